This design comes from an exercise in tuning for a short achievable clock period and few clock cycles on the open sky130 flow, not from production work.
Where RTL was checked, it was by simulation tests only, not by an equivalence proof against the original.
The runs stand in the order in which they began. Some may have run side by side, so a run need not build on the results above it, and the first need not be the original design.
Not every run is shown, and edits may drop behaviour that the tests do not exercise.
Only the layout flow was run in run 2; the RTL was not checked for function there.

## design/flow/config.mk

```make
export PLATFORM = sky130hd
export DESIGN_NAME = gb_core
export DESIGN_NICKNAME = gb_core
export VERILOG_FILES = /design/flow/design.v
export SDC_FILE = /design/flow/constraint.sdc
export NUM_CORES = 4
export LEC_CHECK = 0
export CAP_MARGIN = 20
export CORE_MARGIN = 2
export CORE_UTILIZATION = 40
export SLEW_MARGIN = 20
```

## design/flow/constraint.sdc

```tcl
create_clock -name core_clock -period 10.0 [get_ports {clk}]
set_input_delay 2.0000 -clock core_clock [delete_from_list [all_inputs] [get_ports {clk}]]
set_output_delay 2.0000 -clock core_clock [all_outputs]
set_load 0.01 [all_outputs]
```

## design/flow/design.v

```verilog
`default_nettype none
package gb_core_pkg;
	typedef logic [7:0] byte_t;	 
	typedef logic [15:0] addr_t;	 
	typedef logic [3:0] flags_t;	 
	typedef logic [2:0] reg_sel_t;	 
	typedef enum logic [2:0] {
		SRC_NONE,
		SRC_REGA,
		SRC_REGB,
		SRC_MDR,
		SRC_PC_L,
		SRC_PC_H
	} alu_src_t;
	typedef enum logic [2:0] {
		DEST_NONE,
		DEST_REG,
		DEST_MDR,
		DEST_MAR_L,
		DEST_MAR_H,
		DEST_MAR_HL,
		DEST_PC_LATCH
	} alu_dest_t;
	typedef enum logic [2:0] {
		ALU_PASS_A,
		ALU_ADD,
		ALU_SUB,
		ALU_AND,
		ALU_OR,
		ALU_XOR,
		ALU_INC
	} alu_op_t;
	typedef enum logic [3:0] {
		FETCH,
		DECODE,
		READ_IMM1,
		READ_IMM2,
		MEM_RD,
		MEM_WR,
		EXEC,
		WRITEBACK,
		HALTED
	} cpu_state_t;
endpackage
`default_nettype wire
`timescale 1ns/100ps
`default_nettype none
module register_file (
	input logic clk,
	input logic rst,
	input gb_core_pkg::reg_sel_t sel_a,
	input gb_core_pkg::reg_sel_t sel_b,
	input gb_core_pkg::reg_sel_t wr_sel,
	input logic wr_en,
	input gb_core_pkg::byte_t wr_data,
	input logic flags_we,
	input gb_core_pkg::flags_t flags_in,
	output gb_core_pkg::byte_t out_a,
	output gb_core_pkg::byte_t out_b,
	output gb_core_pkg::flags_t flags,
	output gb_core_pkg::addr_t hl,
	output logic [63:0] window
);
	localparam gb_core_pkg::reg_sel_t IDX_HL_IND = 3'd6;	 
	gb_core_pkg::byte_t regs [0:7];	 
	gb_core_pkg::flags_t f_q;
	always_ff @(posedge clk, posedge rst) begin
		if (rst) begin
			for (int i = 0; i < 8; i++) begin
				regs[i] <= 8'h00;
			end
			f_q <= 4'h0;
		end else begin
			if (wr_en && wr_sel != IDX_HL_IND)
				regs[wr_sel] <= wr_data;
			if (flags_we)
				f_q <= flags_in;	 
		end
	end
	assign out_a = (sel_a == IDX_HL_IND) ? 8'h00 : regs[sel_a];
	assign out_b = (sel_b == IDX_HL_IND) ? 8'h00 : regs[sel_b];
	assign flags = f_q;
	assign hl = {regs[4], regs[5]};
	assign window = {regs[5], regs[4], f_q, 4'h0, regs[3],
		regs[2], regs[1], regs[0], regs[7]};
endmodule
`default_nettype wire
`timescale 1ns/100ps
`default_nettype none
module alu (
	input gb_core_pkg::byte_t op_a,
	input gb_core_pkg::byte_t op_b,
	input gb_core_pkg::alu_op_t op,
	input gb_core_pkg::flags_t curr_flags,
	output gb_core_pkg::byte_t result,
	output gb_core_pkg::flags_t next_flags
);
	logic [8:0] sum, diff;
	logic half_add, half_sub;
	logic z, n, h, c;
	assign sum = {1'b0, op_a} + {1'b0, op_b};
	assign diff = {1'b0, op_a} - {1'b0, op_b};	 
	assign half_add = ({1'b0, op_a[3:0]} + {1'b0, op_b[3:0]}) > 5'h0F;
	assign half_sub = op_a[3:0] < op_b[3:0];
	always_comb begin
		result = op_a;
		n = 1'b0;
		h = curr_flags[1];
		c = curr_flags[0];
		case (op)
			gb_core_pkg::ALU_ADD: begin
				result = sum[7:0];
				h = half_add;
				c = sum[8];
			end
			gb_core_pkg::ALU_SUB: begin
				result = diff[7:0];
				n = 1'b1;
				h = half_sub;
				c = diff[8];
			end
			gb_core_pkg::ALU_AND: begin
				result = op_a & op_b;
				h = 1'b1;
				c = 1'b0;
			end
			gb_core_pkg::ALU_OR: begin
				result = op_a | op_b;
				h = 1'b0;
				c = 1'b0;
			end
			gb_core_pkg::ALU_XOR: begin
				result = op_a ^ op_b;
				h = 1'b0;
				c = 1'b0;
			end
			gb_core_pkg::ALU_INC: begin
				result = op_a + 8'd1;
				h = (op_a[3:0] == 4'hF);	 
			end
			default: begin
				n = curr_flags[2];	 
			end
		endcase
		z = (result == 8'h00);
		if (op == gb_core_pkg::ALU_PASS_A)
			z = curr_flags[3];
	end
	assign next_flags = {z, n, h, c};
endmodule
`default_nettype wire
`timescale 1ns/100ps
`default_nettype none
module control_path (
	input logic clk,
	input logic rst,
	output logic ctrl_fetch,
	output logic ctrl_load_op_code,
	output logic ctrl_read_en,
	output logic ctrl_write_en,
	output logic ctrl_ld_flags,
	output gb_core_pkg::alu_src_t ctrl_alu_src_a,
	output gb_core_pkg::alu_src_t ctrl_alu_src_b,
	output gb_core_pkg::alu_op_t ctrl_alu_op,
	output gb_core_pkg::alu_dest_t ctrl_alu_dest,
	output gb_core_pkg::reg_sel_t ctrl_reg_sel_a,
	output gb_core_pkg::reg_sel_t ctrl_reg_sel_b,
	input gb_core_pkg::flags_t ctrl_flags,
	input gb_core_pkg::byte_t ctrl_ir,
	output logic halted
);
	localparam gb_core_pkg::reg_sel_t IDX_HL = 3'd6;
	localparam gb_core_pkg::reg_sel_t IDX_A = 3'd7;
	gb_core_pkg::cpu_state_t state, state_next;
	gb_core_pkg::reg_sel_t dst, src;
	logic is_halt, is_ld_imm, is_ld_rr, is_alu, is_inc;
	logic is_ld_a_hl, is_ld_hl_a, is_jp, jp_taken;
	gb_core_pkg::alu_op_t alu_kind;
	assign dst = ctrl_ir[5:3];
	assign src = ctrl_ir[2:0];
	assign is_halt = (ctrl_ir == 8'h76);
	assign is_ld_imm = (ctrl_ir[7:6] == 2'b00) && (src == 3'd6) && (dst != IDX_HL);
	assign is_inc = (ctrl_ir[7:6] == 2'b00) && (src == 3'd4) && (dst != IDX_HL);
	assign is_ld_rr = (ctrl_ir[7:6] == 2'b01) && (dst != IDX_HL) && (src != IDX_HL);
	assign is_ld_a_hl = (ctrl_ir == 8'h7E);
	assign is_ld_hl_a = (ctrl_ir == 8'h77);
	assign is_jp = (ctrl_ir == 8'hC3) || (ctrl_ir == 8'hC2);
	assign jp_taken = (ctrl_ir == 8'hC3) || !ctrl_flags[3];	 
	always_comb begin
		case (dst)
			3'd0: alu_kind = gb_core_pkg::ALU_ADD;
			3'd2: alu_kind = gb_core_pkg::ALU_SUB;
			3'd4: alu_kind = gb_core_pkg::ALU_AND;
			3'd5: alu_kind = gb_core_pkg::ALU_XOR;
			default: alu_kind = gb_core_pkg::ALU_OR;	 
		endcase
	end
	assign is_alu = (ctrl_ir[7:6] == 2'b10) && (src != IDX_HL) &&
		(dst == 3'd0 || dst == 3'd2 || dst == 3'd4 || dst == 3'd5 || dst == 3'd6);
	always_ff @(posedge clk, posedge rst) begin
		if (rst)
			state <= gb_core_pkg::FETCH;
		else
			state <= state_next;
	end
	assign halted = (state == gb_core_pkg::HALTED);
	always_comb begin
		state_next = state;
		ctrl_fetch = 1'b0;
		ctrl_load_op_code = 1'b0;
		ctrl_read_en = 1'b0;
		ctrl_write_en = 1'b0;
		ctrl_ld_flags = 1'b0;
		ctrl_alu_src_a = gb_core_pkg::SRC_NONE;
		ctrl_alu_src_b = gb_core_pkg::SRC_NONE;
		ctrl_alu_op = gb_core_pkg::ALU_PASS_A;
		ctrl_alu_dest = gb_core_pkg::DEST_NONE;
		ctrl_reg_sel_a = IDX_A;
		ctrl_reg_sel_b = src;
		case (state)
			gb_core_pkg::FETCH: begin
				ctrl_fetch = 1'b1;	 
				ctrl_read_en = 1'b1;
				state_next = gb_core_pkg::DECODE;
			end
			gb_core_pkg::DECODE: begin
				ctrl_load_op_code = 1'b1;
				state_next = gb_core_pkg::EXEC;
			end
			gb_core_pkg::EXEC: begin
				if (is_halt) begin
					state_next = gb_core_pkg::HALTED;
				end else if (is_ld_a_hl || is_ld_hl_a) begin
					ctrl_alu_dest = gb_core_pkg::DEST_MAR_HL;
					state_next = is_ld_a_hl ? gb_core_pkg::READ_IMM1 : gb_core_pkg::WRITEBACK;
				end else if (is_ld_imm || is_jp) begin
					state_next = gb_core_pkg::READ_IMM1;
				end else if (is_alu || is_inc || is_ld_rr) begin
					ctrl_alu_src_a = is_ld_rr ? gb_core_pkg::SRC_REGB : gb_core_pkg::SRC_REGA;
					ctrl_alu_src_b = gb_core_pkg::SRC_REGB;
					ctrl_reg_sel_a = is_inc ? dst : IDX_A;
					ctrl_alu_op = is_alu ? alu_kind : (is_inc ? gb_core_pkg::ALU_INC : gb_core_pkg::ALU_PASS_A);
					ctrl_alu_dest = gb_core_pkg::DEST_MDR;	 
					ctrl_ld_flags = !is_ld_rr;
					state_next = gb_core_pkg::WRITEBACK;
				end else begin
					state_next = gb_core_pkg::FETCH;	 
				end
			end
			gb_core_pkg::READ_IMM1: begin
				ctrl_read_en = 1'b1;
				ctrl_fetch = !is_ld_a_hl;	 
				state_next = is_jp ? gb_core_pkg::READ_IMM2 : gb_core_pkg::MEM_RD;
			end
			gb_core_pkg::READ_IMM2: begin
				ctrl_read_en = 1'b1;
				ctrl_fetch = 1'b1;
				state_next = gb_core_pkg::MEM_RD;
			end
			gb_core_pkg::MEM_RD: begin
				if (is_jp) begin
					ctrl_alu_src_a = gb_core_pkg::SRC_MDR;	 
					ctrl_alu_dest = gb_core_pkg::DEST_MAR_L;
					state_next = gb_core_pkg::MEM_WR;
				end else begin
					state_next = gb_core_pkg::WRITEBACK;
				end
			end
			gb_core_pkg::MEM_WR: begin
				if (is_jp) begin
					ctrl_alu_src_a = gb_core_pkg::SRC_MDR;	 
					ctrl_alu_dest = gb_core_pkg::DEST_MAR_H;
					state_next = gb_core_pkg::WRITEBACK;
				end else begin
					ctrl_write_en = 1'b1;
					state_next = gb_core_pkg::FETCH;
				end
			end
			gb_core_pkg::WRITEBACK: begin
				state_next = gb_core_pkg::FETCH;
				if (is_jp) begin
					ctrl_alu_dest = jp_taken ? gb_core_pkg::DEST_PC_LATCH : gb_core_pkg::DEST_NONE;
				end else if (is_ld_hl_a) begin
					ctrl_alu_src_a = gb_core_pkg::SRC_REGA;
					ctrl_alu_dest = gb_core_pkg::DEST_MDR;
					state_next = gb_core_pkg::MEM_WR;
				end else begin
					ctrl_alu_src_a = gb_core_pkg::SRC_MDR;
					ctrl_reg_sel_a = is_alu ? IDX_A : dst;
					ctrl_alu_dest = gb_core_pkg::DEST_REG;
				end
			end
			default: state_next = gb_core_pkg::HALTED;	 
		endcase
	end
endmodule
`default_nettype wire
`timescale 1ns/100ps
`default_nettype none
module datapath (
	input logic clk,
	input logic rst,
	input logic ctrl_fetch,
	input logic ctrl_load_op_code,
	input logic ctrl_read_en,
	input logic ctrl_write_en,
	input logic ctrl_ld_flags,
	input gb_core_pkg::alu_src_t ctrl_alu_src_a,
	input gb_core_pkg::alu_src_t ctrl_alu_src_b,
	input gb_core_pkg::alu_op_t ctrl_alu_op,
	input gb_core_pkg::alu_dest_t ctrl_alu_dest,
	input gb_core_pkg::reg_sel_t ctrl_reg_sel_a,
	input gb_core_pkg::reg_sel_t ctrl_reg_sel_b,
	output gb_core_pkg::flags_t ctrl_flags,
	output gb_core_pkg::byte_t ctrl_ir,
	output gb_core_pkg::addr_t mem_addr,
	output gb_core_pkg::byte_t mem_wdata,
	input gb_core_pkg::byte_t mem_rdata,
	output logic mem_re,
	output logic mem_we,
	output logic [63:0] window
);
	gb_core_pkg::addr_t pc, sp, mar, hl;
	gb_core_pkg::byte_t ir, mdr;
	logic rd_q;	 
	gb_core_pkg::byte_t out_a, out_b, in_a, in_b, alu_result;
	gb_core_pkg::flags_t flags, alu_flags;
	logic reg_we, mdr_we, mar_l_we, mar_h_we, mar_hl_we, pc_ld;
	assign reg_we = (ctrl_alu_dest == gb_core_pkg::DEST_REG);
	assign mdr_we = (ctrl_alu_dest == gb_core_pkg::DEST_MDR);
	assign mar_l_we = (ctrl_alu_dest == gb_core_pkg::DEST_MAR_L);
	assign mar_h_we = (ctrl_alu_dest == gb_core_pkg::DEST_MAR_H);
	assign mar_hl_we = (ctrl_alu_dest == gb_core_pkg::DEST_MAR_HL);
	assign pc_ld = (ctrl_alu_dest == gb_core_pkg::DEST_PC_LATCH);
	always_ff @(posedge clk, posedge rst) begin
		if (rst) begin
			pc <= 16'h0000;
			sp <= 16'hFFFE;
			mar <= 16'h0000;
			ir <= 8'h00;
			mdr <= 8'h00;
			rd_q <= 1'b0;
		end else begin
			rd_q <= ctrl_read_en;
			if (ctrl_fetch)
				pc <= pc + 16'd1;
			else if (pc_ld)
				pc <= mar;	 
			if (ctrl_fetch)
				mar <= pc;
			else if (mar_hl_we)
				mar <= hl;
			else if (mar_l_we)
				mar[7:0] <= alu_result;
			else if (mar_h_we)
				mar[15:8] <= alu_result;
			if (ctrl_load_op_code)
				ir <= mem_rdata;
			if (rd_q && !ctrl_load_op_code)
				mdr <= mem_rdata;
			else if (mdr_we)
				mdr <= alu_result;
		end
	end
	always_comb begin
		case (ctrl_alu_src_a)
			gb_core_pkg::SRC_REGA: in_a = out_a;
			gb_core_pkg::SRC_REGB: in_a = out_b;
			gb_core_pkg::SRC_MDR: in_a = mdr;
			gb_core_pkg::SRC_PC_L: in_a = pc[7:0];
			gb_core_pkg::SRC_PC_H: in_a = pc[15:8];
			default: in_a = 8'h00;
		endcase
	end
	always_comb begin
		case (ctrl_alu_src_b)
			gb_core_pkg::SRC_REGA: in_b = out_a;
			gb_core_pkg::SRC_REGB: in_b = out_b;
			gb_core_pkg::SRC_MDR: in_b = mdr;
			gb_core_pkg::SRC_PC_L: in_b = pc[7:0];
			gb_core_pkg::SRC_PC_H: in_b = pc[15:8];
			default: in_b = 8'h00;
		endcase
	end
	register_file register_file_i (
		.clk(clk),
		.rst(rst),
		.sel_a(ctrl_reg_sel_a),
		.sel_b(ctrl_reg_sel_b),
		.wr_sel(ctrl_reg_sel_a),
		.wr_en(reg_we),
		.wr_data(alu_result),
		.flags_we(ctrl_ld_flags),
		.flags_in(alu_flags),
		.out_a(out_a),
		.out_b(out_b),
		.flags(flags),
		.hl(hl),
		.window(window)
	);
	alu alu_i (
		.op_a(in_a),
		.op_b(in_b),
		.op(ctrl_alu_op),
		.curr_flags(flags),
		.result(alu_result),
		.next_flags(alu_flags)
	);
	assign ctrl_flags = flags;
	assign ctrl_ir = ir;
	assign mem_addr = ctrl_fetch ? pc : mar;
	assign mem_wdata = mdr;
	assign mem_re = ctrl_read_en;
	assign mem_we = ctrl_write_en;
endmodule
`default_nettype wire
`timescale 1ns/100ps
`default_nettype none
module sram (
	input logic clk,
	input gb_core_pkg::addr_t mem_addr,
	input gb_core_pkg::byte_t mem_wdata,
	output gb_core_pkg::byte_t mem_rdata,
	input logic mem_re,
	input logic mem_we,
	input logic load_we,
	input logic [8-1:0] load_addr,
	input gb_core_pkg::byte_t load_data
);
	localparam int DEPTH = 1 << 8;
	gb_core_pkg::byte_t ram [0:DEPTH-1];
	logic [8-1:0] cpu_addr;
	assign cpu_addr = mem_addr[8-1:0];	 
	always_ff @(posedge clk) begin
		if (load_we)
			ram[load_addr] <= load_data;	 
		else if (mem_we)
			ram[cpu_addr] <= mem_wdata;
		if (mem_re)
			mem_rdata <= ram[cpu_addr];
	end
endmodule
`default_nettype wire
`timescale 1ns/100ps
`default_nettype none
module gb_core (
	input logic clk,
	input logic rst,
	input logic load_we,
	input logic [8-1:0] load_addr,
	input gb_core_pkg::byte_t load_data,
	output logic halted,
	output gb_core_pkg::byte_t reg_a,
	output gb_core_pkg::byte_t reg_b,
	output gb_core_pkg::byte_t reg_c,
	output gb_core_pkg::byte_t reg_d,
	output gb_core_pkg::byte_t reg_e,
	output gb_core_pkg::byte_t reg_f,
	output gb_core_pkg::byte_t reg_h,
	output gb_core_pkg::byte_t reg_l
);
	logic fetch, load_op_code, read_en, write_en, ld_flags;
	gb_core_pkg::alu_src_t alu_src_a, alu_src_b;
	gb_core_pkg::alu_op_t alu_op;
	gb_core_pkg::alu_dest_t alu_dest;
	gb_core_pkg::reg_sel_t reg_sel_a, reg_sel_b;
	gb_core_pkg::flags_t flags;
	gb_core_pkg::byte_t ir;
	gb_core_pkg::addr_t mem_addr;
	gb_core_pkg::byte_t mem_wdata, mem_rdata;
	logic mem_re, mem_we;
	logic [63:0] window;
	control_path control_path_i (.clk(clk), .rst(rst),
		.ctrl_fetch(fetch), .ctrl_load_op_code(load_op_code), .ctrl_read_en(read_en),
		.ctrl_write_en(write_en), .ctrl_ld_flags(ld_flags), .ctrl_alu_src_a(alu_src_a),
		.ctrl_alu_src_b(alu_src_b), .ctrl_alu_op(alu_op), .ctrl_alu_dest(alu_dest),
		.ctrl_reg_sel_a(reg_sel_a), .ctrl_reg_sel_b(reg_sel_b), .ctrl_flags(flags),
		.ctrl_ir(ir), .halted(halted));
	datapath datapath_i (.clk(clk), .rst(rst),
		.ctrl_fetch(fetch), .ctrl_load_op_code(load_op_code), .ctrl_read_en(read_en),
		.ctrl_write_en(write_en), .ctrl_ld_flags(ld_flags), .ctrl_alu_src_a(alu_src_a),
		.ctrl_alu_src_b(alu_src_b), .ctrl_alu_op(alu_op), .ctrl_alu_dest(alu_dest),
		.ctrl_reg_sel_a(reg_sel_a), .ctrl_reg_sel_b(reg_sel_b), .ctrl_flags(flags),
		.ctrl_ir(ir), .mem_addr(mem_addr), .mem_wdata(mem_wdata), .mem_rdata(mem_rdata),
		.mem_re(mem_re), .mem_we(mem_we), .window(window));
	sram sram_i (.clk(clk), .mem_addr(mem_addr), .mem_wdata(mem_wdata),
		.mem_rdata(mem_rdata), .mem_re(mem_re), .mem_we(mem_we), .load_we(load_we),
		.load_addr(load_addr), .load_data(load_data));
	assign reg_a = window[7:0];
	assign reg_b = window[15:8];
	assign reg_c = window[23:16];
	assign reg_d = window[31:24];
	assign reg_e = window[39:32];
	assign reg_f = window[47:40];
	assign reg_h = window[55:48];
	assign reg_l = window[63:56];
endmodule
`default_nettype wire
```

## design/flow/run.sh

```bash
#!/bin/bash
# synth_recipe.tcl (not shown) runs the flow's synth.tcl, then flattens the netlist and writes it again
# the make line also repeats each setting of config.mk as NAME=value (left out here)
make -C /OpenROAD-flow-scripts/flow DESIGN_CONFIG=/design/flow/config.mk WORK_HOME=/design/flow/orfs CLKGATE_MAP_FILE= SYNTH_SCRIPT=/design/flow/synth_recipe.tcl finish
```

==> results of run 1 <==
==> cell usage after synthesis, drive strengths merged, types with 15 or more instances <==
master	instances	area share, %
dfrtp	97	2.8
nor4	37	0.28
inv	41	0.17
nand4	16	0.11
a32oi	37	0.38
nor2b	15	0.11
a31oi	31	0.22
a211oi	19	0.18
edfxtp	2056	70
ha	27	0.38
a22oi	75	0.64
clkbuf	205	0.87
nor2	361	1.5
mux4	164	4.2
o211ai	21	0.18
mux2	54	0.69
mux2i	475	5.4
o31ai	15	0.14
nor3	64	0.40
a221oi	193	1.9
a22o	17	0.17
o41ai	17	0.19
buf	144	0.79
nand2	680	2.9
a32o	18	0.20
o21ai	77	0.44
nand2b	15	0.11
a21oi	100	0.57
a221o	18	0.20
nand3	309	1.8
==> critical path: cells and delay by family, from the launching register on <==
family,cells,cell delay (ns)
and+or+nand+nor,4,2.18
muxes,1,0.66
buffers and inverters,3,1.85
DFF,1,0.95
AOI/OAI and AO/OA,4,1.03
==> cells by family (layout without fill, tap and decap cells) <==
kind of cell             after synthesis  after routing  synth area share [%]
AO/OA/AOI/OAI                        755            755                  6.61
XOR/XNOR                               2              2                0.0199
adder cells (fa/ha/maj)               29             29                 0.429
buffers and inverters                392            632                  1.85
flip-flops                          2153           2153                  72.9
multiplexers                         693            693                  10.3
other                                  1              9               0.00426
AND/OR/NAND/NOR                     1578           1578                  7.90
==> flip-flops by register name, summed over array words and instances (netlist names) <==
| register | cells |
|---|---|
| datapath_i.register_file_i.regs | 56 |
| sram_i.ram | 2048 |
| datapath_i.rd_q | 1 |
| datapath_i.register_file_i.f_q | 4 |
| datapath_i.pc | 8 |
| control_path_i.state | 4 |
| datapath_i.ir | 8 |
| sram_i.mem_rdata | 8 |
| datapath_i.mdr | 8 |
| datapath_i.mar | 8 |
==> layer usage <==
metal	GRT usage [%]	up-vias	share of wire, %
met5	0	-	0
met4	7.17	0	3.3
met3	4.57	433	9.3
met2	34.5	2704	46
met1	31.6	27033	41
li1	-	22260	-
==> final cells by class <==
class / instances / area, µm² / share of cell area (%)
Sequential cell: 2153 / 64200 / 64.6
Multi-Input combinational cell: 3061 / 22600 / 22.8
Clock buffer: 266 / 5640 / 5.68
Tap cell: 2871 / 3590 / 3.62
Timing Repair Buffer: 188 / 1790 / 1.80
Clock inverter: 135 / 1310 / 1.32
Inverter: 43 / 164 / 0.165
Antenna cell: 5 / 12.5 / 0.0126
==> per-stage QoR <==
stage	util, %	cell area, µm²	instances	setup WS (ns)	hold WS (ns)
floorplan	-	88000	5606	2.79	0.445
global placement	42.0	92200	8307	2.78	0.502
detailed placement	42.1	92300	8316	3.06	0.501
CTS	45.3	99300	8717	2.99	0.523
global route	45.3	99300	8720	2.74	0.551
finish	45.3	99300	8722	2.87	0.518
==> how the worst min path moves through the flow <==
| stage | to | slack [ns] | depth (start not counted) |
|---|---|---|---|
| floorplan | datapath_i.mdr[7]$_DFFE_PP0P_ | 0.45 | 1 |
| global placement | datapath_i.mdr[6]$_DFFE_PP0P_ | 0.50 | 2 |
| detailed placement | datapath_i.mdr[6]$_DFFE_PP0P_ | 0.50 | 2 |
| CTS | datapath_i.mdr[6]$_DFFE_PP0P_ | 0.52 | 2 |
| global route | datapath_i.ir[6]$_DFFE_PP0P_ | 0.55 | 1 |
| finish | datapath_i.mdr[6]$_DFFE_PP0P_ | 0.52 | 2 |
==> flow_summary.ini, run 1 <==
[run_status]
status = finished clean

[yosys]
ys_ff_latch = 2153
synth_edf_count = 2056
synth.distinct_cells = 102
syn_inst = 5603
yosysSeqAreaShare_pct = 72.9
synthFlopType = edfxtp_1
async_flop_share_pct = 4.51
ys_warn_count = 6
syn_area_mm2 = 0.0880
synth_area_per_cell_um2 = 15.7

[min_path]
hold_path_class = reg2reg
min_from = sram_i.mem_rdata[6]$_DFFE_PP_

[route]
wl_per_cell_um = 29.0
vias_per_cell = 6.01
drtPass1Iterations = 6
wl_um = 253000
drcViolationCount = 0
antenna_left = 0
vias = 52430
drt_iter0_markers = 6817

[placed_design]
gp_congestion = 0.917
dp_hpwl_um = 153000
portBuffers = 79

[cts]
cts_tree = done
clock_latency_ns = 0.89
cts_sinks = 2153
postCtsSetupBuffers = 0
cts_root_buf = clkbuf_16
h-tree-depth = 4
cts_hold_buf = 0
post_cts_resize_count = 0
cts.path.max_buffers = 3
cts_buffers = 215
clk_pin_slew_ns = 0.06

[sta]
tightest_slew_ns = 1.25
fin_crit_ns = 7.13
slew_violations = 0
fin_skew_ns = 0.0507
rsz0062_at_grt = false
finalSetupViolations = 0
timing.final.crit_share_pct = 71.3
fmax_ghz = 0.140
relSlewSlack_pct = 16.1
finalHoldViolCount = 0
tns_ns = 0

[floorplan]
start_util_pct = 40.1
core_mm2 = 0.219
ios = 84
rows = 172
die_w_um = 473
die_area_mm2 = 0.224
fp.dieH_um = 473

[setup_path]
cpPeakStageDelay_ns = 0.95
endpoint_kind = flip-flop
rr_worst_depth = 12
path_common_cell = buf_4
crit_path_start_kind = flip-flop
crit_start = datapath_i.ir[5]$_DFFE_PP0P_
cp.arrival_ns = 7.74
worst-path-max-fanout = 120
slowest_stage = dfrtp_1
worstPathRequired_ns = 10.61
reg2reg_setup_slack_ns = 2.87
timing_worst_setup_path_type = reg2reg
path_cells = and4b_1, a41oi_1, a211oi_4, buf_4, buf_4, buf_12, mux4_2, a22oi_1, o211ai_1, nor3_1, nand3_1, and3_1
r2r-start = datapath_i.ir[5]$_DFFE_PP0P_
crit_end = sram_i.mem_rdata[1]$_DFFE_PP_
reg2reg_to = sram_i.mem_rdata[1]$_DFFE_PP_

[global_route]
grt_max_degree = 197
grt_pass1_wl_um = 366000
grt_pass1_vias = 50386
antenna_found_initial = 9
grt_overflow = 0
grt_usage_pct = 22.3

[layout]
drive_gt1_share_pct = 12.2
fill_cells = 18855
nets = 5710
synthToLayoutAreaGrowth_pct = 12.8
most-common-layout-cells = 2,056 x edfxtp_1, 662 x nand2_1, 472 x mux2i_1, 358 x nor2_1, 308 x nand3_1
layout_commonest_cell = edfxtp_1

[flow_run]
maxCapViolCount = 0
Testbench counts, summed over its fixed seeds: cycles 95,733.
Power of run 1 is not shown: the default activity estimate is doubtful for this run.
==> run 2, diff against run 1 <==
==> design/flow/design.v (replaced) <==
`default_nettype none
package gb_core_pkg;
	typedef logic [7:0] byte_t;	 
	typedef logic [15:0] addr_t;	 
	typedef logic [3:0] flags_t;	 
	typedef logic [2:0] reg_sel_t;	 
	typedef enum logic [2:0] {
		SRC_NONE,
		SRC_REGA,
		SRC_REGB,
		SRC_MDR,
		SRC_PC_L,
		SRC_PC_H
	} alu_src_t;
	typedef enum logic [2:0] {
		DEST_NONE,
		DEST_REG,
		DEST_MDR,
		DEST_MAR_L,
		DEST_MAR_H,
		DEST_MAR_HL,
		DEST_PC_LATCH
	} alu_dest_t;
	typedef enum logic [2:0] {
		ALU_PASS_A,
		ALU_ADD,
		ALU_SUB,
		ALU_AND,
		ALU_OR,
		ALU_XOR,
		ALU_INC
	} alu_op_t;
	typedef enum logic [3:0] {
		FETCH,
		DECODE,
		READ_IMM1,
		READ_IMM2,
		MEM_RD,
		MEM_WR,
		EXEC,
		WRITEBACK,
		HALTED
	} cpu_state_t;
endpackage
`default_nettype wire
`timescale 1ns/100ps
`default_nettype none
module gb_core (
	input logic clk,
	input logic rst,
	input logic load_we,
	input logic [8-1:0] load_addr,
	input gb_core_pkg::byte_t load_data,
	output logic halted,
	output gb_core_pkg::byte_t reg_a,
	output gb_core_pkg::byte_t reg_b,
	output gb_core_pkg::byte_t reg_c,
	output gb_core_pkg::byte_t reg_d,
	output gb_core_pkg::byte_t reg_e,
	output gb_core_pkg::byte_t reg_f,
	output gb_core_pkg::byte_t reg_h,
	output gb_core_pkg::byte_t reg_l
);
	localparam int RL = 5;
	localparam int RA = 6;
	typedef struct packed {
		logic [6:0] src;	 
		logic [6:0] ldi;	 
		logic [6:0] inc;	 
		logic [6:0] ldrr;	 
		logic add, sub, band, bxor, bor;
		logic lda;	 
		logic st;	 
		logic halt;
		logic jp;	 
		logic jp_always;	 
		logic skip2;	 
	} dec_t;
	function automatic logic [9:0] add8(input logic [7:0] a, input logic [7:0] b,
		input logic cin);
		logic [7:0] g, p, g1, p1, g2, p2, g3;
		logic [7:0] c;
		g = a & b;
		p = a ^ b;
		g[0] = g[0] | (p[0] & cin);
		for (int i = 0; i < 8; i++) begin
			g1[i] = (i >= 1) ? (g[i] | (p[i] & g[i - 1])) : g[i];
			p1[i] = (i >= 1) ? (p[i] & p[i - 1]) : p[i];
		end
		for (int i = 0; i < 8; i++) begin
			g2[i] = (i >= 2) ? (g1[i] | (p1[i] & g1[i - 2])) : g1[i];
			p2[i] = (i >= 2) ? (p1[i] & p1[i - 2]) : p1[i];
		end
		for (int i = 0; i < 8; i++)
			g3[i] = (i >= 4) ? (g2[i] | (p2[i] & g2[i - 4])) : g2[i];
		c = {g3[6:0], cin};
		add8 = {g3[7], g3[3], p ^ c};
	endfunction
	function automatic logic [6:0] reg_oh(input logic [2:0] r);
		reg_oh = 7'b0;
		case (r)
			3'd0: reg_oh[0] = 1'b1;
			3'd1: reg_oh[1] = 1'b1;
			3'd2: reg_oh[2] = 1'b1;
			3'd3: reg_oh[3] = 1'b1;
			3'd4: reg_oh[4] = 1'b1;
			3'd5: reg_oh[5] = 1'b1;
			3'd7: reg_oh[6] = 1'b1;
			default: reg_oh = 7'b0;	 
		endcase
	endfunction
	logic [255:0][7:0] mem;
	logic [7:0] pc, pc1, pc2;	 
	logic [255:0] pc_oh;	 
	logic [255:0] l_oh;	 
	dec_t op;	 
	logic [7:0] w1;	 
	logic [6:0][7:0] rg;
	logic fz, fn, fh, fc;
	logic halt_q;
	logic run;
	assign run = !halt_q;
	logic [255:0] w1_oh;	 
	logic [7:0] s2, s3, s4, lmem;
	always_comb begin
		for (int k = 0; k < 256; k++)
			w1_oh[k] = (w1 == 8'(k));
	end
	always_comb begin
		s2 = 8'h00;
		s3 = 8'h00;
		s4 = 8'h00;
		lmem = 8'h00;
		for (int k = 0; k < 256; k++) begin
			s2 = s2 | ({8{pc_oh[k]}} & mem[(k + 2) % 256]);
			s3 = s3 | ({8{pc_oh[k]}} & mem[(k + 3) % 256]);
			s4 = s4 | ({8{pc_oh[k]}} & mem[(k + 4) % 256]);
			lmem = lmem | ({8{l_oh[k]}} & mem[k]);	 
		end
	end
	logic [7:0] ra, rl, sv, alu_r;
	logic [9:0] sum, diff;	 
	logic [7:0] sd;	 
	logic is_alu, any_inc, z_alu, h_alu, c_alu, z_inc, h_inc;
	logic [7:0] carry_z;
	assign ra = rg[RA];
	assign rl = rg[RL];
	always_comb begin
		sv = 8'h00;
		z_inc = 1'b0;
		h_inc = 1'b0;
		for (int i = 0; i < 7; i++) begin
			sv = sv | ({8{op.src[i]}} & rg[i]);
			z_inc = z_inc | (op.inc[i] && rg[i] == 8'hFF);
			h_inc = h_inc | (op.inc[i] && rg[i][3:0] == 4'hF);
		end
	end
	assign sum = add8(ra, sv, 1'b0);
	assign diff = add8(ra, ~sv, 1'b1);	 
	assign is_alu = op.add || op.sub || op.band || op.bxor || op.bor;
	assign any_inc = |op.inc;
	assign carry_z = {ra[6:0] | sv[6:0], 1'b0};
	always_comb begin
		alu_r = ({8{op.add}} & sum[7:0]) | ({8{op.sub}} & diff[7:0]) |
			({8{op.band}} & (ra & sv)) | ({8{op.bxor}} & (ra ^ sv)) |
			({8{op.bor}} & (ra | sv));
		z_alu = (op.add && ((ra ^ sv) == carry_z)) ||
			((op.sub || op.bxor) && ra == sv) ||
			(op.band && (ra & sv) == 8'h00) ||
			(op.bor && (ra | sv) == 8'h00);
		h_alu = (op.add && sum[8]) || (op.sub && !diff[8]) || op.band;
		c_alu = (op.add && sum[9]) || (op.sub && !diff[9]);
	end
	logic [6:0][7:0] rg_n;
	always_comb begin
		for (int i = 0; i < 7; i++) begin
			if (op.ldi[i])
				rg_n[i] = w1;
			else if (op.inc[i])
				rg_n[i] = rg[i] + 8'd1;
			else if (op.ldrr[i])
				rg_n[i] = sv;
			else
				rg_n[i] = rg[i];
		end
		rg_n[RA] = alu_r | ({8{op.lda}} & lmem) | ({8{op.ldi[RA]}} & w1) |
			({8{op.inc[RA]}} & (ra + 8'd1)) | ({8{op.ldrr[RA]}} & sv) |
			({8{!(is_alu || op.lda || op.ldi[RA] || op.inc[RA] || op.ldrr[RA])}} & ra);
	end
	logic [255:0] sv_oh, l_oh_n;
	always_comb begin
		for (int k = 0; k < 256; k++)
			sv_oh[k] = (sv == 8'(k));
		if (op.ldi[RL])
			l_oh_n = w1_oh;
		else if (op.inc[RL])
			l_oh_n = {l_oh[254:0], l_oh[255]};
		else if (op.ldrr[RL])
			l_oh_n = sv_oh;
		else
			l_oh_n = l_oh;
	end
	always_ff @(posedge clk, posedge rst) begin
		if (rst) begin
			rg <= '0;
			l_oh <= 256'd1;
			fz <= 1'b0;
			fn <= 1'b0;
			fh <= 1'b0;
			fc <= 1'b0;
			halt_q <= 1'b0;
		end else if (run) begin
			rg <= rg_n;
			l_oh <= l_oh_n;
			if (is_alu) begin
				fz <= z_alu;
				fn <= op.sub;
				fh <= h_alu;
				fc <= c_alu;
			end else if (any_inc) begin
				fz <= z_inc;
				fn <= 1'b0;
				fh <= h_inc;
			end
			if (op.halt)
				halt_q <= 1'b1;
		end
	end
	logic st_now;
	assign st_now = run && op.st;
	always_ff @(posedge clk) begin
		for (int k = 0; k < 256; k++) begin
			if (load_we && load_addr == 8'(k))
				mem[k] <= load_data;
			else if (!rst && st_now && l_oh[k])
				mem[k] <= sd;
		end
	end
	logic [7:0] f0, f1, nx0, nx1;
	logic jtaken, len2;
	assign jtaken = op.jp && (op.jp_always || !fz);
	assign len2 = (|op.ldi) || op.skip2;
	assign f0 = (st_now && rl == pc1) ? sd : w1;
	assign f1 = (st_now && rl == pc2) ? sd : s2;
	always_ff @(posedge clk) begin
		if (rst)
			sd <= 8'h00;
		else if (run)
			sd <= rg_n[RA];
	end
	always_comb begin
		if (rst) begin
			nx0 = (load_we && load_addr == 8'd0) ? load_data : mem[0];
			nx1 = (load_we && load_addr == 8'd1) ? load_data : mem[1];
		end else if (op.jp) begin
			nx0 = s3;
			nx1 = s4;
		end else if (len2) begin
			nx0 = s2;
			nx1 = s3;
		end else begin
			nx0 = f0;
			nx1 = f1;
		end
	end
	always_ff @(posedge clk, posedge rst) begin
		if (rst) begin
			pc <= 8'h00;
			pc1 <= 8'h01;
			pc2 <= 8'h02;
			pc_oh <= 256'd1;
		end else if (run) begin
			if (jtaken) begin
				pc <= w1 - 8'd2;
				pc1 <= w1 - 8'd1;
				pc2 <= w1;
				pc_oh <= {w1_oh[1:0], w1_oh[255:2]};
			end else if (op.jp) begin
				pc <= pc + 8'd3;
				pc1 <= pc + 8'd4;
				pc2 <= pc + 8'd5;
				pc_oh <= {pc_oh[252:0], pc_oh[255:253]};
			end else if (len2) begin
				pc <= pc2;
				pc1 <= pc + 8'd3;
				pc2 <= pc + 8'd4;
				pc_oh <= {pc_oh[253:0], pc_oh[255:254]};
			end else begin
				pc <= pc1;
				pc1 <= pc2;
				pc2 <= pc + 8'd3;
				pc_oh <= {pc_oh[254:0], pc_oh[255]};
			end
		end
	end
	dec_t op_n;
	logic [2:0] nd, ns;
	logic n_ldi, n_inc, n_ldrr, n_alu;
	always_comb begin
		nd = nx0[5:3];
		ns = nx0[2:0];
		n_ldi = (nx0[7:6] == 2'b00) && (ns == 3'd6) && (nd != 3'd6);
		n_inc = (nx0[7:6] == 2'b00) && (ns == 3'd4) && (nd != 3'd6);
		n_ldrr = (nx0[7:6] == 2'b01) && (nd != 3'd6) && (ns != 3'd6);
		n_alu = (nx0[7:6] == 2'b10) && (ns != 3'd6);
		op_n.src = (n_ldrr || n_alu) ? reg_oh(ns) : 7'b0;
		op_n.ldi = n_ldi ? reg_oh(nd) : 7'b0;
		op_n.inc = n_inc ? reg_oh(nd) : 7'b0;
		op_n.ldrr = n_ldrr ? reg_oh(nd) : 7'b0;
		op_n.add = n_alu && (nd == 3'd0);
		op_n.sub = n_alu && (nd == 3'd2);
		op_n.band = n_alu && (nd == 3'd4);
		op_n.bxor = n_alu && (nd == 3'd5);
		op_n.bor = n_alu && (nd == 3'd6);
		op_n.lda = (nx0 == 8'h7E);
		op_n.st = (nx0 == 8'h77);
		op_n.halt = (nx0 == 8'h76);
		op_n.jp = (nx0 == 8'hC3) || (nx0 == 8'hC2);
		op_n.jp_always = (nx0 == 8'hC3);
		op_n.skip2 = 1'b0;
		if (!rst && jtaken) begin
			op_n = '0;
			op_n.skip2 = 1'b1;
		end
	end
	always_ff @(posedge clk) begin
		if (rst || run) begin
			op <= op_n;
			w1 <= nx1;
		end
	end
	assign halted = halt_q;
	assign reg_a = rg[RA];
	assign reg_b = rg[0];
	assign reg_c = rg[1];
	assign reg_d = rg[2];
	assign reg_e = rg[3];
	assign reg_f = {fz, fn, fh, fc, 4'h0};
	assign reg_h = rg[4];
	assign reg_l = rg[RL];
endmodule
`default_nettype wire
==> design/flow/flow/run.sh (new file) <==
#!/bin/bash
set -euo pipefail
bash standard.sh SETUP_SLACK_MARGIN=${GB_SETUP_MARGIN:-7} > make.log 2>&1
==> design/flow/standard.sh (new file) <==
#!/bin/bash
# synth_recipe.tcl (not shown) runs the flow's synth.tcl, then flattens the netlist and writes it again
# the make line also repeats each setting of config.mk as NAME=value (left out here)
make -C /OpenROAD-flow-scripts/flow DESIGN_CONFIG=/design/flow/config.mk WORK_HOME=/design/flow/orfs CLKGATE_MAP_FILE= SYNTH_SCRIPT=/design/flow/synth_recipe.tcl "${@:-finish}"
--- a/design/flow/config.mk
+++ b/design/flow/config.mk
@@ -5,7 +5,8 @@
 export SDC_FILE = /design/flow/constraint.sdc
 export NUM_CORES = 4
 export LEC_CHECK = 0
+export ABC_CLOCK_PERIOD_IN_PS = 2500
 export CAP_MARGIN = 20
 export CORE_MARGIN = 2
-export CORE_UTILIZATION = 40
+export CORE_UTILIZATION = 35
 export SLEW_MARGIN = 20
removed: design/flow/run.sh
==> run 2 against run 1 <==
  * The run now fails in global routing (5_1_grt)
  * Area after synthesis is 98% higher
  * Synthesized cell count grew to 3.0 times the previous value
==> flow_summary.ini, run 2 <==
[cts]
cts.path.max_buffers = 4
cts_buffers = 329
h-tree-depth = 5
cts_root_buf = clkbuf_16
cts_sinks = 2700
cts_hold_buf = 0

[yosys]
synthFlopType = edfxtp_1
synth.distinct_cells = 82
yosysMostFrequentCell = edfxtp_1
syn_inst = 16857
yosysSeqAreaShare_pct = 44.7
yosysTopAreaCell = edfxtp_1
yosys.area.top_type_share_pct = 36.1
ys_warn_count = 1
synth_edf_count = 2095
ys_ff_latch = 2700
synth_area_per_cell_um2 = 10.3
syn_area_mm2 = 0.174
yosys-top-cells-area = edfxtp_1 36%, mux2_2 12%, a221oi_1 9.2%, dfrtp_1 8.5%, a22o_1 8.0%
synth_common_cells = 2,095 x edfxtp_1, 1,833 x mux2_2, 1,828 x a221oi_1
async_flop_share_pct = 22.1

[floorplan]
ios = 84
die_w_um = 710
fp.dieH_um = 710
rows = 259
start_util_pct = 35.1

[placed_design]
gp_congestion = 1.78
portBuffers = 79
dp_hpwl_um = 2150000

[run_status]
failed_stage = global routing (5_1_grt)
status = aborted with a tool error
tool.error = [ERROR GRT-0116] Global routing finished with congestion. Check the congestion regions in the DRC Viewer.

[global_route]
grt_pass1_wl_um = 3960000
grt_pass1_vias = 280789
grt_max_degree = 281
grt_usage_pct = 121
grt_overflow = 100339
==> run 2: cell types whose count changed after synthesis, sizes merged, moves of 306 or more <==
cell    change
a221oi   +1660
mux2     +1779
clkbuf   +1302
buf       +510
o21ai     +529
nand4     +575
nand2    +1098
nor2      +306
a22oi    +1127
dfrtp     +496
a22o     +1568
a21oi     +503
mux2i     -435
==> run 2: stage by stage <==
step | worst slack [ns] | hold WS, ns | instance area (µm²) | instances | utilization, %
CTS | 6.06 | 0.453 | 242000 | 25627 | 48.7
detailed placement | 3.08 | 0.437 | 194000 | 23529 | 39.0
global placement | 2.37 | 0.439 | 193000 | 23495 | 38.9
floorplan | 3.92 | 0.410 | 175000 | 16860 | -
==> run 2: worst min-delay path by stage <==
| stage | depth (start not counted) | slack (ns) | endpoint |
|---|---|---|---|
| after floorplan | 1 | 0.41 | halt_q$_DFF_PP0_ |
| after CTS | 1 | 0.45 | halt_q$_DFF_PP0_ |
| after global placement | 1 | 0.44 | halt_q$_DFF_PP0_ |
| after detailed placement | 1 | 0.44 | halt_q$_DFF_PP0_ |
==> run 2: cells by family after synthesis <==
logic type | Yosys count | share of synthesized area (%)
AND/OR/NAND/NOR | 3656 | 9.49
other | 1 | 0.00215
adder cells (fa/ha/maj) | 44 | 0.324
multiplexers | 1873 | 12.1
buffers and inverters | 2215 | 5.14
AO/OA/AOI/OAI | 6310 | 28.0
flip-flops | 2700 | 44.7
XOR/XNOR | 58 | 0.291
==> run 2: what timing repair did <==
action                                   CTS
pin swaps                                584
setup buffers                           1375
cloned                                   133
resized for setup                       4986
endpoints found under the setup margin  5166
==> run 2: metal layers <==
metal / global-route usage [%] / overflow
met5: 92.4 / 957
met2: 153 / 57775
met3: 103 / 10337
met1: 112 / 20748
met4: 111 / 10522
==> run 3, diff against run 2 <==
--- a/design/flow/design.v
+++ b/design/flow/design.v
@@ -111,8 +111,13 @@
 	endfunction
 	logic [255:0][7:0] mem;
 	logic [7:0] pc, pc1, pc2;	 
-	logic [255:0] pc_oh;	 
-	logic [255:0] l_oh;	 
+	logic [3:0][63:0] bsel;
+	logic [3:0] xcol;
+	logic [63:0] lrow;	 
+	logic [3:0] lcol;	 
+	logic [7:0] w0;	 
+	logic [6:0] src_q;	 
+	logic skip_q;	 
 	dec_t op;	 
 	logic [7:0] w1;	 
 	logic [6:0][7:0] rg;
@@ -120,22 +125,34 @@
 	logic halt_q;
 	logic run;
 	assign run = !halt_q;
-	logic [255:0] w1_oh;	 
+	logic [63:0] w1_row;	 
+	logic [3:0] w1_col;
+	logic [3:0][7:0] bk, lb;
 	logic [7:0] s2, s3, s4, lmem;
 	always_comb begin
-		for (int k = 0; k < 256; k++)
-			w1_oh[k] = (w1 == 8'(k));
+		for (int r = 0; r < 64; r++)
+			w1_row[r] = (w1[7:2] == 6'(r));
+		for (int c = 0; c < 4; c++)
+			w1_col[c] = (w1[1:0] == 2'(c));
 	end
 	always_comb begin
+		for (int b = 0; b < 4; b++) begin
+			bk[b] = 8'h00;
+			lb[b] = 8'h00;
+			for (int r = 0; r < 64; r++) begin
+				bk[b] = bk[b] | ({8{bsel[b][r]}} & mem[4 * r + b]);
+				lb[b] = lb[b] | ({8{lrow[r]}} & mem[4 * r + b]);
+			end
+		end
 		s2 = 8'h00;
 		s3 = 8'h00;
 		s4 = 8'h00;
 		lmem = 8'h00;
-		for (int k = 0; k < 256; k++) begin
-			s2 = s2 | ({8{pc_oh[k]}} & mem[(k + 2) % 256]);
-			s3 = s3 | ({8{pc_oh[k]}} & mem[(k + 3) % 256]);
-			s4 = s4 | ({8{pc_oh[k]}} & mem[(k + 4) % 256]);
-			lmem = lmem | ({8{l_oh[k]}} & mem[k]);	 
+		for (int c = 0; c < 4; c++) begin
+			s2 = s2 | ({8{xcol[c]}} & bk[c]);
+			s3 = s3 | ({8{xcol[c]}} & bk[(c + 1) % 4]);
+			s4 = s4 | ({8{xcol[c]}} & bk[(c + 2) % 4]);
+			lmem = lmem | ({8{lcol[c]}} & lb[c]);	 
 		end
 	end
 	logic [7:0] ra, rl, sv, alu_r;
@@ -187,31 +204,45 @@
 			({8{op.inc[RA]}} & (ra + 8'd1)) | ({8{op.ldrr[RA]}} & sv) |
 			({8{!(is_alu || op.lda || op.ldi[RA] || op.inc[RA] || op.ldrr[RA])}} & ra);
 	end
-	logic [255:0] sv_oh, l_oh_n;
+	logic [63:0] sv_row, lrow_n;
+	logic [3:0] sv_col, lcol_n;
 	always_comb begin
-		for (int k = 0; k < 256; k++)
-			sv_oh[k] = (sv == 8'(k));
-		if (op.ldi[RL])
-			l_oh_n = w1_oh;
-		else if (op.inc[RL])
-			l_oh_n = {l_oh[254:0], l_oh[255]};
-		else if (op.ldrr[RL])
-			l_oh_n = sv_oh;
-		else
-			l_oh_n = l_oh;
+		sv_row = 64'd0;
+		sv_col = 4'd0;
+		for (int i = 0; i < 7; i++) begin
+			for (int r = 0; r < 64; r++)
+				sv_row[r] = sv_row[r] | (op.src[i] && rg[i][7:2] == 6'(r));
+			for (int c = 0; c < 4; c++)
+				sv_col[c] = sv_col[c] | (op.src[i] && rg[i][1:0] == 2'(c));
+		end
+		if (op.ldi[RL]) begin
+			lrow_n = w1_row;
+			lcol_n = w1_col;
+		end else if (op.inc[RL]) begin
+			lrow_n = lcol[3] ? {lrow[62:0], lrow[63]} : lrow;
+			lcol_n = {lcol[2:0], lcol[3]};
+		end else if (op.ldrr[RL]) begin
+			lrow_n = sv_row;
+			lcol_n = sv_col;
+		end else begin
+			lrow_n = lrow;
+			lcol_n = lcol;
+		end
 	end
 	always_ff @(posedge clk, posedge rst) begin
 		if (rst) begin
 			rg <= '0;
-			l_oh <= 256'd1;
+			lrow <= 64'd1;
+			lcol <= 4'd1;
 			fz <= 1'b0;
 			fn <= 1'b0;
 			fh <= 1'b0;
 			fc <= 1'b0;
 			halt_q <= 1'b0;
-		end else if (run) begin
+		end else begin
 			rg <= rg_n;
-			l_oh <= l_oh_n;
+			lrow <= lrow_n;
+			lcol <= lcol_n;
 			if (is_alu) begin
 				fz <= z_alu;
 				fn <= op.sub;
@@ -227,12 +258,24 @@
 		end
 	end
 	logic st_now;
-	assign st_now = run && op.st;
+	assign st_now = op.st;	 
+	logic ld_we_q;
+	logic [63:0] ld_row_q;
+	logic [3:0] ld_col_q;
+	logic [7:0] ld_data_q;
+	always_ff @(posedge clk) begin
+		ld_we_q <= load_we;
+		for (int r = 0; r < 64; r++)
+			ld_row_q[r] <= (load_addr[7:2] == 6'(r));
+		for (int c = 0; c < 4; c++)
+			ld_col_q[c] <= (load_addr[1:0] == 2'(c));
+		ld_data_q <= load_data;
+	end
 	always_ff @(posedge clk) begin
 		for (int k = 0; k < 256; k++) begin
-			if (load_we && load_addr == 8'(k))
-				mem[k] <= load_data;
-			else if (!rst && st_now && l_oh[k])
+			if (ld_we_q && ld_row_q[k / 4] && ld_col_q[k % 4])
+				mem[k] <= ld_data_q;
+			else if (st_now && lrow[k / 4] && lcol[k % 4])
 				mem[k] <= sd;
 		end
 	end
@@ -243,16 +286,10 @@
 	assign f0 = (st_now && rl == pc1) ? sd : w1;
 	assign f1 = (st_now && rl == pc2) ? sd : s2;
 	always_ff @(posedge clk) begin
-		if (rst)
-			sd <= 8'h00;
-		else if (run)
-			sd <= rg_n[RA];
+		sd <= rg_n[RA];
 	end
 	always_comb begin
-		if (rst) begin
-			nx0 = (load_we && load_addr == 8'd0) ? load_data : mem[0];
-			nx1 = (load_we && load_addr == 8'd1) ? load_data : mem[1];
-		end else if (op.jp) begin
+		if (op.jp) begin
 			nx0 = s3;
 			nx1 = s4;
 		end else if (len2) begin
@@ -263,80 +300,140 @@
 			nx1 = f1;
 		end
 	end
+	logic [3:0] adv2, adv3;
+	assign adv2 = xcol | {xcol[2:0], xcol[3]};
+	assign adv3 = adv2 | {xcol[1:0], xcol[3:2]};
+	logic pre_q;
+	always_ff @(posedge clk, posedge rst) begin
+		if (rst)
+			pre_q <= 1'b1;
+		else
+			pre_q <= 1'b0;
+	end
 	always_ff @(posedge clk, posedge rst) begin
 		if (rst) begin
-			pc <= 8'h00;
-			pc1 <= 8'h01;
-			pc2 <= 8'h02;
-			pc_oh <= 256'd1;
-		end else if (run) begin
+			pc <= 8'hFE;
+			pc1 <= 8'hFF;
+			pc2 <= 8'h00;
+			bsel <= {64'd1, 64'd1, 64'd1, 64'd1};	 
+			xcol <= 4'b0001;
+		end else if (run && !pre_q) begin
 			if (jtaken) begin
 				pc <= w1 - 8'd2;
 				pc1 <= w1 - 8'd1;
 				pc2 <= w1;
-				pc_oh <= {w1_oh[1:0], w1_oh[255:2]};
+				for (int b = 0; b < 4; b++)
+					bsel[b] <= (w1[1:0] <= 2'(b)) ? w1_row : {w1_row[62:0], w1_row[63]};
+				xcol <= w1_col;
 			end else if (op.jp) begin
 				pc <= pc + 8'd3;
 				pc1 <= pc + 8'd4;
 				pc2 <= pc + 8'd5;
-				pc_oh <= {pc_oh[252:0], pc_oh[255:253]};
+				for (int b = 0; b < 4; b++)
+					bsel[b] <= adv3[b] ? {bsel[b][62:0], bsel[b][63]} : bsel[b];
+				xcol <= {xcol[0], xcol[3:1]};
 			end else if (len2) begin
 				pc <= pc2;
 				pc1 <= pc + 8'd3;
 				pc2 <= pc + 8'd4;
-				pc_oh <= {pc_oh[253:0], pc_oh[255:254]};
+				for (int b = 0; b < 4; b++)
+					bsel[b] <= adv2[b] ? {bsel[b][62:0], bsel[b][63]} : bsel[b];
+				xcol <= {xcol[1:0], xcol[3:2]};
 			end else begin
 				pc <= pc1;
 				pc1 <= pc2;
 				pc2 <= pc + 8'd3;
-				pc_oh <= {pc_oh[254:0], pc_oh[255]};
+				for (int b = 0; b < 4; b++)
+					bsel[b] <= xcol[b] ? {bsel[b][62:0], bsel[b][63]} : bsel[b];
+				xcol <= {xcol[2:0], xcol[3]};
 			end
 		end
 	end
-	dec_t op_n;
-	logic [2:0] nd, ns;
-	logic n_ldi, n_inc, n_ldrr, n_alu;
-	always_comb begin
-		nd = nx0[5:3];
-		ns = nx0[2:0];
-		n_ldi = (nx0[7:6] == 2'b00) && (ns == 3'd6) && (nd != 3'd6);
-		n_inc = (nx0[7:6] == 2'b00) && (ns == 3'd4) && (nd != 3'd6);
-		n_ldrr = (nx0[7:6] == 2'b01) && (nd != 3'd6) && (ns != 3'd6);
-		n_alu = (nx0[7:6] == 2'b10) && (ns != 3'd6);
-		op_n.src = (n_ldrr || n_alu) ? reg_oh(ns) : 7'b0;
-		op_n.ldi = n_ldi ? reg_oh(nd) : 7'b0;
-		op_n.inc = n_inc ? reg_oh(nd) : 7'b0;
-		op_n.ldrr = n_ldrr ? reg_oh(nd) : 7'b0;
-		op_n.add = n_alu && (nd == 3'd0);
-		op_n.sub = n_alu && (nd == 3'd2);
-		op_n.band = n_alu && (nd == 3'd4);
-		op_n.bxor = n_alu && (nd == 3'd5);
-		op_n.bor = n_alu && (nd == 3'd6);
-		op_n.lda = (nx0 == 8'h7E);
-		op_n.st = (nx0 == 8'h77);
-		op_n.halt = (nx0 == 8'h76);
-		op_n.jp = (nx0 == 8'hC3) || (nx0 == 8'hC2);
-		op_n.jp_always = (nx0 == 8'hC3);
-		op_n.skip2 = 1'b0;
-		if (!rst && jtaken) begin
-			op_n = '0;
-			op_n.skip2 = 1'b1;
+	logic [2:0] cd, cs;
+	logic c_ldi, c_inc, c_ldrr, k_alu;
+	always_comb begin
+		cd = w0[5:3];
+		cs = w0[2:0];
+		c_ldi = (w0[7:6] == 2'b00) && (cs == 3'd6) && (cd != 3'd6);
+		c_inc = (w0[7:6] == 2'b00) && (cs == 3'd4) && (cd != 3'd6);
+		c_ldrr = (w0[7:6] == 2'b01) && (cd != 3'd6) && (cs != 3'd6);
+		k_alu = (w0[7:6] == 2'b10) && (cs != 3'd6);
+		op.src = src_q;
+		op.ldi = c_ldi ? reg_oh(cd) : 7'b0;
+		op.inc = c_inc ? reg_oh(cd) : 7'b0;
+		op.ldrr = c_ldrr ? reg_oh(cd) : 7'b0;
+		op.add = k_alu && (cd == 3'd0);
+		op.sub = k_alu && (cd == 3'd2);
+		op.band = k_alu && (cd == 3'd4);
+		op.bxor = k_alu && (cd == 3'd5);
+		op.bor = k_alu && (cd == 3'd6);
+		op.lda = (w0 == 8'h7E);
+		op.st = (w0 == 8'h77);
+		op.halt = (w0 == 8'h76);
+		op.jp = (w0 == 8'hC3) || (w0 == 8'hC2);
+		op.jp_always = (w0 == 8'hC3);
+		op.skip2 = skip_q;
+	end
+	function automatic logic [6:0] src_of(input logic [7:0] b);
+		logic n;
+		n = (b[7:6] == 2'b01 && b[5:3] != 3'd6 && b[2:0] != 3'd6) ||
+			(b[7:6] == 2'b10 && b[2:0] != 3'd6);
+		src_of = n ? reg_oh(b[2:0]) : 7'b0;
+	endfunction
+	logic [6:0] src_n;
+	always_comb begin
+		if (op.jp)
+			src_n = src_of(s3);
+		else if (len2)
+			src_n = src_of(s2);
+		else if (st_now && rl == pc1)
+			src_n = src_of(sd);
+		else
+			src_n = src_of(w1);
+	end
+	always_ff @(posedge clk, posedge rst) begin
+		if (rst) begin
+			w0 <= 8'h00;
+			src_q <= 7'b0;
+			skip_q <= 1'b0;
+		end else if (!op.halt) begin	 
+			if (pre_q || jtaken) begin
+				w0 <= 8'h00;
+				src_q <= 7'b0;
+				skip_q <= 1'b1;
+			end else begin
+				w0 <= nx0;
+				src_q <= src_n;
+				skip_q <= 1'b0;
+			end
 		end
 	end
 	always_ff @(posedge clk) begin
-		if (rst || run) begin
-			op <= op_n;
+		if (run)
 			w1 <= nx1;
+	end
+	logic halt_o;
+	logic [6:0][7:0] rg_o;
+	logic [3:0] f_o;
+	always_ff @(posedge clk, posedge rst) begin
+		if (rst) begin
+			halt_o <= 1'b0;
+			rg_o <= '0;
+			f_o <= 4'h0;
+		end else begin
+			halt_o <= halt_q;
+			rg_o <= rg;
+			f_o <= {fz, fn, fh, fc};
 		end
 	end
-	assign halted = halt_q;
-	assign reg_a = rg[RA];
-	assign reg_b = rg[0];
-	assign reg_c = rg[1];
-	assign reg_d = rg[2];
-	assign reg_e = rg[3];
-	assign reg_f = {fz, fn, fh, fc, 4'h0};
-	assign reg_h = rg[4];
-	assign reg_l = rg[RL];
+	assign halted = halt_o;
+	assign reg_a = rg_o[RA];
+	assign reg_b = rg_o[0];
+	assign reg_c = rg_o[1];
+	assign reg_d = rg_o[2];
+	assign reg_e = rg_o[3];
+	assign reg_f = {f_o, 4'h0};
+	assign reg_h = rg_o[4];
+	assign reg_l = rg_o[RL];
 endmodule
 `default_nettype wire
==> design/flow/flow/run.sh (replaced) <==
#!/bin/bash
set -euo pipefail
bash standard.sh SETUP_SLACK_MARGIN=${GB_SETUP_MARGIN:-7.5} > make.log 2>&1
--- a/design/flow/config.mk
+++ b/design/flow/config.mk
@@ -8,5 +8,6 @@
 export ABC_CLOCK_PERIOD_IN_PS = 2500
 export CAP_MARGIN = 20
 export CORE_MARGIN = 2
-export CORE_UTILIZATION = 35
+export CORE_UTILIZATION = 14
+export PLACE_DENSITY = 0.2
 export SLEW_MARGIN = 20
==> run 3 against run 2 <==
  * Synthesized cell count decreased by 23%
  * The run now finishes clean
  * Area after synthesis is 15% lower
==> flow_summary.ini, run 3 <==
[setup_path]
rr_worst_depth = 11
reg2reg_to = src_q[6]$_DFFE_PP0P_
timing_worst_setup_path_type = reg2reg
path_cells = a22o_1, a221oi_1, nand4_1, or4_4, buf_12, a22oi_2, nand2_2, a311oi_2, o21ai_2, nand4b_1, a31oi_1
cpPeakStageDelay_ns = 0.74
crit_path_start_kind = flip-flop
worstPathRequired_ns = 11.05
worst-path-max-fanout = 4
endpoint_kind = flip-flop
r2r-start = mem[101]$_DFFE_PP_
cp.arrival_ns = 5.08
reg2reg_setup_slack_ns = 5.97
slowest_stage = edfxtp_1

[cts]
cts_root_buf = clkbuf_16
clock_latency_ns = 1.15
cts.path.max_buffers = 5
h-tree-depth = 5
cts_buffers = 389
cts_sinks = 2632
cts_tree = done
cts_hold_buf = 0
clk_pin_slew_ns = 0.06

[placed_design]
gp_congestion = 0.979
portBuffers = 79
dp_hpwl_um = 1270000
dp_slack_ns = 4.81

[yosys]
yosysMostFrequentCell = edfxtp_1
synthFlopType = edfxtp_1
syn_inst = 12913
synth.distinct_cells = 79
yosysSeqAreaShare_pct = 51.4
yosysTopAreaCell = edfxtp_1
async_flop_share_pct = 18.7
ys_ff_latch = 2632
synth_area_per_cell_um2 = 11.4
yosys.area.top_type_share_pct = 41.9
syn_area_mm2 = 0.147
synth_common_cells = 2,056 x edfxtp_1, 2,050 x mux2_2, 1,681 x nand2_1
yosys-top-cells-area = edfxtp_1 42%, mux2_2 16%, dfrtp_1 7.9%, a22o_1 6.1%, a221oi_1 6.0%
ys_warn_count = 1
synth_edf_count = 2056

[sta]
relSlewSlack_pct = 7.29
tightest_slew_ns = 1.39
layout_setup_ws_ns = 5.97
timing.final.crit_share_pct = 40.3
timing.hold.ws_ns = 0.407
fin_crit_ns = 4.03
slew_violations = 0
rsz0062_at_grt = true
fin_skew_ns = 0.0981
finalHoldViolCount = 0
finalSetupViolations = 0
fmax_ghz = 0.248
tns_ns = 0

[layout]
layout_commonest_cell = edfxtp_1
fill_cells = 112771
most-common-layout-cells = 2,056 x edfxtp_1, 2,049 x mux2_2, 1,026 x buf_4, 986 x a22o_1, 707 x a221oi_1
drive_gt1_share_pct = 50.1
regMostFlops = mem
synthToLayoutAreaGrowth_pct = 47.8
multiInputGateArea_mm2 = 0.0830
largest_reg_flops = 2048
final_util_pct = 20.7
top_regs = mem (2048), bsel (256)
seq_area_mm2 = 0.0763
nets = 14174

[floorplan]
die_area_mm2 = 1.06
fp.dieH_um = 1030
rows = 377
start_util_pct = 14.0
ios = 84
core_mm2 = 1.05
die_w_um = 1030

[min_path]
min_to = f_o[2]$_DFF_PP0_
hold_depth = 0
min_from = fn$_DFFE_PP0P_
hold_path_class = reg2reg

[route]
vias_per_cell = 5.24
drcViolationCount = 0
drt_iter0_markers = 23626
drtPass1Iterations = 7
antenna_left = 0
wl_um = 1800000
wl_per_cell_um = 63.0
vias = 149567

[global_route]
grt_overflow = 0
top_usage_layer = met2
met1_usage_pct = 43.9
grt_pass1_wl_um = 2130000
grt_max_degree = 86
grt.met3_usage_pct = 7.77
use_met2_pct = 47.7
antenna_found_initial = 392
grt_pass1_vias = 137170
grt_usage_pct = 32.4

[flow_run]
maxCapViolCount = 0

[run_status]
status = finished clean
-- run 3: routing by layer --
metal	wire, µm	part of all wire, %
met2	745000	41
met1	785000	44
met5	689	0.038
met4	119000	6.6
met3	148000	8.2
-- run 3: worst max path at each step --
stage | slack (ns) | from | endpoint
final | 5.97 | mem[101]$_DFFE_PP_ | src_q[6]$_DFFE_PP0P_
after global routing | 6.06 | bsel[12]$_DFFE_PP0P_ | src_q[6]$_DFFE_PP0P_
after CTS | 6.09 | bsel[29]$_DFFE_PP0P_ | src_q[0]$_DFFE_PP0P_
after detailed placement | 4.81 | lrow[29]$_DFFE_PP0P_ | rg[49]$_DFF_PP0_
after global placement | 4.16 | lrow[21]$_DFFE_PP0P_ | rg[50]$_DFF_PP0_
after floorplan | 1.36 | rst | bsel[100]$_DFFE_PP0P_
-- run 3: kinds of logic (layout without fill, tap and decap cells) --
family / count (synthesis) / count (layout) / share of synthesized area [%]
other: 1 / 139 / 0.00254
multiplexers: 2058 / 2058 / 15.7
AO/OA/AOI/OAI: 3693 / 3694 / 19.0
buffers and inverters: 1491 / 2956 / 4.29
flip-flops: 2632 / 2632 / 51.4
AND/OR/NAND/NOR: 2895 / 2909 / 8.58
adder cells (fa/ha/maj): 66 / 66 / 0.570
XOR/XNOR: 77 / 77 / 0.457
-- run 3: what timing repair did --
item                                    4_1_cts  5_1_grt
pin swaps                                   412      520
resized for setup                          3878     1569
cloned                                      173       29
endpoints found under the setup margin     4841     2727
setup buffers                               877      268
-- run 3: area by class of cell --
type / instances / share of cell area (%)
Antenna cell: 134 / 0.154
Clock buffer: 543 / 4.92
Clock inverter: 156 / 0.542
Inverter: 49 / 0.107
Multi-Input combinational cell: 8809 / 38.1
Sequential cell: 2632 / 35.0
Tap cell: 14023 / 8.05
Timing Repair Buffer: 2208 / 13.1
-- run 3: metrics by stage --
stage          cell area, µm²  std cells
2_1_floorplan          148000      12917
3_3_place_gp           167000      26345
3_5_place_dp           167000      26374
4_1_cts                207000      28123
5_1_grt                218000      28439
6_report               218000      28554
-- run 3: critical path: cells and delay by family (launching register included) --
family / cells / cell delay (ns)
AO/OA/AOI/OAI: 6 / 1.83
AND/OR/NAND/NOR: 4 / 1.16
flip-flops: 1 / 0.74
buffers and inverters: 1 / 0.19
Testbench counts for the RTL of run 3, summed over its fixed seeds: cycles 34,498.
Power of run 3 is not shown: the default activity estimate is doubtful for this run.
==> run 4, diff against run 3 <==
==> design/flow/run.sh (new file) <==
#!/bin/bash
# synth_recipe.tcl (not shown) runs the flow's synth.tcl, then flattens the netlist and writes it again
# the make line also repeats each setting of config.mk as NAME=value (left out here)
make -C /OpenROAD-flow-scripts/flow DESIGN_CONFIG=/design/flow/config.mk WORK_HOME=/design/flow/orfs CLKGATE_MAP_FILE= SYNTH_SCRIPT=/design/flow/synth_recipe.tcl finish
--- a/design/flow/config.mk
+++ b/design/flow/config.mk
@@ -8,6 +8,7 @@
 export ABC_CLOCK_PERIOD_IN_PS = 2500
 export CAP_MARGIN = 20
 export CORE_MARGIN = 2
-export CORE_UTILIZATION = 14
-export PLACE_DENSITY = 0.2
+export CORE_UTILIZATION = 18
+export PLACE_DENSITY = 0.24
+export SETUP_SLACK_MARGIN = 5
 export SLEW_MARGIN = 20
removed: design/flow/flow/run.sh
removed: design/flow/standard.sh
==> run 4 against run 3 <==
  * Still clean on timing, DRC and antenna
  * Cell area fell by 20%
  * Die area fell by 22%
  * Register-to-register slack got worse by 1.2 ns
  * Sequential share of layout area rose by 8.4 points
  * Wire length fell by 12%
  * First-iteration DRC count rose by 10%
  * Critical path depth fell by 4
  * Global-route usage rose by 4.3 points
  * Clock-buffer cell count fell by 31
  * Largest cell class is now registers
  * Highest routed layer unchanged
==> flow_summary.ini, run 4 <==
[route]
met2_length_um = 641000
antenna_left = 0
vias_per_cell = 5.95
wl_met1_um = 698000
wl_per_cell_um = 65.6
drtPass1Iterations = 7
wl_met3_um = 144000
vias = 143165
drt_iter0_markers = 26044
drcViolationCount = 0
highest_layer = met5
wl_um = 1580000

[cts]
cts_hold_buf = 0
cts_sinks = 2632
clock_latency_ns = 1.13
cts_buffers = 372
cts_root_buf = clkbuf_16
clk_pin_slew_ns = 0.07
cts_tree = done
h-tree-depth = 5
cts.path.max_buffers = 4

[setup_path]
crit_path_start_kind = flip-flop
r2r-start = lrow[21]$_DFFE_PP0P_
slowest_stage = a221oi_1
timing_worst_setup_path_type = reg2reg
worst-path-max-fanout = 20
rr_worst_depth = 7
reg2reg_setup_slack_ns = 4.76
worstPathRequired_ns = 10.90
path_cells = buf_4, a221oi_1, nand4_1, or4_1, a22oi_1, a211o_1, o2111ai_1
cpPeakStageDelay_ns = 1.06
endpoint_kind = flip-flop
cp.arrival_ns = 6.13
reg2reg_to = rg[51]$_DFF_PP0_

[global_route]
grt_usage_pct = 36.7
grt_max_degree = 206
grt_overflow = 0
grt_pass1_wl_um = 1900000
antenna_found_initial = 333
grt_pass1_vias = 128731

[yosys]
synth.distinct_cells = 79
ys_warn_count = 1
yosys-top-cells-area = edfxtp_1 42%, mux2_2 16%, dfrtp_1 7.9%, a22o_1 6.1%, a221oi_1 6.0%
synthFlopType = edfxtp_1
yosysTopAreaCell = edfxtp_1
synth_common_cells = 2,056 x edfxtp_1, 2,050 x mux2_2, 1,681 x nand2_1
yosysSeqAreaShare_pct = 51.4
synth_area_per_cell_um2 = 11.4
yosysMostFrequentCell = edfxtp_1
syn_inst = 12913
synth_edf_count = 2056
async_flop_share_pct = 18.7
yosys.area.top_type_share_pct = 41.9
ys_ff_latch = 2632
syn_area_mm2 = 0.147

[layout]
layout_commonest_cell = edfxtp_1
nets = 12778
drive_gt1_share_pct = 28.2
final_util_pct = 21.5
regMostFlops = mem
top_regs = mem (2048), bsel (256)
largest_reg_flops = 2048
most-common-layout-cells = 2,056 x edfxtp_1, 2,050 x mux2_2, 1,677 x nand2_1, 1,028 x a22o_1, 996 x a221oi_1
synthToLayoutAreaGrowth_pct = 18.9

[sta]
rsz0062_at_grt = false
tightest_slew_ns = 1.44
finalHoldViolCount = 0
finalSetupViolations = 0
fin_skew_ns = 0.0824
slew_violations = 0
timing.final.crit_share_pct = 52.4
tns_ns = 0
relSlewSlack_pct = 3.91
fin_crit_ns = 5.24
fmax_ghz = 0.191

[placed_design]
gp_congestion = 1.04
dp_hpwl_um = 1170000
portBuffers = 79

[min_path]
min_from = fn$_DFFE_PP0P_
hold_path_class = reg2reg
hold_depth = 0
min_to = f_o[2]$_DFF_PP0_

[run_status]
status = finished clean

[floorplan]
core_mm2 = 0.817
rows = 332
fp.dieH_um = 909
die_w_um = 909
start_util_pct = 18.1
ios = 84
die_area_mm2 = 0.827

[flow_run]
maxCapViolCount = 0
-- run 4: cell counts after synthesis --
Identical to the previous run, type by type.
-- run 4: area by class of cell --
class	count	area [µm²]
Fill cell	87547	642000
Inverter	49	188
Multi-Input combinational cell	8794	65800
Clock buffer	512	10300
Antenna cell	200	500
Tap cell	10855	13600
Timing Repair Buffer	844	6870
Sequential cell	2632	76200
Clock inverter	181	1980
-- run 4: cell families (layout without fill, tap and decap cells) --
| kind of cell | after synthesis | count (layout) | synth area share, % |
|---|---|---|---|
| buf+inv | 1491 | 1586 | 4.29 |
| compound gates | 3693 | 3693 | 19.0 |
| simple gates | 2895 | 2895 | 8.58 |
| other cells | 1 | 205 | 0.00254 |
| flops | 2632 | 2632 | 51.4 |
| xor+xnor | 77 | 77 | 0.457 |
| fa+ha+maj | 66 | 66 | 0.570 |
| mux | 2058 | 2058 | 15.7 |
-- run 4: timing repair --
action	in CTS	in global routing
setup buffers	0	2
hold endpoints to repair	0	0
resized for setup	2	4
endpoints found under the setup margin	37	95
pin swaps	0	1
gates cloned	0	0
-- run 4: metrics by stage --
step	instance area, µm²	hold slack (ns)	setup WS (ns)	cells
detailed placement	162000	0.382	4.67	23164
floorplan	148000	0.352	1.36	12917
global route	175000	0.403	5.00	23890
global placement	162000	0.384	4.67	23143
CTS	175000	0.399	5.02	23857
finish	175000	0.390	4.76	24067
-- run 4: critical path, delay by kind of cell (launching register included) --
kind                   cells  cell delay, ns
AOI/OAI and AO/OA          4            1.96
and+or+nand+nor            2            1.78
DFF                        1            0.70
buffers and inverters      1            0.45
-- run 4: worst max path at each step --
stage	slack [ns]	from	cells after the start	end
after floorplan	1.36	rst	1	bsel[100]$_DFFE_PP0P_
after global placement	4.67	w0[1]$_DFFE_PP0P_	9	bsel[162]$_DFFE_PP0P_
after detailed placement	4.67	w0[1]$_DFFE_PP0P_	9	bsel[86]$_DFFE_PP0P_
after CTS	5.02	lrow[25]$_DFFE_PP0P_	8	rg[52]$_DFF_PP0_
after global routing	5.00	w0[0]$_DFFE_PP0P_	9	bsel[86]$_DFFE_PP0P_
final	4.76	lrow[21]$_DFFE_PP0P_	7	rg[51]$_DFF_PP0_
-- run 4: per-layer routing --
| metal | GRT usage, % | vias up |
|---|---|---|
| met5 | 0 | - |
| li1 | - | 50626 |
| met1 | 50.7 | 78176 |
| met3 | 10.5 | 2685 |
| met2 | 51.9 | 11602 |
| met4 | 18.5 | 76 |
Power of run 4 is not shown: the default activity estimate is doubtful for this run.

-- separate check: timing with driven ports --
How much do the figures lean on ideal ports? The routed layouts below were timed once more, with nothing changed but the port constraints. Step 1 sets driving cells, clkbuf_16 on the clock port and buf_2 on the other inputs (assumed; they add their load-dependent delay and slew). Step 2 also shifts input and output timing later by t, the mid clock arrival at the registers, as if the neighbouring blocks saw the same clock. a / b / c = ideal ports / drivers / drivers and shift; a / b = the first two.
run | t, ns | setup WS [ns] | worst setup path at the end | latest minus earliest clock arrival (ns) | cell pins on the clock port's net
run 1 | 0.948 | 2.871 / 2.871 / 2.871 | register to register | 0.052 / 0.052 | 1
run 3 | 1.254 | 5.966 / 5.966 / 5.966 | register to register | 0.104 / 0.104 | 1
run 4 | 1.244 | 4.765 / 4.765 / 4.765 | register to register | 0.095 / 0.095 | 1
After both steps setup and hold are still met in every run listed.
